This design comes from an exercise in tuning for small area, a short achievable clock period and few clock cycles on the open sky130 flow, not from production work. At most, simulation tests tie the RTL to the original design; equivalence was not proved. Runs are listed by start time; runs that overlapped did not see each other's results, and the first one shown may already differ from the original design. Some runs may be left out. An edit can pass the tests and still lose a function that they never use. For runs 6 to 9, only the layout was checked, not whether the RTL still works. No activity file was given, so power comes from the tool's default toggle rates.

[flow/config.mk]
export PLATFORM = sky130hd
export DESIGN_NAME = hfg_rec_sched
export DESIGN_NICKNAME = hfg_rec_sched
export VERILOG_FILES = /design/flow/design.v
export SDC_FILE = /design/flow/constraint.sdc
export NUM_CORES = 4
export LEC_CHECK = 0
export CAP_MARGIN = 20
export CORE_MARGIN = 2
export CORE_UTILIZATION = 40
export SLEW_MARGIN = 20
[flow/constraint.sdc]
create_clock -name core_clock -period 4.0 [get_ports {iClk}]
set_input_delay 0.8000 -clock core_clock [delete_from_list [all_inputs] [get_ports {iClk}]]
set_output_delay 0.8000 -clock core_clock [all_outputs]
set_load 0.01 [all_outputs]
[flow/design.v]
module hfg_rec_sched #(
    parameter int REC_LAT = 2
) (
    input  logic             iClk,
    input  logic             iReset_n,
    input  logic             iStart,
    input  logic [7:0]       iNumRec,
    output logic [7:0]       oDescAddr,
    input  logic [40:0]      iDescData,
    output logic [9:0]       oIiAddr,
    input  logic [20:0]      iIiData,
    output logic [83:0]      o4Rec0,
    output logic [83:0]      o4Rec1,
    output logic [83:0]      o4Rec2,
    output logic [83:0]      o4Rec3,
    output logic [83:0]      o4Rec4,
    output logic [83:0]      o4Rec5,
    output logic [83:0]      o4Rec6,
    output logic [83:0]      o4Rec7,
    output logic [7:0]       oSign,
    output logic             oReady,
    output logic             oResValid,
    output logic [7:0]       oResMask,
    output logic             oBusy,
    output logic             oDone
);
    typedef enum logic [3:0] {
        S_IDLE, S_DESC, S_C0, S_C1, S_C2, S_C3, S_CAP, S_ISSUE, S_DRAIN
    } state_t;
    state_t             state;
    logic [7:0]         num_q;
    logic [7:0]         rec_idx;
    logic [2:0]         lane;
    logic [19:0]        desc_cd_q;
    logic [9:0]         ii_addr_q;
    logic [83:0]        lane_q [8];
    logic [7:0]         sign_q;
    logic [7:0]         pend_q;
    logic               ready_q;
    logic               busy_q;
    logic               zero_done_q;
    logic [REC_LAT-1:0] dl_v;
    logic [REC_LAT-1:0] dl_l;
    logic [7:0]         dl_m [REC_LAT];
    logic               more;
    logic               done_w;
    assign more   = ({1'b0, rec_idx} + 9'd1) < {1'b0, num_q};
    assign done_w = dl_l[REC_LAT-1] | zero_done_q;
    always_ff @(posedge iClk or negedge iReset_n) begin
        if (!iReset_n) begin
            state       <= S_IDLE;
            num_q       <= '0;
            rec_idx     <= '0;
            lane        <= '0;
            desc_cd_q   <= '0;
            ii_addr_q   <= '0;
            sign_q      <= '0;
            pend_q      <= '0;
            ready_q     <= 1'b0;
            busy_q      <= 1'b0;
            zero_done_q <= 1'b0;
            dl_v        <= '0;
            dl_l        <= '0;
            for (int i = 0; i < 8; i++) lane_q[i] <= '0;
            for (int i = 0; i < REC_LAT; i++) dl_m[i] <= '0;
        end else begin
            ready_q     <= 1'b0;
            zero_done_q <= 1'b0;
            dl_v[0] <= (state == S_ISSUE);
            dl_l[0] <= (state == S_ISSUE) && !more;
            dl_m[0] <= (state == S_ISSUE) ? pend_q : 8'h00;
            for (int i = 1; i < REC_LAT; i++) begin
                dl_v[i] <= dl_v[i-1];
                dl_l[i] <= dl_l[i-1];
                dl_m[i] <= dl_m[i-1];
            end
            case (state)
                S_IDLE: begin
                    if (iStart) begin
                        num_q   <= iNumRec;
                        rec_idx <= '0;
                        lane    <= '0;
                        sign_q  <= '0;
                        pend_q  <= '0;
                        busy_q  <= 1'b1;
                        for (int i = 0; i < 8; i++) lane_q[i] <= '0;
                        if (iNumRec == 8'd0) begin
                            zero_done_q <= 1'b1;
                            state       <= S_DRAIN;
                        end else begin
                            state <= S_DESC;
                        end
                    end
                end
                S_DESC: state <= S_C0;
                S_C0: begin
                    desc_cd_q    <= iDescData[39:20];
                    ii_addr_q    <= iDescData[19:10];
                    sign_q[lane] <= iDescData[40];
                    state        <= S_C1;
                end
                S_C1: begin
                    lane_q[lane][20:0] <= iIiData;
                    ii_addr_q          <= desc_cd_q[9:0];
                    state              <= S_C2;
                end
                S_C2: begin
                    lane_q[lane][41:21] <= iIiData;
                    ii_addr_q           <= desc_cd_q[19:10];
                    state               <= S_C3;
                end
                S_C3: begin
                    lane_q[lane][62:42] <= iIiData;
                    state               <= S_CAP;
                end
                S_CAP: begin
                    lane_q[lane][83:63] <= iIiData;
                    pend_q[lane]        <= 1'b1;
                    if (lane != 3'd7 && more) begin
                        rec_idx <= rec_idx + 8'd1;
                        lane    <= lane + 3'd1;
                        state   <= S_DESC;
                    end else begin
                        ready_q <= 1'b1;
                        state   <= S_ISSUE;
                    end
                end
                S_ISSUE: begin
                    if (more) begin
                        rec_idx <= rec_idx + 8'd1;
                        lane    <= '0;
                        sign_q  <= '0;
                        pend_q  <= '0;
                        for (int i = 0; i < 8; i++) lane_q[i] <= '0;
                        state   <= S_DESC;
                    end else begin
                        state <= S_DRAIN;
                    end
                end
                S_DRAIN: begin
                    if (done_w) begin
                        busy_q <= 1'b0;
                        state  <= S_IDLE;
                    end
                end
                default: state <= S_IDLE;
            endcase
        end
    end
    assign oIiAddr   = (state == S_C0) ? iDescData[9:0] : ii_addr_q;
    assign oDescAddr = rec_idx;
    assign o4Rec0    = lane_q[0];
    assign o4Rec1    = lane_q[1];
    assign o4Rec2    = lane_q[2];
    assign o4Rec3    = lane_q[3];
    assign o4Rec4    = lane_q[4];
    assign o4Rec5    = lane_q[5];
    assign o4Rec6    = lane_q[6];
    assign o4Rec7    = lane_q[7];
    assign oSign     = sign_q;
    assign oReady    = ready_q;
    assign oResValid = dl_v[REC_LAT-1];
    assign oResMask  = dl_m[REC_LAT-1];
    assign oBusy     = busy_q;
    assign oDone     = done_w;
endmodule
[flow/run.sh]
#!/bin/bash
# synth_recipe.tcl (not shown) runs the flow's synth.tcl, then flattens the netlist and writes it again
# the make line also repeats each setting of config.mk as NAME=value (left out here)
make -C /OpenROAD-flow-scripts/flow DESIGN_CONFIG=/design/flow/config.mk WORK_HOME=/design/flow/orfs CLKGATE_MAP_FILE= SYNTH_SCRIPT=/design/flow/synth_recipe.tcl finish
==> results of run 1 <==
-- cell usage after synthesis, types with 3 or more instances --
| cell | instances |
|---|---|
| xnor2_1 | 6 |
| inv_1 | 17 |
| ha_1 | 17 |
| dfrtp_1 | 764 |
| mux2_2 | 70 |
| a211oi_1 | 10 |
| a22o_1 | 340 |
| clkbuf_1 | 97 |
| buf_2 | 47 |
| a22oi_1 | 13 |
| nor2b_1 | 4 |
| a21oi_1 | 30 |
| a41oi_1 | 5 |
| mux2_4 | 95 |
| nand3_1 | 22 |
| and3_4 | 4 |
| o21ai_0 | 20 |
| o31ai_1 | 10 |
| nor2_1 | 46 |
| and2_1 | 35 |
| and3_1 | 6 |
| nand2_1 | 131 |
| a31oi_1 | 5 |
| buf_6 | 41 |
| o2bb2ai_1 | 168 |
| o211ai_1 | 7 |
| nor3_1 | 10 |
| nand3_2 | 15 |
| or2_2 | 3 |
| a21o_1 | 4 |
| buf_1 | 3 |
| buf_4 | 29 |
| nand4b_4 | 7 |
| mux2_1 | 13 |
-- report_power, final --
| part | internal [mW] | leakage (nW) | total [mW] | switching (mW) |
|---|---|---|---|---|
| clock | 4.42 | 1.30 | 7.56 | 3.15 |
| combinational | 4.65 | 7.15 | 10.9 | 6.20 |
| sequential | 9.17 | 10.4 | 10.1 | 0.963 |
-- layer usage --
metal  up-vias  routed length, microns
met5         -                       0
met4         0                    4510
met3       207                   11000
met2      1201                   56900
met1     11936                   47000
li1       9407                       -
-- cell families (layout without fill, tap and decap cells) --
kind of cell | after synthesis | after routing | share of synthesized area
fa+ha+maj | 17 | 17 | 0.00703
xor+xnor | 7 | 7 | 0.00203
buf+inv | 237 | 1035 | 0.0460
mux | 180 | 180 | 0.0787
other cells | 0 | 3 | 0
flops | 764 | 764 | 0.632
simple gates | 314 | 314 | 0.0601
compound gates | 631 | 631 | 0.175
-- state kept, by name (all words and copies together), names as in the netlist --
signal and count:
ready_q 1, lane 3, desc_cd_q 20, pend_q 8
rec_idx 8, lane_q 672, busy_q 1, dl_v 2
num_q 8, zero_done_q 1, dl_l 2, state 4
sign_q 8, ii_addr_q 10, dl_m 16
-- final timing paths --
kind,startpoint,end,cells after the start
min in group core_clock,dl_m[0][7],dl_m[1][7],0
worst max-delay path,rec_idx[0],lane_q[6][55],11
worst max register to register,rec_idx[0],lane_q[6][55],11
worst min register to register,dl_m[0][7],dl_m[1][7],0
max in group asynchronous,iReset_n,lane_q[3][65],3
worst min-delay path,iReset_n,lane_q[3][78],1
-- metrics by stage --
stage	power [mW]	cells	hold WS (ns)	area, sq um	worst slack (ns)
floorplan	16.2	2150	0.331	30300	1.05
global placement	20.9	3774	0.336	38800	0.473
detailed placement	21.1	3774	0.336	38800	0.426
CTS	28.7	3917	0.146	41400	0.376
global route	29.7	3917	0.162	41400	0.219
finish	28.6	3920	0.132	41400	0.391
-- worst reg2reg max path, cell delays in order, from the launching register on --
cell,delay [ns]
dfrtp_1,0.45
ha_1,0.25
and4_4,0.26
nand2_1,0.10
xnor2_1,0.16
ha_1,0.30
a21o_1,0.20
a221oi_2,0.36
nand2b_4,0.31
buf_12,0.30
nand3_2,0.46
a22o_1,0.35
-- final cells by class --
type | instances | area, sq um | area share
diodes | 3 | 7.51 | 0.000181
clock buffers | 112 | 2300 | 0.0556
clock inverters | 31 | 340 | 0.00821
inverters | 18 | 67.6 | 0.00163
multi-input cells | 1149 | 9790 | 0.236
flip-flops and latches | 764 | 19100 | 0.461
well taps | 969 | 1210 | 0.0293
repair buffers | 874 | 8590 | 0.207
==> flow_summary.ini, run 1 <==
[die]
ios = 783
fp.dieH_microns = 279
core_sq_um = 74700
dieWidth_microns = 279
initial_core_util = 0.405
rows = 100
dieArea_sq_um = 77900

[synth]
synth_nets = 2240
ys_ff_latch = 764
synth_area_sq_um = 30300
ys_seq_area_frac = 0.632
netlist.area_leader.share = 0.632
synth_area_per_cell_sq_um = 14.1
synth_top_flop_cell = dfrtp_1
netlist_instances = 2150
yosysTopAreaCell = dfrtp_1
ys_warn_count = 3
ys_top_cells_by_area = dfrtp_1 (63%), a22o_1 (9.8%), o2bb2ai_1 (4.9%)
synthDistinctLibCells = 78
synthArstFlopShare = 1.00
synth_edf_count = 0

[critical_path]
crit_type = reg2reg
crit_arrival_ns = 4.11
path_delay_family = simple AND/OR/NAND/NOR gates
crit_buf_inv = 1
crit_required_ns = 4.50
critPathLaunchType = register
cpMostUsedCell = ha_1
slowest_delay_ns = 0.45
crit_chain = ha_1 -> and4_4 -> nand2_1 -> xnor2_1 -> ha_1 -> a21o_1 -> a221oi_2 -> nand2b_4 -> buf_12 -> nand3_2 -> a22o_1
r2r_slack_ns = 0.39
cp-end-kind = register
slowest_stage = dfrtp_1
crit_path_max_fanout = 38

[clock_network]
cts_resized = 0
root_buffer = clkbuf_16
numCtsBuffers = 81
htreeDepth = 3
post_cts_buffers = 0
clk_latency_ns = 0.63
cts_tree = built
cts_buffer_depth = 3
cts.clk_slew.worst_paths_ns = 0.06
clock-sinks = 764
ctsHoldBuffers = 0

[placement]
portBuffers = 782
dp_hpwl_microns = 82800
routabilityCongestion = 0.903

[sta]
maxSlewViolCount = 0
worst_pin_slew_ns = 1.11
setup_viol = 0
finalCritPeriodShare = 0.902
finClkSkew_ns = 0.0288
fmax_mhz = 277
setup_tns_ns = 0
period_minus_slack_ns = 3.61
relSlewSlack = 0.259
rsz0062_at_grt = no
final_hold_viol_count = 0

[grt]
grt_max_degree = 91
grtUsageMet1 = 0.386
first_global_vias = 23001
grt.total_usage = 0.302
antenna_found_initial = 3
overflow = 0
busiest_layer = met2
grtUsageMet2 = 0.486
grt_pass1_wl_microns = 171000
met3_usage = 0.0900

[route]
first_iter_violations = 1705
wl_microns = 119000
vias_per_cell = 5.80
first_pass_iters = 5
num_vias = 22751
drc_errors = 0
ant_nets = 0
routedWlPerCell_microns = 30.5

[worst_hold_path]
min-delay-path-class = in2async

[power]
p_leak_nw = 18.9
worst_ir_drop_vdd_mv = 0.445
power_density_nw_per_um2 = 689

[layout]
finalNetCount = 2978
drive_above_1_share = 0.154
area_delta_synth_final_pct = 36.9
postLayoutCoreUtil = 0.555
final_cell_mix = clkdlybuf4s50_1 (775), dfrtp_1 (764), a22o_1 (340)
final.fill_count = 6057
layout_commonest_cell = clkdlybuf4s50_1

[run_status]
status = timing/DRC/antenna clean

[run]
cap_violations = 0
Testbench counts, summed over its fixed seeds: cycles 149,357.
==> run 2, diff against run 1 <==
==> flow/design.v (replaced) <==
module hfg_rec_sched #(
    parameter int REC_LAT = 2
) (
    input  logic             iClk,
    input  logic             iReset_n,
    input  logic             iStart,
    input  logic [7:0]       iNumRec,
    output logic [7:0]       oDescAddr,
    input  logic [40:0]      iDescData,
    output logic [9:0]       oIiAddr,
    input  logic [20:0]      iIiData,
    output logic [83:0]      o4Rec0,
    output logic [83:0]      o4Rec1,
    output logic [83:0]      o4Rec2,
    output logic [83:0]      o4Rec3,
    output logic [83:0]      o4Rec4,
    output logic [83:0]      o4Rec5,
    output logic [83:0]      o4Rec6,
    output logic [83:0]      o4Rec7,
    output logic [7:0]       oSign,
    output logic             oReady,
    output logic             oResValid,
    output logic [7:0]       oResMask,
    output logic             oBusy,
    output logic             oDone
);
    logic [20:0]        chain [32];
    logic [7:0]         sgn;
    logic [9:0]         ii_addr_q;
    logic               busy_q;
    logic [7:0]         num_q;
    logic [7:0]         desc_addr;    
    logic               sel_act;      
    logic [1:0]         sel_ph;
    logic               last_q;       
    logic               a_real, a_last;   
    logic               c_real, c_last;   
    logic               pad;          
    logic [4:0]         cw;           
    logic               ready_q;
    logic               lastb_q;
    logic [REC_LAT-1:0] dl_v;
    logic [REC_LAT-1:0] dl_l;
    logic [7:0]         mask_q;
    logic               done_q;
    logic               accept;
    logic               cap_any;
    logic [7:0]         last_mask;
    assign accept  = iStart && !busy_q;
    assign cap_any = c_real || pad;
    always_comb begin
        for (int l = 0; l < 8; l++) last_mask[l] = (num_q[2:0] == 3'd0) || (3'(l) < num_q[2:0]);
    end
    always_ff @(posedge iClk) begin
        chain[0] <= c_real ? iIiData : 21'd0;
        for (int i = 1; i < 32; i++) chain[i] <= chain[i-1];
        case (sel_ph)
            2'd0: ii_addr_q <= iDescData[9:0];
            2'd1: ii_addr_q <= iDescData[19:10];
            2'd2: ii_addr_q <= iDescData[29:20];
            default: ii_addr_q <= iDescData[39:30];
        endcase
        if (sel_act && sel_ph == 2'd3)
            sgn <= {iDescData[40], sgn[7:1]};
        else if (pad && cw[1:0] == 2'd3)
            sgn <= {1'b0, sgn[7:1]};
    end
    always_ff @(posedge iClk or negedge iReset_n) begin
        if (!iReset_n) begin
            busy_q    <= 1'b0;
            num_q     <= '0;
            desc_addr <= '0;
            sel_act   <= 1'b0;
            sel_ph    <= '0;
            last_q    <= 1'b0;
            a_real    <= 1'b0;
            a_last    <= 1'b0;
            c_real    <= 1'b0;
            c_last    <= 1'b0;
            pad       <= 1'b0;
            cw        <= '0;
            ready_q   <= 1'b0;
            lastb_q   <= 1'b0;
            dl_v      <= '0;
            dl_l      <= '0;
            mask_q    <= '0;
            done_q    <= 1'b0;
        end else begin
            a_real <= 1'b0;
            a_last <= 1'b0;
            if (accept) begin
                num_q <= iNumRec;
                if (iNumRec != 8'd0) begin
                    busy_q  <= 1'b1;
                    sel_act <= 1'b1;
                    sel_ph  <= 2'd1;
                    a_real  <= 1'b1;
                    last_q  <= 1'b0;
                end else begin
                    busy_q  <= 1'b1;
                end
            end else if (sel_act) begin
                sel_ph <= sel_ph + 2'd1;
                a_real <= 1'b1;
                if (sel_ph == 2'd2) begin
                    last_q    <= (desc_addr + 8'd1) == num_q;
                    desc_addr <= ((desc_addr + 8'd1) == num_q) ? 8'd0 : desc_addr + 8'd1;
                end
                if (sel_ph == 2'd3) begin
                    a_last <= last_q;
                    if (last_q) sel_act <= 1'b0;
                end
            end
            c_real <= a_real;
            c_last <= a_last;
            if (cap_any) cw <= cw + 5'd1;
            if (cw == 5'd31) pad <= 1'b0;
            else if (c_last) pad <= 1'b1;
            ready_q <= cap_any && cw == 5'd31;
            lastb_q <= (c_last || pad) && cw == 5'd31;
            dl_v[0] <= ready_q;
            dl_l[0] <= lastb_q;
            for (int i = 1; i < REC_LAT; i++) begin
                dl_v[i] <= dl_v[i-1];
                dl_l[i] <= dl_l[i-1];
            end
            if (dl_v[REC_LAT-2]) mask_q <= dl_l[REC_LAT-2] ? last_mask : 8'hFF;
            else                 mask_q <= 8'h00;
            done_q <= (accept && iNumRec == 8'd0) || (dl_v[REC_LAT-2] && dl_l[REC_LAT-2]);
            if (done_q) busy_q <= 1'b0;
        end
    end
    assign oIiAddr   = ii_addr_q;
    assign oDescAddr = desc_addr;
    assign o4Rec0    = {chain[28], chain[29], chain[30], chain[31]};
    assign o4Rec1    = {chain[24], chain[25], chain[26], chain[27]};
    assign o4Rec2    = {chain[20], chain[21], chain[22], chain[23]};
    assign o4Rec3    = {chain[16], chain[17], chain[18], chain[19]};
    assign o4Rec4    = {chain[12], chain[13], chain[14], chain[15]};
    assign o4Rec5    = {chain[8],  chain[9],  chain[10], chain[11]};
    assign o4Rec6    = {chain[4],  chain[5],  chain[6],  chain[7]};
    assign o4Rec7    = {chain[0],  chain[1],  chain[2],  chain[3]};
    assign oSign     = sgn;
    assign oReady    = ready_q;
    assign oResValid = dl_v[REC_LAT-1];
    assign oResMask  = mask_q;
    assign oBusy     = busy_q;
    assign oDone     = done_q;
endmodule
==> run 2 against run 1 <==
The flow now stops in I/O pin placement. Synthesized cell count down 55%. Area after synthesis down 46%.
==> flow_summary.ini, run 2 <==
[synth]
ys_warn_count = 2
ys_seq_area_frac = 0.913
synth_edf_count = 8
ys_top_cells_by_count = dfxtp_1 (682), dfrtp_1 (45), nand2_1 (34)
yosysTopAreaCell = dfxtp_1
netlist.area_leader.share = 0.830
netlist_instances = 965
ys_ff_latch = 735
yosysMostFrequentCell = dfxtp_1
synth_area_per_cell_sq_um = 17.0
synthDistinctLibCells = 47
synth_nets = 1046
synth_area_sq_um = 16400
synth_top_flop_cell = dfxtp_1
synthArstFlopShare = 0.0612
ys_top_cells_by_area = dfxtp_1 (83%), dfrtp_1 (6.8%), edfxtp_1 (1.5%)

[die]
rows = 74
initial_core_util = 0.404
fp.dieH_microns = 207
dieWidth_microns = 207

[run_status]
status = stopped before the end
haltStage = I/O pin placement
error_line = [ERROR PPL-0024] Number of IO pins (783) exceeds maximum number of available positions (742). Increase the die perimeter from 826.98um to 1064.88um.
[run 2: cell count changes after synthesis, moves of 26 or more]
| cell | change |
|---|---|
| mux2_4 | -95 |
| nand2_1 | -97 |
| clkbuf_1 | -83 |
| a22o_1 | -339 |
| a21oi_1 | -26 |
| mux2_2 | -68 |
| o2bb2ai_1 | -168 |
| buf_4 | -28 |
| nor2_1 | -28 |
| dfrtp_1 | -719 |
| dfxtp_1 | +682 |
| buf_6 | -41 |
| buf_2 | -46 |
[run 2: cell families after synthesis]
logic type | Yosys count | synth area share
flip-flops | 735 | 0.913
adder cells (fa/ha/maj) | 8 | 0.00609
AO/OA/AOI/OAI | 45 | 0.0213
XOR/XNOR | 8 | 0.00426
multiplexers | 14 | 0.00868
AND/OR/NAND/NOR | 122 | 0.0384
buffers and inverters | 33 | 0.00784
Testbench counts for the RTL of run 2, summed over its fixed seeds: cycles 100,960.
==> run 3, diff against run 2 <==
--- a/flow/config.mk
+++ b/flow/config.mk
@@ -7,5 +7,5 @@
 export LEC_CHECK = 0
 export CAP_MARGIN = 20
-export CORE_MARGIN = 2
-export CORE_UTILIZATION = 40
+export CORE_AREA = 5 5 270 270
+export DIE_AREA = 0 0 275 275
 export SLEW_MARGIN = 20
==> run 3 against run 2 <==
Now clean on timing, DRC and antenna. Area after synthesis is the same. Synthesized cell count unchanged.
==> flow_summary.ini, run 3 <==
[run_status]
status = timing/DRC/antenna clean

[sta]
period_minus_slack_ns = 2.67
fmax_mhz = 374
maxSlewViolCount = 0
setup_tns_ns = 0
rsz0062_at_grt = no
finalCritPeriodShare = 0.668
setup_viol = 0
finClkSkew_ns = 0.0171
final_hold_viol_count = 0
worst_pin_slew_ns = 0.880
relSlewSlack = 0.414

[synth]
synth_nets = 1046
synth_edf_count = 8
synth_area_sq_um = 16400
yosysTopAreaCell = dfxtp_1
netlist.area_leader.share = 0.830
netlist_instances = 965
ys_top_cells_by_count = dfxtp_1 (682), dfrtp_1 (45), nand2_1 (34)
ys_top_cells_by_area = dfxtp_1 (83%), dfrtp_1 (6.8%), edfxtp_1 (1.5%)
ys_ff_latch = 735
synth_area_per_cell_sq_um = 17.0
ys_seq_area_frac = 0.913
ys_warn_count = 2
synthDistinctLibCells = 47
synth_top_flop_cell = dfxtp_1
synthArstFlopShare = 0.0612
yosysMostFrequentCell = dfxtp_1

[critical_path]
worstReg2RegEnd = desc_addr[7]
r2r_cells = 6
critPathLaunchType = register
crit_required_ns = 4.45
cp-end-kind = register
r2r_slack_ns = 1.33
r2r_start = desc_addr[0]
crit_arrival_ns = 3.12
crit_type = reg2reg
crit_path_max_fanout = 11

[clock_network]
ctsHoldBuffers = 0
clock-sinks = 735
post_cts_buffers = 0
root_buffer = clkbuf_16
cts.clk_slew.worst_paths_ns = 0.06
clk_latency_ns = 0.59
numCtsBuffers = 73
cts_tree = built
cts_resized = 0
cts_buffer_depth = 3
htreeDepth = 3

[placement]
dp_cells = 2671
routabilityCongestion = 0.858
dp_hpwl_microns = 41000
portBuffers = 782

[layout]
finalNetCount = 1887
final_cell_mix = clkdlybuf4s50_1 (781), dfxtp_1 (682), clkbuf_16 (77)
area_delta_synth_final_pct = 69.1
postLayoutCoreUtil = 0.398
layout_commonest_cell = clkdlybuf4s50_1
largest_register = chain
largest_registers = chain: 672 flops, ii_addr_q: 10 flops
largest_reg_flops = 672
drive_above_1_share = 0.0677
layoutNonFillerInstCount = 2802

[route]
ant_nets = 0
vias_per_cell = 3.72
first_pass_iters = 4
first_iter_violations = 353
drc_errors = 0
routedWlPerCell_microns = 18.6
num_vias = 10410
wl_microns = 52000

[grt]
antenna_found_initial = 0
grt.total_usage = 0.129
first_global_vias = 11099
grt_max_degree = 46
grt_pass1_wl_microns = 73300
overflow = 0

[power]
combPwrFrac = 0.244
pwr-share-seq = 0.459
total_power_mw = 22.8
pwr-share-clk = 0.297
power_density_nw_per_um2 = 822
worst_ir_drop_vdd_mv = 0.477
p_int_mw = 16.6
switching_share = 0.275
p_leak_nw = 11.1
p_sw_mw = 6.29

[die]
ios = 783
initial_core_util = 0.236
rows = 97
dieWidth_microns = 275
fp.dieH_microns = 275
core_sq_um = 69800
dieArea_sq_um = 75600

[worst_hold_path]
min-delay-path-class = in2async

[run]
cap_violations = 0
==> run 3: cell counts after synthesis <==
No cell type changed its count.
==> run 3: cells by family (layout without fill, tap and decap cells) <==
kind of cell	count (synthesis)	in the layout	share of synthesized area
flops	735	735	0.913
mux	14	14	0.00868
xor+xnor	8	8	0.00426
other cells	0	1	0
compound gates	45	45	0.0213
simple gates	122	122	0.0384
fa+ha+maj	8	8	0.00609
buf+inv	33	929	0.00784
==> run 3: layout make-up <==
class / count / area (sq um)
Clock buffer: 105 / 2130
Tap cell: 940 / 1180
Fill cell: 6403 / 42000
Timing Repair Buffer: 783 / 7830
Clock inverter: 25 / 284
Inverter: 16 / 60.1
Antenna cell: 1 / 2.50
Multi-Input combinational cell: 197 / 1290
Sequential cell: 735 / 15000
==> run 3: power by group through the flow <==
stage	clock [mW]	sequential [mW]	combinational, mW
after floorplan	0	11.1	0.583
after global placement	0	10.6	5.66
after detailed placement	0	10.7	5.65
after CTS	7.00	10.6	5.68
after global routing	7.32	10.8	5.84
final	6.79	10.5	5.58
==> run 3: worst max path at each step <==
stage	start	end	slack, ns	cells after the start
2_1_floorplan	desc_addr[1]	desc_addr[2]	1.68	6
3_3_place_gp	iStart	desc_addr[4]	1.09	7
3_5_place_dp	iStart	desc_addr[7]	1.01	7
4_1_cts	desc_addr[2]	oDescAddr[2]	1.28	1
5_1_grt	desc_addr[0]	desc_addr[7]	1.15	6
6_report	desc_addr[0]	desc_addr[7]	1.33	6
==> run 3: critical path, cell delays in order, from the launching register on <==
cell,delay (ns)
dfrtp_1,0.56
ha_1,0.36
nand3_2,0.13
o21a_1,0.21
or4b_4,0.54
a2111oi_4,0.59
nor3_1,0.13
==> run 3: metrics by stage <==
| step | area [sq um] | worst slack [ns] | hold WS (ns) |
|---|---|---|---|
| global route | 27800 | 1.15 | 0.206 |
| detailed placement | 25400 | 1.01 | 0.334 |
| floorplan | 16400 | 1.68 | 0.331 |
| global placement | 25400 | 1.09 | 0.332 |
| CTS | 27800 | 1.28 | 0.338 |
| finish | 27800 | 1.33 | 0.195 |
==> run 3: routing by layer <==
| layer | track usage | wire (microns) | vias to the layer above |
|---|---|---|---|
| met5 | 0 | 0 | - |
| met4 | 0.0527 | 1730 | 0 |
| met3 | 0.0545 | 5590 | 116 |
| met2 | 0.237 | 27000 | 555 |
| met1 | 0.128 | 17800 | 4896 |
| li1 | - | - | 4843 |
==> run 4, diff against run 3 <==
--- a/flow/design.v
+++ b/flow/design.v
@@ -87,29 +87,15 @@
             done_q    <= 1'b0;
         end else begin
-            a_real <= 1'b0;
-            a_last <= 1'b0;
+            a_real <= (accept && iNumRec != 8'd0) || sel_act;
+            a_last <= sel_act && sel_ph == 2'd3 && last_q;
+            sel_ph <= sel_act ? sel_ph + 2'd1 : {1'b0, accept && iNumRec != 8'd0};
             if (accept) begin
-                num_q <= iNumRec;
-                if (iNumRec != 8'd0) begin
-                    busy_q  <= 1'b1;
-                    sel_act <= 1'b1;
-                    sel_ph  <= 2'd1;
-                    a_real  <= 1'b1;
-                    last_q  <= 1'b0;
-                end else begin
-                    busy_q  <= 1'b1;
-                end
-            end else if (sel_act) begin
-                sel_ph <= sel_ph + 2'd1;
-                a_real <= 1'b1;
-                if (sel_ph == 2'd2) begin
-                    last_q    <= (desc_addr + 8'd1) == num_q;
-                    desc_addr <= ((desc_addr + 8'd1) == num_q) ? 8'd0 : desc_addr + 8'd1;
-                end
-                if (sel_ph == 2'd3) begin
-                    a_last <= last_q;
-                    if (last_q) sel_act <= 1'b0;
-                end
+                num_q  <= iNumRec;
+                busy_q <= 1'b1;
             end
+            if (accept && iNumRec != 8'd0) sel_act <= 1'b1;
+            if (sel_act && sel_ph == 2'd3 && last_q) sel_act <= 1'b0;
+            if (sel_act && sel_ph == 2'd1) last_q <= (desc_addr + 8'd1) == num_q;
+            if (sel_act && sel_ph == 2'd2) desc_addr <= last_q ? 8'd0 : desc_addr + 8'd1;
             c_real <= a_real;
             c_last <= a_last;
==> run 4 against run 3 <==
Sequential share of layout area down 0.26 points. Critical path depth down 5. Critical path type is now reg2out. Final cell count decreased by 0.75%. First-iteration DRC count is 2.3% higher. Global-route usage increased by 0.99 points. Flip-flop and latch count is the same. Routed wire length rose by 7.9%. Die area stayed put.
==> flow_summary.ini, run 4 <==
[run_status]
status = timing/DRC/antenna clean

[placement]
dp_slack_ns = 1.75
routabilityCongestion = 0.883
portBuffers = 782
place_area_sq_um = 25300
dp_hpwl_microns = 44900
dp_cells = 2639

[sta]
setup_ws_ns = 1.37
setup_tns_ns = 0
relSlewSlack = 0.484
final_hold_viol_count = 0
hold_ws_ns = 0.178
fmax_mhz = 380
setup_viol = 0
rsz0062_at_grt = no
maxSlewViolCount = 0
worst_pin_slew_ns = 0.774
period_minus_slack_ns = 2.63
finalCritPeriodShare = 0.658
finClkSkew_ns = 0.0325

[critical_path]
crit_chain = clkdlybuf4s50_1
r2r_start = sel_ph[1]
crit_arrival_ns = 1.83
cp.depth = 1
critPathLaunchType = register
r2r_cells = 6
path_delay_family = buffers and inverters
cp-end-kind = output pin
crit_required_ns = 3.20
worstReg2RegEnd = last_q
r2r_slack_ns = 2.06
cp-endpoint = o4Rec4[20]
slowest_stage = clkdlybuf4s50_1
slowest_delay_ns = 0.64
crit_path_max_fanout = 3
crit_type = reg2out
crit_buf_inv = 1
crit_path_start = chain[15][20]

[layout]
final_design_area_no_fill_sq_um = 27900
layoutNonFillerInstCount = 2781
final_cell_mix = clkdlybuf4s50_1 (781), dfxtp_1 (682), clkbuf_16 (76)
drive_above_1_share = 0.0783
final.fill_count = 6385
layout_commonest_cell = clkdlybuf4s50_1
finalNetCount = 1858
largest_reg_flops = 672
postLayoutCoreUtil = 0.400
area_delta_synth_final_pct = 71.2
largest_register = chain
largest_registers = chain: 672 flops, ii_addr_q: 10 flops

[synth]
ys_ff_latch = 735
netlist_instances = 933
synthArstFlopShare = 0.0612
synthDistinctLibCells = 41
synth_edf_count = 8
yosysMostFrequentCell = dfxtp_1
ys_top_cells_by_count = dfxtp_1 (682), dfrtp_1 (45), and2_1 (23)
synth_area_per_cell_sq_um = 17.5
synth_nets = 1014
synth_top_flop_cell = dfxtp_1
ys_top_cells_by_area = dfxtp_1 (84%), dfrtp_1 (6.9%), edfxtp_1 (1.5%)
synth_area_sq_um = 16300
ys_seq_area_frac = 0.920
netlist.area_leader.share = 0.836
yosysTopAreaCell = dfxtp_1
ys_warn_count = 2

[power]
p_leak_nw = 11.2
power_density_nw_per_um2 = 690
combPwrFrac = 0.154
pwr-share-clk = 0.383
switching_share = 0.254
total_power_mw = 19.3
worst_ir_drop_vdd_mv = 0.422
p_sw_mw = 4.89
pwr-share-seq = 0.463
p_int_mw = 14.4

[die]
ios = 783
initial_core_util = 0.234
rows = 97
dieWidth_microns = 275
dieArea_sq_um = 75600
core_sq_um = 69800
fp.dieH_microns = 275

[grt]
grt_pass1_wl_microns = 77200
overflow = 0
first_global_vias = 10864
antenna_found_initial = 1
grt.total_usage = 0.139
grt_max_degree = 46

[route]
routedWlPerCell_microns = 20.2
vias_per_cell = 3.65
drc_errors = 0
ant_nets = 0
first_pass_iters = 6
first_iter_violations = 361
wl_microns = 56200
num_vias = 10138

[clock_network]
root_buffer = clkbuf_16
ctsHoldBuffers = 0
cts_tree = built
htreeDepth = 3
clk_latency_ns = 0.62
post_cts_buffers = 0
cts_buffer_depth = 3
cts.clk_slew.worst_paths_ns = 0.06
clock-sinks = 735
cts_resized = 0
numCtsBuffers = 76

[worst_hold_path]
min-delay-path-class = in2async

[run]
cap_violations = 0
-- run 4: cell types whose count changed in the layout (fill, tap and decap cells not counted), moves of 5 or more --
cell	previous run	this run
xnor2_1	4	9
mux2_2	2	11
nor2_1	18	12
bufinv_16	4	10
nand2_1	34	20
-- run 4: kinds of logic (layout without fill, tap and decap cells) --
logic type | Yosys count | in the layout | synth area share
AND/OR/NAND/NOR | 83 | 83 | 0.0265
multiplexers | 21 | 21 | 0.0137
XOR/XNOR | 14 | 14 | 0.00797
buffers and inverters | 32 | 939 | 0.00790
flip-flops | 735 | 735 | 0.920
adder cells (fa/ha/maj) | 8 | 8 | 0.00613
other | 0 | 1 | 0
AO/OA/AOI/OAI | 40 | 40 | 0.0176
-- run 4: final cells by class --
class	instances	area, sq um	area share
Sequential cell	735	15000	0.538
Multi-Input combinational cell	166	1170	0.0420
Clock inverter	43	614	0.0220
Clock buffer	98	2060	0.0739
Inverter	16	60.1	0.00215
Antenna cell	1	2.50	0.0000896
Tap cell	940	1180	0.0421
Timing Repair Buffer	782	7830	0.280
-- run 4: power by group through the flow --
stage | clock network, mW | registers, mW | logic (mW)
floorplan | 0 | 9.26 | 0.519
global placement | 0 | 9.05 | 3.01
detailed placement | 0 | 9.08 | 3.00
CTS | 7.57 | 8.94 | 3.02
global route | 7.92 | 9.04 | 3.13
finish | 7.38 | 8.92 | 2.97
-- run 4: routing by layer --
metal  vias to the layer above  global-route usage  part of all wire
met5                         -                   0                 0
met4                         0              0.0548             0.031
met3                        99              0.0562              0.10
met2                       551               0.253              0.52
met1                      4770               0.142              0.35
li1                       4718                   -                 -
-- run 4: worst min path at each step --
stage	start	to	slack, ns	cells after the start
after floorplan	a_last	c_last	0.33	0
after global placement	chain[28][12]	chain[29][12]	0.33	0
after detailed placement	chain[29][2]	chain[30][2]	0.33	0
after CTS	chain[22][14]	chain[23][14]	0.32	0
after global routing	iReset_n	num_q[6]	0.20	1
final	iReset_n	num_q[6]	0.18	1
Testbench counts for the RTL of run 4, summed over its fixed seeds: cycles 100,960.
==> run 5, diff against run 4 <==
==> flow/flow/run.sh (new file) <==
#!/bin/bash
set -o pipefail
export BUFFER_PORTS_ARGS="-buffer_cell sky130_fd_sc_hd__buf_1"
bash standard.sh > standard.log 2>&1
==> flow/standard.sh (new file) <==
#!/bin/bash
# synth_recipe.tcl (not shown) runs the flow's synth.tcl, then flattens the netlist and writes it again
# the make line also repeats each setting of config.mk as NAME=value (left out here)
make -C /OpenROAD-flow-scripts/flow DESIGN_CONFIG=/design/flow/config.mk WORK_HOME=/design/flow/orfs CLKGATE_MAP_FILE= SYNTH_SCRIPT=/design/flow/synth_recipe.tcl "${@:-finish}"
removed: flow/run.sh
==> run 5 against run 4 <==
Flip-flop and latch count did not move. Clock power fell by 6.8%. Sequential power barely moved. Routed wire length fell by 4.5%. Maximum frequency rose by 19%. Area after synthesis did not move. Register-to-register slack got worse by 0.05 ns. Global-route usage fell by 0.61 points. Largest cell class unchanged. Via count rose by 1.1%. Still clean. Largest power group unchanged. Setup slack improved by 0.42 ns.
==> flow_summary.ini, run 5 <==
[run_status]
status = timing/DRC/antenna clean

[synth]
synth_comb_area_leader = simple AND/OR/NAND/NOR gates
synth_area_sq_um = 16300
netlist.area_leader.share = 0.836
synth_fa_ha_area_frac = 0.00613
synth_area_per_cell_sq_um = 17.5
synth_edf_count = 8
synthMuxAreaShare = 0.0137
yosysMostFrequentCell = dfxtp_1
ys_ff_latch = 735
synth_nets = 1014
ys_warn_count = 2
ys_top_cells_by_count = dfxtp_1 (682), dfrtp_1 (45), and2_1 (23)
yosysTopAreaCell = dfxtp_1
ys_top_cells_by_area = dfxtp_1 (84%), dfrtp_1 (6.9%), edfxtp_1 (1.5%)
ys_seq_area_frac = 0.920
synth_compound_area_frac = 0.0176
synthDistinctLibCells = 41
netlist_instances = 933
synth-simple-area-share = 0.0265
yosys.area_share.xor_xnor = 0.00797
synthArstFlopShare = 0.0612
synth_top_flop_cell = dfxtp_1

[route]
vias_per_cell = 3.69
wl_met2_microns = 27600
wl_microns = 53600
drc_errors = 0
first_pass_iters = 5
ant_nets = 0
drt-met1-wl_microns = 18500
routedWlPerCell_microns = 19.3
first_iter_violations = 356
wl_met3_microns = 5490
top_layer_used = met4
num_vias = 10248

[grt]
grt.total_usage = 0.133
first_global_vias = 10836
grt_pass1_wl_microns = 74200
overflow = 0
antenna_found_initial = 4
grt_max_degree = 46

[power]
pwr-share-seq = 0.505
worst_ir_drop_vdd_mv = 0.430
combPwrFrac = 0.105
switching_share = 0.270
pwr-share-clk = 0.390
p_leak_nw = 9.04
p_int_mw = 12.9
power_density_nw_per_um2 = 772
p_sw_mw = 4.78

[clock_network]
htreeDepth = 3
clock-sinks = 735
cts_buffer_depth = 3
cts.clk_slew.worst_paths_ns = 0.06
cts_resized = 0
cts_tree = built
post_cts_buffers = 0
numCtsBuffers = 75
clk_latency_ns = 0.61
ctsHoldBuffers = 0
root_buffer = clkbuf_16

[placement]
dp_hpwl_microns = 43100
routabilityCongestion = 0.895
portBuffers = 782

[sta]
finalCritPeriodShare = 0.553
final_hold_viol_count = 0
maxSlewViolCount = 0
worst_pin_slew_ns = 0.728
rsz0062_at_grt = no
finClkSkew_ns = 0.0389
relSlewSlack = 0.515
fmax_mhz = 452
setup_viol = 0
setup_tns_ns = 0
period_minus_slack_ns = 2.21
hold_ws_ns = 0.181

[critical_path]
r2r_cells = 6
crit_type = reg2out
cp.depth = 1
r2r_slack_ns = 2.01
r2r_start = sel_ph[0]
slowest_delay_ns = 0.56
crit_path_start = chain[22][20]
crit_path_max_fanout = 2
crit_buf_inv = 1
cp-end-kind = output pin
worstReg2RegEnd = desc_addr[4]
critPathLaunchType = register
path_delay_family = flip-flops
crit_chain = buf_1
slowest_stage = dfxtp_1
crit_arrival_ns = 1.41
cp-endpoint = o4Rec2[41]
crit_required_ns = 3.20

[layout]
final.fill_count = 6945
largest_registers = chain: 672 flops, ii_addr_q: 10 flops
drive_above_1_share = 0.0736
finalNetCount = 1857
largest_reg_flops = 672
layout_commonest_cell = buf_1
postLayoutCoreUtil = 0.328
final_cell_mix = buf_1 (781), dfxtp_1 (682), clkbuf_16 (75)
largest_register = chain
area_delta_synth_final_pct = 40.2

[die]
rows = 97
initial_core_util = 0.234
fp.dieH_microns = 275
core_sq_um = 69800
dieArea_sq_um = 75600
ios = 783
dieWidth_microns = 275

[run]
cap_violations = 0

[worst_hold_path]
min-delay-path-class = in2async
[run 5: worst min path at each step]
| stage | start | to | slack (ns) | cells after the start |
|---|---|---|---|---|
| after global routing | iReset_n | num_q[0] | 0.19 | 1 |
| after detailed placement | chain[23][14] | chain[24][14] | 0.33 | 0 |
| after global placement | chain[3][5] | chain[4][5] | 0.33 | 0 |
| after CTS | chain[26][12] | chain[27][12] | 0.32 | 0 |
| after floorplan | a_last | c_last | 0.33 | 0 |
| final | iReset_n | sel_act | 0.18 | 1 |
[run 5: per-stage QoR]
| stage | setup slack [ns] | power [mW] | area [sq um] | std cells |
|---|---|---|---|---|
| finish | 1.79 | 17.7 | 22900 | 2777 |
| detailed placement | 2.04 | 11.0 | 20400 | 2639 |
| floorplan | 2.29 | 9.77 | 16300 | 933 |
| global route | 1.70 | 18.5 | 22900 | 2775 |
| global placement | 2.06 | 11.0 | 20400 | 2639 |
| CTS | 1.65 | 17.9 | 22900 | 2775 |
[run 5: cell families (layout without fill, tap and decap cells)]
| logic type | after synthesis | count (layout) |
|---|---|---|
| mux | 21 | 21 |
| flops | 735 | 735 |
| other cells | 0 | 2 |
| buf+inv | 32 | 934 |
| fa+ha+maj | 8 | 8 |
| xor+xnor | 14 | 14 |
| simple gates | 83 | 83 |
| compound gates | 40 | 40 |
[run 5: routing by layer]
metal / vias to the layer above / GRT usage
met5: - / 0
met4: 0 / 0.0623
met3: 108 / 0.0522
met2: 609 / 0.242
met1: 4812 / 0.133
li1: 4719 / -
[run 5: final cells by class]
class	instances	area [sq um]	share of cell area
repair buffers	782	2940	0.128
inverters	16	60.1	0.00262
clock inverters	30	385	0.0168
well taps	940	1180	0.0514
flip-flops and latches	735	15000	0.656
diodes	2	5.00	0.000219
multi-input cells	166	1170	0.0513
clock buffers	106	2120	0.0928
[run 5: power by group through the flow]
| stage | logic, mW | clock network [mW] | registers, mW |
|---|---|---|---|
| after floorplan | 0.519 | 0 | 9.26 |
| after global placement | 1.89 | 0 | 9.08 |
| after detailed placement | 1.88 | 0 | 9.11 |
| after CTS | 1.89 | 7.07 | 8.96 |
| after global routing | 2.01 | 7.40 | 9.05 |
| final | 1.85 | 6.88 | 8.93 |
==> run 6, diff against run 5 <==
--- a/flow/design.v
+++ b/flow/design.v
@@ -31,6 +31,5 @@
     logic [7:0]         num_q;
     logic [7:0]         desc_addr;    
-    logic               sel_act;      
-    logic [1:0]         sel_ph;
+    logic               s0, s1, s2, s3;   
     logic               last_q;       
     logic               a_real, a_last;   
@@ -55,11 +54,7 @@
         chain[0] <= c_real ? iIiData : 21'd0;
         for (int i = 1; i < 32; i++) chain[i] <= chain[i-1];
-        case (sel_ph)
-            2'd0: ii_addr_q <= iDescData[9:0];
-            2'd1: ii_addr_q <= iDescData[19:10];
-            2'd2: ii_addr_q <= iDescData[29:20];
-            default: ii_addr_q <= iDescData[39:30];
-        endcase
-        if (sel_act && sel_ph == 2'd3)
+        ii_addr_q <= ({10{s1}} & iDescData[19:10]) | ({10{s2}} & iDescData[29:20]) |
+                     ({10{s3}} & iDescData[39:30]) | ({10{!(s1 || s2 || s3)}} & iDescData[9:0]);
+        if (s3)
             sgn <= {iDescData[40], sgn[7:1]};
         else if (pad && cw[1:0] == 2'd3)
@@ -71,6 +66,8 @@
             num_q     <= '0;
             desc_addr <= '0;
-            sel_act   <= 1'b0;
-            sel_ph    <= '0;
+            s0        <= 1'b0;
+            s1        <= 1'b0;
+            s2        <= 1'b0;
+            s3        <= 1'b0;
             last_q    <= 1'b0;
             a_real    <= 1'b0;
@@ -87,15 +84,16 @@
             done_q    <= 1'b0;
         end else begin
-            a_real <= (accept && iNumRec != 8'd0) || sel_act;
-            a_last <= sel_act && sel_ph == 2'd3 && last_q;
-            sel_ph <= sel_act ? sel_ph + 2'd1 : {1'b0, accept && iNumRec != 8'd0};
+            a_real <= (accept && iNumRec != 8'd0) || s0 || s1 || s2 || s3;
+            a_last <= s3 && last_q;
+            s1     <= (accept && iNumRec != 8'd0) || s0;
+            s2     <= s1;
+            s3     <= s2;
+            s0     <= s3 && !last_q;
             if (accept) begin
                 num_q  <= iNumRec;
                 busy_q <= 1'b1;
             end
-            if (accept && iNumRec != 8'd0) sel_act <= 1'b1;
-            if (sel_act && sel_ph == 2'd3 && last_q) sel_act <= 1'b0;
-            if (sel_act && sel_ph == 2'd1) last_q <= (desc_addr + 8'd1) == num_q;
-            if (sel_act && sel_ph == 2'd2) desc_addr <= last_q ? 8'd0 : desc_addr + 8'd1;
+            if (s1) last_q <= (desc_addr + 8'd1) == num_q;
+            if (s2) desc_addr <= last_q ? 8'd0 : desc_addr + 8'd1;
             c_real <= a_real;
             c_last <= a_last;
==> flow/flow/run.sh (replaced) <==
#!/bin/bash
export BUFFER_PORTS_ARGS="-buffer_cell sky130_fd_sc_hd__buf_1"
# Pins one routing track apart so the die can be smaller.
export PLACE_PINS_ARGS="-min_distance 1 -min_distance_in_tracks"
bash standard.sh > standard.log 2>&1
--- a/flow/config.mk
+++ b/flow/config.mk
@@ -7,5 +7,5 @@
 export LEC_CHECK = 0
 export CAP_MARGIN = 20
-export CORE_AREA = 5 5 270 270
-export DIE_AREA = 0 0 275 275
+export CORE_AREA = 5 5 205 205
+export DIE_AREA = 0 0 210 210
 export SLEW_MARGIN = 20
==> run 6 against run 5 <==
Register-to-register slack improved by 0.10 ns. Routed wire length down 17%. Area after synthesis shrank 0.64%. Count of clock-buffer cells in the layout down 5. Worst hold slack got worse by 0.0061 ns. Power fell by 1.7%. Combinational power is 6% higher. Largest power group unchanged.
==> flow_summary.ini, run 6 <==
[sta]
relSlewSlack = 0.356
finalCritPeriodShare = 0.540
worst_pin_slew_ns = 0.958
setup_viol = 0
fmax_mhz = 463
final_hold_viol_count = 0
rsz0062_at_grt = no
setup_tns_ns = 0
period_minus_slack_ns = 2.16
maxSlewViolCount = 0
finClkSkew_ns = 0.0206

[layout]
largest_register = chain
antenna_cells = 0
drive_above_1_share = 0.0673
area_delta_synth_final_pct = 36.1
final_cell_mix = buf_1 (781), dfxtp_1 (682), clkbuf_16 (71)
final.fill_count = 3334
layout_commonest_cell = buf_1
postLayoutCoreUtil = 0.557
largest_registers = chain: 672 flops, ii_addr_q: 10 flops
largest_reg_flops = 672
finalNetCount = 1836

[clock_network]
htreeDepth = 3
cts_resized = 0
cts_tree = built
root_buffer = clkbuf_16
numCtsBuffers = 69
post_cts_buffers = 0
cts.clk_slew.worst_paths_ns = 0.06
clk_latency_ns = 0.58
clock-sinks = 736
ctsHoldBuffers = 0
cts_buffer_depth = 3

[synth]
netlist_instances = 920
synth_edf_count = 8
ys_top_cells_by_count = dfxtp_1 (682), dfrtp_1 (46), nand2_1 (27)
ys_warn_count = 2
ys_seq_area_frac = 0.928
synth_nets = 996
netlist.area_leader.share = 0.842
synthArstFlopShare = 0.0625
yosysMostFrequentCell = dfxtp_1
ys_top_cells_by_area = dfxtp_1 (84%), dfrtp_1 (7.1%), edfxtp_1 (1.5%)
synth_top_flop_cell = dfxtp_1
synth_area_sq_um = 16200
synth_area_per_cell_sq_um = 17.6
synthDistinctLibCells = 42
yosysTopAreaCell = dfxtp_1
ys_ff_latch = 736

[route]
ant_nets = 0
first_pass_iters = 7
wl_microns = 44600
num_vias = 10347
vias_per_cell = 4.43
first_iter_violations = 576
drc_errors = 0
routedWlPerCell_microns = 19.1

[power]
p_leak_nw = 8.94
worst_ir_drop_vdd_mv = 0.524
power_density_nw_per_um2 = 787

[grt]
grt_pass1_wl_microns = 63800
first_global_vias = 10691
overflow = 0
grt.total_usage = 0.189
antenna_found_initial = 0
grt_max_degree = 29

[critical_path]
crit_type = reg2out
crit_chain = buf_1
slowest_stage = dfrtp_1
crit_path_start = desc_addr[4]
critPathLaunchType = register
crit_buf_inv = 1
cp-end-kind = output pin
r2r_start = s2
crit_path_max_fanout = 10
path_delay_family = flip-flops
crit_arrival_ns = 1.36
slowest_delay_ns = 0.56
crit_required_ns = 3.20

[worst_hold_path]
min-delay-path-class = in2async

[die]
ios = 783
initial_core_util = 0.409
dieWidth_microns = 210
core_sq_um = 39600
dieArea_sq_um = 44100
fp.dieH_microns = 210
rows = 73

[placement]
dp_hpwl_microns = 35200
portBuffers = 782
routabilityCongestion = 0.919

[run]
cap_violations = 0

[run_status]
status = timing/DRC/antenna clean
run 6: final cells by class:
type,count,area [sq um],area share
Sequential cell,736,15000,0.682
Inverter,10,37.5,0.00170
Multi-Input combinational cell,160,1070,0.0486
Timing Repair Buffer,783,2940,0.133
Tap cell,525,657,0.0298
Clock buffer,101,2090,0.0947
Clock inverter,22,228,0.0103
run 6: through the flow:
step / hold slack (ns) / instance area [sq um] / instances / setup WS, ns / power [mW]
finish: 0.175 / 22100 / 2337 / 1.84 / 17.4
detailed placement: 0.333 / 19800 / 2214 / 1.89 / 11.1
global placement: 0.332 / 19800 / 2214 / 1.90 / 11.1
floorplan: 0.331 / 16200 / 920 / 2.11 / 9.94
CTS: 0.155 / 22100 / 2337 / 1.79 / 17.6
global route: 0.193 / 22100 / 2337 / 1.74 / 18.1
run 6: final timing paths:
kind                                 endpoint  slack (ns)  depth (start not counted)
worst max register to register   ii_addr_q[9]        2.11                          3
worst max-delay path             oDescAddr[4]        1.84                          1
worst min register to register  chain[16][18]        0.34                          0
max in group asynchronous        desc_addr[5]        3.06                          2
worst min-delay path                   busy_q        0.17                          1
min in group core_clock         chain[16][18]        0.34                          0
run 6: logic make-up (layout without fill, tap and decap cells):
group,Yosys count,in the layout,share of synthesized area
buffers and inverters,24,916,0.00609
multiplexers,14,14,0.00957
XOR/XNOR,12,12,0.00648
AO/OA/AOI/OAI,38,38,0.0171
adder cells (fa/ha/maj),3,3,0.00231
AND/OR/NAND/NOR,93,93,0.0308
flip-flops,736,736,0.928
run 6: routing by layer:
| layer | wire (microns) | GRT usage |
|---|---|---|
| met1 | 14100 | 0.180 |
| met2 | 21000 | 0.306 |
| met3 | 4940 | 0.0875 |
| met4 | 4510 | 0.171 |
| met5 | 0 | 0 |
run 6: report_power, final:
group / switching [mW] / total, mW / internal (mW)
sequential: 0.609 / 9.03 / 8.42
combinational: 1.34 / 1.96 / 0.616
clock: 2.66 / 6.39 / 3.73
==> run 7, diff against run 6 <==
--- a/flow/config.mk
+++ b/flow/config.mk
@@ -9,3 +9,4 @@
 export CORE_AREA = 5 5 205 205
 export DIE_AREA = 0 0 210 210
+export SETUP_SLACK_MARGIN = 2.4
 export SLEW_MARGIN = 20
==> run 7 against run 6 <==
Via count rose by 11%. Count of clock-buffer cells in the layout shrank 5. Non-clock buffer count grew 145. Routed wire length rose by 35%. Area after synthesis did not move. Final cell count rose by 6.0%. Flip-flop and latch count stayed put. Critical path depth did not move. Worst hold slack worse by 0.0073 ns. Still clean on timing, DRC and antenna.
==> flow_summary.ini, run 7 <==
[run_status]
status = timing/DRC/antenna clean

[die]
rows = 73
initial_core_util = 0.409
dieWidth_microns = 210
fp.dieH_microns = 210
dieArea_sq_um = 44100
core_sq_um = 39600
ios = 783

[sta]
finalCritPeriodShare = 0.495
period_minus_slack_ns = 1.98
finClkSkew_ns = 0.0125
fmax_mhz = 505
rsz0062_at_grt = yes
relSlewSlack = 0.555
setup_viol = 0
maxSlewViolCount = 0
worst_pin_slew_ns = 0.668
final_hold_viol_count = 0
setup_tns_ns = 0

[clock_network]
cts_tree = built
ctsHoldBuffers = 0
clk_latency_ns = 0.59
numCtsBuffers = 69
clock-sinks = 736
cts.clk_slew.worst_paths_ns = 0.07
htreeDepth = 3
root_buffer = clkbuf_16
cts_buffer_depth = 3

[layout]
largest_reg_flops = 672
drive_above_1_share = 0.847
largest_registers = chain: 672 flops, ii_addr_q: 10 flops
ff_latch_area_sq_um = 15900
antenna_cells = 0
layout_commonest_cell = buf_6
multiInputGateArea_sq_um = 1150
area_delta_synth_final_pct = 80.1
finalNetCount = 1981
final_cell_mix = buf_6 (691), dfxtp_2 (661), buf_4 (144)
final.fill_count = 2265
largest_register = chain
final_design_area_no_fill_sq_um = 29200

[worst_hold_path]
min-delay-path-class = in2async

[critical_path]
crit_arrival_ns = 1.18
critPathLaunchType = register
worstReg2RegEnd = last_q
crit_buf_inv = 1
slowest_delay_ns = 0.42
crit_chain = clkbuf_2
crit_path_max_fanout = 2
crit_required_ns = 3.20
slowest_stage = edfxtp_1
cp-end-kind = output pin
r2r_cells = 6
r2r_slack_ns = 2.30
crit_type = reg2out
r2r_start = desc_addr[0]
path_delay_family = flip-flops

[power]
pwr-share-clk = 0.326
switching_share = 0.270
pwr-share-seq = 0.481
worst_ir_drop_vdd_mv = 0.517
power_density_nw_per_um2 = 675
combPwrFrac = 0.192
p_sw_mw = 5.32
p_int_mw = 14.4
p_leak_nw = 13.1

[grt]
grt.total_usage = 0.246
grt_pass1_wl_microns = 81500
overflow = 0
antenna_found_initial = 0
grt_max_degree = 29
first_global_vias = 12413

[synth]
synthArstFlopShare = 0.0625
synth_area_sq_um = 16200
yosysTopAreaCell = dfxtp_1
synth_top_flop_cell = dfxtp_1
synthDistinctLibCells = 42
synth_nets = 996
ys_top_cells_by_count = dfxtp_1 (682), dfrtp_1 (46), nand2_1 (27)
ys_top_cells_by_area = dfxtp_1 (84%), dfrtp_1 (7.1%), edfxtp_1 (1.5%)
ys_seq_area_frac = 0.928
ys_ff_latch = 736
netlist.area_leader.share = 0.842
synth_area_per_cell_sq_um = 17.6
synth_edf_count = 8
yosysMostFrequentCell = dfxtp_1
ys_warn_count = 2
netlist_instances = 920

[route]
routedWlPerCell_microns = 24.3
first_iter_violations = 548
num_vias = 11461
first_pass_iters = 9
wl_microns = 60200
ant_nets = 0
vias_per_cell = 4.63
drc_errors = 0

[placement]
dp_hpwl_microns = 35600
routabilityCongestion = 0.901
place_area_sq_um = 19800
portBuffers = 782

[run]
cap_violations = 0
run 7: cell count changes in the layout (fill, tap and decap cells not counted), sizes merged:
cell    change
buf       +140
clkinv      -5
inv         +6
run 7: layer usage:
layer	wire length, microns	track usage	part of all wire
met1	17300	0.212	0.29
met2	31300	0.432	0.52
met3	5800	0.113	0.096
met4	5810	0.207	0.096
met5	0	0	0
run 7: cells by family after synthesis:
group | count (synthesis) | synth area share
fa+ha+maj | 3 | 0.00231
simple gates | 93 | 0.0308
buf+inv | 24 | 0.00609
mux | 14 | 0.00957
compound gates | 38 | 0.0171
xor+xnor | 12 | 0.00648
flops | 736 | 0.928
run 7: what timing repair did:
| item | 4_1_cts | 5_1_grt |
|---|---|---|
| setup endpoints to repair | 721 | 727 |
| cloned | 0 | 0 |
| gates resized for setup | 2177 | 77 |
| pin swaps | 1 | 4 |
| setup buffers | 61 | 84 |
run 7: worst max-delay path by stage:
stage | start | endpoint | slack (ns) | depth (start not counted)
after global placement | iStart | num_q[3] | 1.95 | 3
after detailed placement | iStart | num_q[3] | 1.90 | 3
final | sgn[6] | oSign[6] | 2.02 | 1
after global routing | sgn[7] | oSign[7] | 1.98 | 1
after floorplan | iNumRec[5] | a_real | 2.20 | 4
after CTS | sgn[3] | oSign[3] | 2.01 | 1
run 7: layout make-up:
type / count / area share
clock buffer: 96 / 0.0678
clock inverter: 23 / 0.00775
inverter: 10 / 0.00129
multi-input combinational: 160 / 0.0394
sequential: 736 / 0.545
tap: 525 / 0.0225
timing repair buffer: 928 / 0.316
run 7: metrics by stage:
step                      worst slack, ns   util  cells  power [mW]  hold WS (ns)
after global routing                 1.98  0.737   2478        20.4         0.161
final                                2.02  0.737   2478        19.7         0.167
after global placement               1.95  0.500   2214        11.1         0.331
after floorplan                      2.20      -    920        9.97         0.331
after CTS                            2.01  0.714   2394        19.2         0.141
after detailed placement             1.90  0.500   2214        11.2         0.333
run 7: worst reg2reg max path: cells and delay by family (launching register included):
kind	cells	cell delay, ns
and+or+nand+nor	1	0.10
adders and majority gates	1	0.24
DFF	1	0.43
xor gates and xnor gates	1	0.17
AOI/OAI and AO/OA	2	0.55
buffers and inverters	1	0.13
run 7: power groups by stage:
stage / clock (mW) / combinational [mW] / sequential [mW]
floorplan: 0 / 0.447 / 9.52
global placement: 0 / 1.99 / 9.14
detailed placement: 0 / 1.98 / 9.20
CTS: 6.39 / 3.46 / 9.36
global route: 6.89 / 3.91 / 9.62
finish: 6.43 / 3.79 / 9.49
==> run 8, diff against run 7 <==
--- a/flow/config.mk
+++ b/flow/config.mk
@@ -8,5 +8,5 @@
 export CAP_MARGIN = 20
 export CORE_AREA = 5 5 205 205
+export CTS_CLUSTER_SIZE = 30
 export DIE_AREA = 0 0 210 210
-export SETUP_SLACK_MARGIN = 2.4
 export SLEW_MARGIN = 20
==> run 8 against run 7 <==
Still clean. Area after synthesis did not move. Non-clock buffer count fell by 145. Sequential share of layout area grew 14 points. Sequential power decreased by 4.8%. Count of clock-buffer cells in the layout rose by 5. Setup slack worse by 0.18 ns. Synthesized cell count is the same. Maximum frequency is 8.5% lower. Critical path type unchanged.
==> flow_summary.ini, run 8 <==
[synth]
synth_fa_ha_area_frac = 0.00231
synth_top_flop_cell = dfxtp_1
synth-simple-area-share = 0.0308
ys_seq_area_frac = 0.928
yosysMostFrequentCell = dfxtp_1
ys_ff_latch = 736
synthArstFlopShare = 0.0625
yosys.area_share.xor_xnor = 0.00648
ys_top_cells_by_area = dfxtp_1 (84%), dfrtp_1 (7.1%), edfxtp_1 (1.5%)
synthDistinctLibCells = 42
synth_nets = 996
netlist.area_leader.share = 0.842
synth_edf_count = 8
synth_area_per_cell_sq_um = 17.6
synth_compound_area_frac = 0.0171
synth_area_sq_um = 16200
synthMuxAreaShare = 0.00957
synth_comb_area_leader = simple AND/OR/NAND/NOR gates
ys_warn_count = 2
yosysTopAreaCell = dfxtp_1
ys_top_cells_by_count = dfxtp_1 (682), dfrtp_1 (46), nand2_1 (27)
netlist_instances = 920

[sta]
period_minus_slack_ns = 2.16
finalCritPeriodShare = 0.540
fmax_mhz = 463
setup_ws_ns = 1.84
rsz0062_at_grt = no
setup_tns_ns = 0
finClkSkew_ns = 0.0206
setup_viol = 0
final_hold_viol_count = 0
worst_pin_slew_ns = 0.958
maxSlewViolCount = 0
relSlewSlack = 0.356

[critical_path]
critPathLaunchType = register
r2r_cells = 3
worstReg2RegEnd = ii_addr_q[9]
crit_type = reg2out
crit_path_max_fanout = 10
r2r_start = s2
slowest_delay_ns = 0.56
r2r_slack_ns = 2.11
crit_arrival_ns = 1.36
cp-end-kind = output pin
crit_chain = buf_1
path_delay_family = flip-flops
crit_required_ns = 3.20
crit_buf_inv = 1
slowest_stage = dfrtp_1

[layout]
largest_register = chain
final_design_area_no_fill_sq_um = 22100
layoutNonFillerInstCount = 2337
largest_reg_flops = 672
antenna_cells = 0
area_delta_synth_final_pct = 36.1
finalNetCount = 1836
largest_registers = chain: 672 flops, ii_addr_q: 10 flops
layout_commonest_cell = buf_1
final_cell_mix = buf_1 (781), dfxtp_1 (682), clkbuf_16 (71)
drive_above_1_share = 0.0673

[grt]
antenna_found_initial = 0
grt.total_usage = 0.189
overflow = 0
grt_pass1_wl_microns = 63800
first_global_vias = 10691
grt_max_degree = 29

[die]
initial_core_util = 0.409
dieWidth_microns = 210
fp.dieH_microns = 210
rows = 73
core_sq_um = 39600
ios = 783
dieArea_sq_um = 44100

[route]
drc_errors = 0
vias_per_cell = 4.43
ant_nets = 0
num_vias = 10347
routedWlPerCell_microns = 19.1
first_pass_iters = 7
wl_microns = 44600
first_iter_violations = 576

[power]
p_sw_mw = 4.61
worst_ir_drop_vdd_mv = 0.524
power_density_nw_per_um2 = 787
pwr-share-seq = 0.520
pwr-share-clk = 0.368
p_int_mw = 12.8
switching_share = 0.265
p_leak_nw = 8.94
total_power_mw = 17.4
combPwrFrac = 0.113

[clock_network]
clk_latency_ns = 0.58
root_buffer = clkbuf_16
numCtsBuffers = 69
cts_buffer_depth = 3
post_cts_buffers = 0
htreeDepth = 3
cts.clk_slew.worst_paths_ns = 0.06
cts_resized = 0
cts_tree = built
ctsHoldBuffers = 0
clock-sinks = 736

[placement]
routabilityCongestion = 0.919
portBuffers = 782
dp_slack_ns = 1.89
dp_cells = 2214
dp_hpwl_microns = 35200
place_area_sq_um = 19800

[run]
cap_violations = 0

[run_status]
status = timing/DRC/antenna clean

[worst_hold_path]
min-delay-path-class = in2async
run 8: worst max path at each step:
stage	from	to	cells past startpoint
after floorplan	iNumRec[1]	a_real	4
after global placement	iNumRec[5]	a_real	5
after detailed placement	iNumRec[5]	a_real	5
after CTS	desc_addr[4]	oDescAddr[4]	1
after global routing	desc_addr[4]	oDescAddr[4]	1
final	desc_addr[4]	oDescAddr[4]	1
run 8: metrics by stage:
step / hold slack [ns] / utilization
CTS: 0.155 / 0.557
global placement: 0.332 / 0.498
finish: 0.175 / 0.557
detailed placement: 0.333 / 0.498
floorplan: 0.331 / -
global route: 0.193 / 0.557
run 8: layout make-up:
cell class,count,area [sq um]
inverters,10,37.5
repair buffers,783,2940
clock buffers,101,2090
flip-flops and latches,736,15000
multi-input cells,160,1070
fillers,3334,17600
well taps,525,657
clock inverters,22,228
run 8: power by group through the flow:
stage / sequential (mW) / clock (mW) / combinational [mW]
2_1_floorplan: 9.51 / 0 / 0.431
3_3_place_gp: 9.13 / 0 / 1.96
3_5_place_dp: 9.20 / 0 / 1.95
4_1_cts: 9.05 / 6.55 / 1.95
5_1_grt: 9.18 / 6.87 / 2.05
6_report: 9.03 / 6.39 / 1.96
run 8: logic make-up (layout without fill, tap and decap cells):
group                      Yosys count  in the layout
adders and majority gates            3              3
buffers and inverters               24            916
DFF                                736            736
and+or+nand+nor                     93             93
AOI/OAI and AO/OA                   38             38
muxes                               14             14
xor gates and xnor gates            12             12
run 8: layer usage:
metal / GRT usage / vias to the layer above / part of all wire
met2: 0.306 / 668 / 0.47
met3: 0.0875 / 201 / 0.11
met4: 0.171 / 0 / 0.10
li1: - / 4679 / -
met1: 0.180 / 4799 / 0.32
met5: 0 / - / 0
==> run 9, diff against run 8 <==
--- a/flow/config.mk
+++ b/flow/config.mk
@@ -8,5 +8,5 @@
 export CAP_MARGIN = 20
 export CORE_AREA = 5 5 205 205
-export CTS_CLUSTER_SIZE = 30
 export DIE_AREA = 0 0 210 210
+export SETUP_SLACK_MARGIN = 2.1
 export SLEW_MARGIN = 20
==> run 9 against run 8 <==
Still clean. Final cell count up 1.3%. Die area did not move. Global-route usage rose by 0.68 points. Routed wire length increased by 7.8%. Sequential share of layout area fell by 6.4 points. Critical path type unchanged. Largest power group unchanged.
==> flow_summary.ini, run 9 <==
[layout]
finalNetCount = 1867
layoutNonFillerInstCount = 2368
layout_commonest_cell = dfxtp_2
largest_registers = chain: 672 flops, ii_addr_q: 10 flops
final.fill_count = 2862
multiInputGateArea_sq_um = 1080
final_cell_mix = dfxtp_2 (355), dfxtp_1 (319), buf_2 (307)
area_delta_synth_final_pct = 55.0
antenna_cells = 0
final_design_area_no_fill_sq_um = 25100
largest_reg_flops = 672
ff_latch_area_sq_um = 15500
largest_register = chain
drive_above_1_share = 0.661

[clock_network]
cts_tree = built
root_buffer = clkbuf_16
ctsHoldBuffers = 0
clock-sinks = 736
numCtsBuffers = 69
cts.clk_slew.worst_paths_ns = 0.06
htreeDepth = 3
cts_buffer_depth = 3
clk_latency_ns = 0.58

[synth]
synthMuxAreaShare = 0.00957
netlist_instances = 920
yosysMostFrequentCell = dfxtp_1
ys_ff_latch = 736
synthDistinctLibCells = 42
synth_edf_count = 8
synth_fa_ha_area_frac = 0.00231
synthArstFlopShare = 0.0625
yosys.area_share.xor_xnor = 0.00648
synth_compound_area_frac = 0.0171
synth_area_per_cell_sq_um = 17.6
synth_comb_area_leader = simple AND/OR/NAND/NOR gates
synth_nets = 996
synth_top_flop_cell = dfxtp_1
ys_top_cells_by_count = dfxtp_1 (682), dfrtp_1 (46), nand2_1 (27)
synth_area_sq_um = 16200
synth-simple-area-share = 0.0308
ys_seq_area_frac = 0.928
ys_warn_count = 2
yosysTopAreaCell = dfxtp_1
ys_top_cells_by_area = dfxtp_1 (84%), dfrtp_1 (7.1%), edfxtp_1 (1.5%)
netlist.area_leader.share = 0.842

[critical_path]
path_delay_family = flip-flops
crit_chain = buf_6
critPathLaunchType = register
r2r_start = desc_addr[1]
slowest_stage = dfrtp_2
slowest_delay_ns = 0.43
cp-end-kind = output pin
crit_required_ns = 3.20
r2r_slack_ns = 2.16
crit_arrival_ns = 1.13
crit_path_max_fanout = 2
worstReg2RegEnd = last_q
crit_type = reg2out
r2r_cells = 6
crit_buf_inv = 1

[power]
p_leak_nw = 11.6
p_int_mw = 13.6
p_sw_mw = 4.76
pwr-share-seq = 0.500
combPwrFrac = 0.150
power_density_nw_per_um2 = 730
switching_share = 0.260
worst_ir_drop_vdd_mv = 0.511
pwr-share-clk = 0.351

[route]
wl_microns = 48100
num_vias = 10622
ant_nets = 0
routedWlPerCell_microns = 20.3
first_iter_violations = 662
vias_per_cell = 4.49
drc_errors = 0
first_pass_iters = 8

[grt]
grt_max_degree = 29
antenna_found_initial = 0
first_global_vias = 11001
grt_pass1_wl_microns = 66100
grt.total_usage = 0.196
overflow = 0

[run_status]
status = timing/DRC/antenna clean

[placement]
routabilityCongestion = 0.919
portBuffers = 782
dp_hpwl_microns = 35200
place_area_sq_um = 19800
dp_cells = 2214

[die]
dieArea_sq_um = 44100
core_sq_um = 39600
ios = 783
fp.dieH_microns = 210
dieWidth_microns = 210
initial_core_util = 0.409
rows = 73

[sta]
setup_tns_ns = 0
fmax_mhz = 518
period_minus_slack_ns = 1.93
setup_viol = 0
finalCritPeriodShare = 0.483
finClkSkew_ns = 0.0153
worst_pin_slew_ns = 0.899
maxSlewViolCount = 0
final_hold_viol_count = 0
relSlewSlack = 0.401
rsz0062_at_grt = yes

[run]
cap_violations = 0

[worst_hold_path]
min-delay-path-class = in2async
[run 9: cells by family (layout without fill, tap and decap cells)]
| family | Yosys count | after routing |
|---|---|---|
| flops | 736 | 736 |
| simple gates | 93 | 93 |
| xor+xnor | 12 | 12 |
| mux | 14 | 14 |
| compound gates | 38 | 38 |
| buf+inv | 24 | 947 |
| fa+ha+maj | 3 | 3 |
[run 9: metal layers]
metal	track usage	wire, microns
met1	0.182	14900
met4	0.184	4860
met5	0	0
met3	0.0884	4770
met2	0.320	23600
[run 9: power groups by stage]
| stage | clock, mW | combinational [mW] | sequential [mW] |
|---|---|---|---|
| 5_1_grt | 6.90 | 2.85 | 9.31 |
| 3_5_place_dp | 0 | 1.95 | 9.20 |
| 6_report | 6.43 | 2.74 | 9.16 |
| 3_3_place_gp | 0 | 1.96 | 9.13 |
| 4_1_cts | 6.55 | 2.40 | 9.03 |
| 2_1_floorplan | 0 | 0.431 | 9.51 |
[run 9: final cells by class]
| cell class | instances | share of cell area |
|---|---|---|
| repair buffers | 814 | 0.219 |
| well taps | 525 | 0.0261 |
| clock inverters | 22 | 0.00906 |
| inverters | 10 | 0.00149 |
| multi-input cells | 160 | 0.0430 |
| flip-flops and latches | 736 | 0.618 |
| clock buffers | 101 | 0.0831 |
[run 9: worst max path at each step]
stage / from / endpoint / cells past startpoint
floorplan: iNumRec[1] / a_real / 4
global placement: iNumRec[5] / a_real / 5
detailed placement: iNumRec[5] / a_real / 5
CTS: desc_addr[7] / oDescAddr[7] / 1
global route: sgn[6] / oSign[6] / 1
finish: desc_addr[6] / oDescAddr[6] / 1
[run 9: stage by stage]
| stage | hold slack (ns) | total power, mW | utilization | setup slack, ns |
|---|---|---|---|---|
| 2_1_floorplan | 0.331 | 9.94 | - | 2.11 |
| 3_3_place_gp | 0.332 | 11.1 | 0.498 | 1.90 |
| 3_5_place_dp | 0.333 | 11.1 | 0.498 | 1.89 |
| 4_1_cts | 0.155 | 18.0 | 0.591 | 2.03 |
| 5_1_grt | 0.192 | 19.1 | 0.634 | 2.02 |
| 6_report | 0.177 | 18.3 | 0.634 | 2.07 |
[run 9: repair_timing]
item | 4_1_cts | 5_1_grt
endpoints found under the setup margin | 612 | 515
gates resized for setup | 790 | 654
setup buffers | 15 | 16
endpoints found under the hold margin | 0 | 0
==> run 10, diff against run 9 <==
--- a/flow/design.v
+++ b/flow/design.v
@@ -29,5 +29,6 @@
     logic [9:0]         ii_addr_q;
     logic               busy_q;
-    logic [7:0]         num_q;
+    logic [2:0]         num_q;        
+    logic [7:0]         rem_q;        
     logic [7:0]         desc_addr;    
     logic               s0, s1, s2, s3;   
@@ -49,5 +50,5 @@
     assign cap_any = c_real || pad;
     always_comb begin
-        for (int l = 0; l < 8; l++) last_mask[l] = (num_q[2:0] == 3'd0) || (3'(l) < num_q[2:0]);
+        for (int l = 0; l < 8; l++) last_mask[l] = (num_q == 3'd0) || (3'(l) < num_q);
     end
     always_ff @(posedge iClk) begin
@@ -65,4 +66,5 @@
             busy_q    <= 1'b0;
             num_q     <= '0;
+            rem_q     <= '0;
             desc_addr <= '0;
             s0        <= 1'b0;
@@ -91,9 +93,13 @@
             s0     <= s3 && !last_q;
             if (accept) begin
-                num_q  <= iNumRec;
+                num_q  <= iNumRec[2:0];
+                rem_q  <= iNumRec;
                 busy_q <= 1'b1;
             end
-            if (s1) last_q <= (desc_addr + 8'd1) == num_q;
-            if (s2) desc_addr <= last_q ? 8'd0 : desc_addr + 8'd1;
+            if (s1) last_q <= rem_q == 8'd1;
+            if (s2) begin
+                rem_q     <= rem_q - 8'd1;
+                desc_addr <= last_q ? 8'd0 : desc_addr + 8'd1;
+            end
             c_real <= a_real;
             c_last <= a_last;
==> flow/flow/run.sh (replaced) <==
#!/bin/bash
die_h=$(awk '/^export DIE_AREA/ {print $7}' config.mk)
ymid=$(awk -v h="$die_h" 'BEGIN {print h / 2}')
export BUFFER_PORTS_ARGS="-buffer_cell sky130_fd_sc_hd__buf_1"
export PLACE_PINS_ARGS="-min_distance 1 -min_distance_in_tracks -exclude left:$(awk -v m="$ymid" 'BEGIN {print m - 5 "-" m + 5}')"
export PRE_IO_PLACEMENT_TCL="$PWD/flow/pins.tcl"
echo "PLACE_PINS_ARGS=$PLACE_PINS_ARGS" > run_env.log
bash standard.sh > standard.log 2>&1
==> flow/flow/pins.tcl (new file) <==
# Keep each bit of the window-word shift chain together on the die edge: iIiData[b] first, then
# the output bits that chain stages 0..31 of bit b drive, in chain order, so that each chain
# flop can sit next to its own output pin and next to its neighbours in the chain.
for {set b 0} {$b < 21} {incr b} {
  set names [list "iIiData\[$b\]"]
  for {set j 0} {$j < 32} {incr j} {
    set lane [expr {7 - $j / 4}]
    set word [expr {3 - $j % 4}]
    lappend names "o4Rec${lane}\[[expr {21 * $word + $b}]\]"
  }
  set_io_pin_constraint -group -order -pin_names $names
}

# The clock pin's wiring is wider than a signal's, so it gets the middle of the left edge to
# itself: run.sh excludes the edge around it from place_pins.
set die [[ord::get_db_block] getDieArea]
set ymid [expr {([$die yMin] + [$die yMax]) / 2000.0}]
place_pin -pin_name iClk -layer met3 -location [list 0 $ymid] -pin_size {0.8 0.3} -force_to_die_boundary
--- a/flow/config.mk
+++ b/flow/config.mk
@@ -7,6 +7,5 @@
 export LEC_CHECK = 0
 export CAP_MARGIN = 20
-export CORE_AREA = 5 5 205 205
-export DIE_AREA = 0 0 210 210
-export SETUP_SLACK_MARGIN = 2.1
+export CORE_AREA = 5 5 190 190
+export DIE_AREA = 0 0 195 195
 export SLEW_MARGIN = 20
==> run 10 against run 9 <==
Still clean. Non-clock buffer count down 27. Synthesized cell count up 1.4%. Power down 9.2%. Clock power up 3%. Flip-flop and latch count up 3. Maximum frequency down 11%. Design area down 12%. Sequential power down 7.1%. Largest power group unchanged. Highest routed layer is now met5.
==> flow_summary.ini, run 10 <==
[run_status]
status = timing/DRC/antenna clean

[layout]
final_design_area_no_fill_sq_um = 22200
ff_latch_area_sq_um = 15100
largest_reg_flops = 672
area_delta_synth_final_pct = 35.8
final.fill_count = 2512
finalNetCount = 1856
largest_register = chain
drive_above_1_share = 0.0666
multiInputGateArea_sq_um = 1140
final_cell_mix = buf_1 (781), dfxtp_1 (682), clkbuf_16 (74)
layout_commonest_cell = buf_1
largest_registers = chain: 672 flops, ii_addr_q: 10 flops

[critical_path]
r2r_start = s2
worstReg2RegEnd = desc_addr[7]
slowest_stage = buf_1
crit_chain = buf_1
critPathLaunchType = register
r2r_cells = 4
r2r_slack_ns = 1.95
crit_buf_inv = 1
crit_arrival_ns = 1.37
path_delay_family = buffers and inverters
slowest_delay_ns = 0.45
crit_path_max_fanout = 2
crit_required_ns = 3.20
cp-end-kind = output pin
crit_type = reg2out

[synth]
synth_area_per_cell_sq_um = 17.5
synthDistinctLibCells = 43
synth_fa_ha_area_frac = 0.00383
synthArstFlopShare = 0.0663
synth_compound_area_frac = 0.0213
synth_edf_count = 8
synth_comb_area_leader = simple AND/OR/NAND/NOR gates
ys_top_cells_by_count = dfxtp_1 (682), dfrtp_1 (49), nand2_1 (34)
yosysTopAreaCell = dfxtp_1
ys_seq_area_frac = 0.925
netlist_instances = 933
yosysMostFrequentCell = dfxtp_1
synth_nets = 1011
yosys.area_share.xor_xnor = 0.00268
synth_area_sq_um = 16300
ys_warn_count = 2
synthMuxAreaShare = 0.00827
synth_top_flop_cell = dfxtp_1
ys_ff_latch = 739
ys_top_cells_by_area = dfxtp_1 (84%), dfrtp_1 (7.5%), edfxtp_1 (1.5%)
netlist.area_leader.share = 0.835
synth-simple-area-share = 0.0337

[die]
ios = 783
core_sq_um = 33700
initial_core_util = 0.485
dieArea_sq_um = 38000
rows = 67
fp.dieH_microns = 195
dieWidth_microns = 195

[sta]
setup_tns_ns = 0
relSlewSlack = 0.513
setup_viol = 0
maxSlewViolCount = 0
fmax_mhz = 462
finClkSkew_ns = 0.0216
worst_pin_slew_ns = 0.730
final_hold_viol_count = 0
rsz0062_at_grt = no
period_minus_slack_ns = 2.17
finalCritPeriodShare = 0.542

[route]
first_pass_iters = 8
wl_microns = 63000
first_iter_violations = 682
ant_nets = 0
drc_errors = 0
vias_per_cell = 4.93
routedWlPerCell_microns = 27.6
num_vias = 11250

[grt]
grt.total_usage = 0.316
first_global_vias = 11047
grt_max_degree = 50
overflow = 0
grt_pass1_wl_microns = 85800
antenna_found_initial = 8

[clock_network]
cts_tree = built
htreeDepth = 3
root_buffer = clkbuf_16
clock-sinks = 739
clk_latency_ns = 0.58
cts.clk_slew.worst_paths_ns = 0.07
numCtsBuffers = 69
cts_buffer_depth = 3
post_cts_buffers = 0
cts_resized = 0
ctsHoldBuffers = 0

[worst_hold_path]
min-delay-path-class = in2async

[run]
cap_violations = 0

[power]
p_leak_nw = 9.05
worst_ir_drop_vdd_mv = 0.495
power_density_nw_per_um2 = 750

[placement]
dp_hpwl_microns = 51700
routabilityCongestion = 1.12
place_area_sq_um = 19800
portBuffers = 782
==> run 10: changes by cell type in the layout (fill, tap and decap cells not counted), moves of 9 or more <==
cell / before / now
mux2_1: 9 / 0
buf_6: 186 / 0
buf_2: 307 / 0
dfxtp_1: 319 / 682
buf_1: 88 / 781
buf_4: 154 / 5
clkbuf_2: 79 / 1
dfxtp_2: 355 / 0
dfrtp_1: 39 / 49
==> run 10: logic make-up (layout without fill, tap and decap cells) <==
logic type	count (synthesis)	after routing
AOI/OAI and AO/OA	46	46
and+or+nand+nor	103	103
xor gates and xnor gates	5	5
other	0	3
DFF	739	739
muxes	13	13
adders and majority gates	5	5
buffers and inverters	22	920
==> run 10: final cells by class <==
cell class,count,area share
Sequential cell,739,0.681
Timing Repair Buffer,787,0.134
Clock buffer,101,0.0948
Multi-Input combinational cell,172,0.0514
Tap cell,448,0.0253
Clock inverter,23,0.0112
Inverter,9,0.00152
Antenna cell,3,0.000338
==> run 10: per-stage QoR <==
stage	cells	utilization	power (mW)	worst slack, ns	hold slack, ns
global route	2280	0.658	17.2	1.79	0.351
floorplan	933	-	9.15	2.38	0.331
detailed placement	2155	0.588	10.1	1.88	0.334
finish	2282	0.658	16.6	1.83	0.314
CTS	2279	0.658	16.7	1.87	0.315
global placement	2155	0.588	10.1	1.97	0.333
==> run 10: report_power, final <==
group / switching, mW / internal (mW)
clock network: 2.70 / 3.93
logic: 1.07 / 0.426
registers: 0.433 / 8.08
total: 4.20 / 12.4
==> run 10: metal layers <==
layer / vias up / share of wire / global-route usage
met2: 860 / 0.44 / 0.478
met1: 5368 / 0.32 / 0.318
met5: - / 0.00043 / 0
met3: 254 / 0.14 / 0.182
met4: 4 / 0.10 / 0.253
li1: 4764 / - / -
==> run 10: worst max path at each step <==
stage,start,end,slack [ns],cells after the start
floorplan,iStart,rem_q[1],2.38,4
global placement,iStart,rem_q[2],1.97,4
detailed placement,iStart,rem_q[1],1.88,4
CTS,desc_addr[3],oDescAddr[3],1.87,1
global route,chain[26][15],o4Rec1[36],1.79,1
finish,chain[26][15],o4Rec1[36],1.83,1
Testbench counts for the RTL of run 10, summed over its fixed seeds: cycles 100,960.
==> run 11, diff against run 10 <==
--- a/flow/config.mk
+++ b/flow/config.mk
@@ -7,5 +7,5 @@
 export LEC_CHECK = 0
 export CAP_MARGIN = 20
-export CORE_AREA = 5 5 190 190
-export DIE_AREA = 0 0 195 195
+export CORE_AREA = 5 5 200 200
+export DIE_AREA = 0 0 205 205
 export SLEW_MARGIN = 20
==> run 11 against run 10 <==
Worst hold slack got worse by 0.088 ns. Combinational power about the same. Design area is 0.63% higher. Count of clock-buffer cells in the layout increased by 1. Final cell count is 2.7% higher. Still clean. Maximum frequency up 3.2%.
==> flow_summary.ini, run 11 <==
[die]
initial_core_util = 0.435
dieArea_sq_um = 42000
core_sq_um = 37600
rows = 71
ios = 783
fp.dieH_microns = 205
dieWidth_microns = 205

[critical_path]
slowest_delay_ns = 0.39
cp-end-kind = output pin
crit_buf_inv = 1
crit_path_max_fanout = 2
slowest_stage = buf_1
crit_required_ns = 3.20
critPathLaunchType = register
crit_chain = buf_1
crit_type = reg2out
path_delay_family = buffers and inverters
crit_arrival_ns = 1.30

[power]
power_density_nw_per_um2 = 753
total_power_mw = 16.8
p_leak_nw = 9.09
worst_ir_drop_vdd_mv = 0.341

[placement]
dp_hpwl_microns = 51100
dp_cells = 2215
portBuffers = 782
routabilityCongestion = 1.07

[route]
first_pass_iters = 7
num_vias = 11528
first_iter_violations = 877
wl_microns = 61800
ant_nets = 0
drc_errors = 0
vias_per_cell = 4.92
routedWlPerCell_microns = 26.3

[clock_network]
post_cts_buffers = 0
clk_latency_ns = 0.57
cts_buffer_depth = 3
cts_tree = built
ctsHoldBuffers = 0
htreeDepth = 3
cts_resized = 0
clock-sinks = 739
numCtsBuffers = 69
root_buffer = clkbuf_16
cts.clk_slew.worst_paths_ns = 0.06

[sta]
finClkSkew_ns = 0.0151
worst_pin_slew_ns = 0.746
relSlewSlack = 0.502
finalCritPeriodShare = 0.525
rsz0062_at_grt = no
fmax_mhz = 477
setup_tns_ns = 0
maxSlewViolCount = 0
setup_viol = 0
period_minus_slack_ns = 2.10
final_hold_viol_count = 0

[synth]
ys_warn_count = 2
synth_area_per_cell_sq_um = 17.5
synth-simple-area-share = 0.0337
netlist.area_leader.share = 0.835
synthArstFlopShare = 0.0663
synthMuxAreaShare = 0.00827
synth_compound_area_frac = 0.0213
synth_nets = 1011
ys_top_cells_by_count = dfxtp_1 (682), dfrtp_1 (49), nand2_1 (34)
synth_comb_area_leader = simple AND/OR/NAND/NOR gates
yosysMostFrequentCell = dfxtp_1
ys_seq_area_frac = 0.925
synthDistinctLibCells = 43
yosysTopAreaCell = dfxtp_1
synth_top_flop_cell = dfxtp_1
synth_fa_ha_area_frac = 0.00383
ys_top_cells_by_area = dfxtp_1 (84%), dfrtp_1 (7.5%), edfxtp_1 (1.5%)
ys_ff_latch = 739
yosys.area_share.xor_xnor = 0.00268
netlist_instances = 933
synth_edf_count = 8
synth_area_sq_um = 16300

[layout]
largest_registers = chain: 672 flops, ii_addr_q: 10 flops
drive_above_1_share = 0.0683
largest_reg_flops = 672
layout_commonest_cell = buf_1
largest_register = chain
finalNetCount = 1853
ff_latch_area_sq_um = 15100
layoutNonFillerInstCount = 2344
multiInputGateArea_sq_um = 1140
postLayoutCoreUtil = 0.594
area_delta_synth_final_pct = 36.6
final_cell_mix = buf_1 (781), dfxtp_1 (682), clkbuf_16 (74)
final.fill_count = 2917

[grt]
grt.total_usage = 0.276
grt_pass1_wl_microns = 83600
overflow = 0
antenna_found_initial = 6
first_global_vias = 10889
grt_max_degree = 41

[run]
cap_violations = 0

[worst_hold_path]
min-delay-path-class = in2async

[run_status]
status = timing/DRC/antenna clean
==> run 11: per-stage QoR <==
step / hold slack (ns) / cell area, sq um / worst slack [ns]
after floorplan: 0.331 / 16300 / 2.38
final: 0.227 / 22300 / 1.90
after global placement: 0.331 / 19900 / 1.94
after CTS: 0.211 / 22300 / 1.90
after detailed placement: 0.333 / 19900 / 1.88
after global routing: 0.257 / 22300 / 1.85
==> run 11: power by group <==
group / internal (mW) / leakage, nW / total (mW) / switching (mW)
Sequential: 8.08 / 6.42 / 8.52 / 0.434
Clock: 4.11 / 1.21 / 6.80 / 2.69
Combinational: 0.422 / 1.45 / 1.48 / 1.06
Total: 12.6 / 9.09 / 16.8 / 4.19
==> run 11: layout make-up <==
type	count	area share
Sequential cell	739	0.677
Timing Repair Buffer	784	0.132
Clock buffer	102	0.0957
Multi-Input combinational cell	172	0.0513
Tap cell	511	0.0286
Clock inverter	23	0.0131
Inverter	9	0.00151
Antenna cell	4	0.000448
==> run 11: path summary, 6_finish.rpt <==
check | endpoint | depth (start not counted) | slack [ns] | start
min in group core_clock | chain[17][3] | 0 | 0.33 | chain[16][3]
hold reg to reg | chain[17][3] | 0 | 0.33 | chain[16][3]
setup / recovery | oSign[1] | 1 | 1.90 | sgn[1]
setup reg to reg | desc_addr[7] | 4 | 2.31 | s2
max in group asynchronous | dl_v[0] | 2 | 3.00 | iReset_n
hold / removal | mask_q[2] | 1 | 0.23 | iReset_n
==> run 11: cells by family (layout without fill, tap and decap cells) <==
| family | count (synthesis) | count (layout) |
|---|---|---|
| muxes | 13 | 13 |
| AOI/OAI and AO/OA | 46 | 46 |
| other | 0 | 4 |
| xor gates and xnor gates | 5 | 5 |
| DFF | 739 | 739 |
| adders and majority gates | 5 | 5 |
| and+or+nand+nor | 103 | 103 |
| buffers and inverters | 22 | 918 |
==> run 11: per-layer routing <==
layer,wire (microns),track usage,vias to the layer above
li1,-,-,4758
met1,23700,0.343,5532
met2,22800,0.350,953
met3,10900,0.183,281
met4,4300,0.163,4
met5,55,0.00714,-

-- afterwards: timing with drivers on the ports --
How much do the figures lean on ideal ports? The routed layouts below were timed once more, with nothing changed but the port constraints. Step 1 assumes that a clkbuf_16 drives the clock port and a buf_2 every other input. Step 2 moves the port delays by t, midway between the first and last clock arrival at a register: inputs arrive t later, outputs are due t later. That takes back most of the time a late clock gives input paths. a / b / c = ideal / step 1 / step 2; a / b = the first two.
run	t, ns	slack for setup (ns)	worst register clock-pin slew, ns
run 1	0.674	0.391 / 0.362 / 0.391	0.07 / 0.07
run 3	0.648	1.329 / 1.291 / 1.051	0.06 / 0.06
run 4	0.665	1.369 / 1.308 / 1.731	0.07 / 0.07
run 5	0.657	1.789 / 1.727 / 2.007	0.06 / 0.06
run 6	0.629	1.838 / 1.782 / 1.880	0.06 / 0.06
run 7	0.639	2.021 / 1.968 / 1.939	0.07 / 0.07
run 8	0.629	1.838 / 1.782 / 1.880	0.06 / 0.06
run 9	0.631	2.068 / 2.012 / 1.852	0.07 / 0.07
run 10	0.613	1.834 / 1.795 / 1.840	0.07 / 0.07
run 11	0.604	1.901 / 1.862 / 1.852	0.06 / 0.06
After both steps setup and hold are still met in every run listed. For run 3, which loses most, drivers alone change the setup slack by -0.038 ns; drivers and shift together by -0.278 ns.
